What follows belongs to an exercise in optimizing a design on an open flow for small area, a short achievable clock period and few clock cycles per item; a production flow would make more cautious choices.
Only simulation tests tie the RTL to the original design; equivalence was not proved.
Order is by start time. A run may have started before the one above it ended, and the first run may already hold edits.
Not every run is shown, and edits may drop behaviour that the tests do not exercise.
Power figures rest on the tool's default switching activity, not on a simulated workload.

==> design/flow/design.v <==
package gffc_pkg;
    localparam int IDX_W            = 6;
    localparam int MASK_W           = 64;
    localparam int COLOR_SPACE      = 64;
    localparam int LANES            = 8;
    localparam int LANE_W           = 3;
    localparam int GROUPS           = COLOR_SPACE / LANES;
    localparam int ROW_FIELD_W      = IDX_W - LANE_W;
    localparam int DEF_MAX_VERTICES = 64;
    localparam logic [IDX_W-1:0] COLOR_MAX = IDX_W'(COLOR_SPACE - 1);
    typedef enum logic [2:0] {
        ST_IDLE = 3'b001,
        ST_SCAN = 3'b010,
        ST_FIND = 3'b100
    } gffc_state_t;
    typedef struct packed {
        logic                   wr_en;
        logic [LANE_W-1:0]      wr_lane;
        logic [ROW_FIELD_W-1:0] wr_row;
        logic [IDX_W-1:0]       wr_color;
        logic [ROW_FIELD_W-1:0] rd_row;
    } lane_ctrl_t;
endpackage
module gffc_lane #(
    parameter int LANE_ID = 0,
    parameter int ROW_W   = 3
) (
    input  logic                   clk,
    input  gffc_pkg::lane_ctrl_t             ctrl,
    input  logic                   nbr,
    output logic [gffc_pkg::COLOR_SPACE-1:0] used
);
    localparam int BANK_DEPTH = 2 ** ROW_W;
    logic [gffc_pkg::IDX_W-1:0] bank_reg [BANK_DEPTH];
    logic [gffc_pkg::IDX_W-1:0] rd_color;
    always_ff @(posedge clk)
    begin
        if (ctrl.wr_en && ctrl.wr_lane == gffc_pkg::LANE_W'(LANE_ID))
        begin
            bank_reg[ctrl.wr_row[ROW_W-1:0]] <= ctrl.wr_color;
        end
    end
    assign rd_color = bank_reg[ctrl.rd_row[ROW_W-1:0]];
    assign used = nbr ? (gffc_pkg::COLOR_SPACE'(1) << rd_color) : '0;
endmodule
module gffc_merge (
    input  logic                   clk,
    input  logic                   rst_n,
    input  logic                   clear,
    input  logic                   accum,
    input  logic [gffc_pkg::LANES-1:0][gffc_pkg::COLOR_SPACE-1:0] lane_used,
    output logic [gffc_pkg::IDX_W-1:0]       color
);
    logic [gffc_pkg::COLOR_SPACE-1:0] used_reg;
    logic [gffc_pkg::COLOR_SPACE-1:0] used_next;
    logic [gffc_pkg::COLOR_SPACE-1:0] row_used;
    logic [gffc_pkg::COLOR_SPACE-1:0] search;
    logic [gffc_pkg::GROUPS-1:0]      grp_zero;
    logic [gffc_pkg::GROUPS-1:0][gffc_pkg::LANE_W-1:0] grp_pos;
    logic [gffc_pkg::LANE_W-1:0]      grp_sel;
    always_comb
    begin
        row_used = '0;
        for (int l = 0; l < gffc_pkg::LANES; l++)
        begin
            row_used = row_used | lane_used[l];
        end
    end
    always_comb
    begin
        used_next = used_reg;
        if (clear)
        begin
            used_next = '0;
        end
        else if (accum)
        begin
            used_next = used_reg | row_used;
        end
    end
    always_ff @(posedge clk or negedge rst_n)
    begin
        if (!rst_n)
        begin
            used_reg <= '0;
        end
        else
        begin
            used_reg <= used_next;
        end
    end
    assign search = {1'b0, used_reg[gffc_pkg::COLOR_SPACE-2:0]};
    always_comb
    begin
        for (int g = 0; g < gffc_pkg::GROUPS; g++)
        begin
            grp_zero[g] = ~&search[g*gffc_pkg::LANES +: gffc_pkg::LANES];
            grp_pos[g]  = '0;
            for (int b = gffc_pkg::LANES - 1; b >= 0; b--)
            begin
                if (!search[g*gffc_pkg::LANES + b])
                begin
                    grp_pos[g] = gffc_pkg::LANE_W'(b);
                end
            end
        end
    end
    always_comb
    begin
        grp_sel = '0;
        for (int g = gffc_pkg::GROUPS - 1; g >= 0; g--)
        begin
            if (grp_zero[g])
            begin
                grp_sel = gffc_pkg::LANE_W'(g);
            end
        end
    end
    assign color = gffc_pkg::IDX_W'({grp_sel, grp_pos[grp_sel]});
endmodule
module greedy_first_fit_graph_coloring #(
    parameter int MAX_VERTICES = gffc_pkg::DEF_MAX_VERTICES
) (
    input  logic                   clk,
    input  logic                   rst_n,
    input  logic                   item_valid,
    output logic                   item_ready,
    input  logic [gffc_pkg::MASK_W-1:0]      item_neighbor_mask,
    input  logic                   item_final_vertex,
    output logic                   result_valid,
    input  logic                   result_ready,
    output logic [gffc_pkg::IDX_W-1:0]       result_vertex_index,
    output logic [gffc_pkg::IDX_W-1:0]       result_assigned_color,
    output logic                   result_graph_done
);
    localparam int ROWS  = (MAX_VERTICES + gffc_pkg::LANES - 1) / gffc_pkg::LANES;
    localparam int ROW_W = (ROWS > 1) ? $clog2(ROWS) : 1;
    localparam logic [gffc_pkg::IDX_W-1:0] LAST_IDX = gffc_pkg::IDX_W'(MAX_VERTICES - 1);
    gffc_pkg::gffc_state_t      state_reg, state_next;
    logic [gffc_pkg::IDX_W-1:0] cnt_reg, cnt_next;
    logic [ROW_W-1:0] row_reg, row_next;
    logic [ROW_W-1:0] last_row_reg, last_row_next;
    logic             out_valid_reg, out_valid_next;
    logic [gffc_pkg::IDX_W-1:0]  idx_reg;
    logic [gffc_pkg::MASK_W-1:0] mask_reg;
    logic              last_reg;
    logic [gffc_pkg::IDX_W-1:0] out_idx_reg;
    logic [gffc_pkg::IDX_W-1:0] out_color_reg;
    logic             out_done_reg;
    logic                   accept;
    logic                   find_fire;
    logic                   in_last;
    logic [gffc_pkg::MASK_W-1:0]      earlier;
    logic [gffc_pkg::IDX_W-1:0]       row_base;
    logic [gffc_pkg::LANES-1:0]       row_nbr;
    logic [gffc_pkg::IDX_W-1:0]       color;
    logic [gffc_pkg::LANES-1:0][gffc_pkg::COLOR_SPACE-1:0] lane_used;
    gffc_pkg::lane_ctrl_t             lane_ctrl;
    assign item_ready = (state_reg == gffc_pkg::ST_IDLE);
    assign accept     = item_valid && item_ready;
    assign find_fire  = (state_reg == gffc_pkg::ST_FIND) && (!out_valid_reg || result_ready);
    assign earlier = (gffc_pkg::MASK_W'(1) << cnt_reg) - gffc_pkg::MASK_W'(1);
    assign in_last = item_final_vertex || (cnt_reg == LAST_IDX);
    always_comb
    begin
        state_next    = state_reg;
        cnt_next      = cnt_reg;
        row_next      = row_reg;
        last_row_next = last_row_reg;
        case (state_reg)
            gffc_pkg::ST_IDLE:
            begin
                if (accept)
                begin
                    state_next    = gffc_pkg::ST_SCAN;
                    cnt_next      = in_last ? '0 : cnt_reg + gffc_pkg::IDX_W'(1);
                    row_next      = '0;
                    last_row_next = ROW_W'(cnt_reg >> gffc_pkg::LANE_W);
                end
            end
            gffc_pkg::ST_SCAN:
            begin
                if (row_reg == last_row_reg)
                begin
                    state_next = gffc_pkg::ST_FIND;
                end
                else
                begin
                    row_next = row_reg + ROW_W'(1);
                end
            end
            gffc_pkg::ST_FIND:
            begin
                if (find_fire)
                begin
                    state_next = gffc_pkg::ST_IDLE;
                end
            end
            default:
            begin
                state_next = gffc_pkg::ST_IDLE;
            end
        endcase
    end
    always_comb
    begin
        out_valid_next = out_valid_reg;
        if (find_fire)
        begin
            out_valid_next = 1'b1;
        end
        else if (result_ready)
        begin
            out_valid_next = 1'b0;
        end
    end
    always_ff @(posedge clk or negedge rst_n)
    begin
        if (!rst_n)
        begin
            state_reg     <= gffc_pkg::ST_IDLE;
            cnt_reg       <= '0;
            row_reg       <= '0;
            last_row_reg  <= '0;
            out_valid_reg <= 1'b0;
        end
        else
        begin
            state_reg     <= state_next;
            cnt_reg       <= cnt_next;
            row_reg       <= row_next;
            last_row_reg  <= last_row_next;
            out_valid_reg <= out_valid_next;
        end
    end
    always_ff @(posedge clk)
    begin
        if (accept)
        begin
            idx_reg  <= cnt_reg;
            mask_reg <= item_neighbor_mask & earlier;
            last_reg <= in_last;
        end
        if (find_fire)
        begin
            out_idx_reg   <= idx_reg;
            out_color_reg <= color;
            out_done_reg  <= last_reg;
        end
    end
    assign row_base = gffc_pkg::IDX_W'({row_reg, {gffc_pkg::LANE_W{1'b0}}});
    assign row_nbr  = mask_reg[row_base +: gffc_pkg::LANES];
    assign lane_ctrl.wr_en    = find_fire;
    assign lane_ctrl.wr_lane  = idx_reg[gffc_pkg::LANE_W-1:0];
    assign lane_ctrl.wr_row   = gffc_pkg::ROW_FIELD_W'(idx_reg >> gffc_pkg::LANE_W);
    assign lane_ctrl.wr_color = color;
    assign lane_ctrl.rd_row   = gffc_pkg::ROW_FIELD_W'(row_reg);
    for (genvar l = 0; l < gffc_pkg::LANES; l++)
    begin : g_lane
        gffc_lane #(
            .LANE_ID (l),
            .ROW_W   (ROW_W)
        ) u_lane (
            .clk  (clk),
            .ctrl (lane_ctrl),
            .nbr  (row_nbr[l]),
            .used (lane_used[l])
        );
    end
    gffc_merge u_merge (
        .clk       (clk),
        .rst_n     (rst_n),
        .clear     (accept),
        .accum     (state_reg == gffc_pkg::ST_SCAN),
        .lane_used (lane_used),
        .color     (color)
    );
    assign result_valid          = out_valid_reg;
    assign result_vertex_index   = out_idx_reg;
    assign result_assigned_color = out_color_reg;
    assign result_graph_done     = out_done_reg;
endmodule
==> design/flow/run.sh <==
#!/bin/bash
# synth_recipe.tcl (not shown) runs the flow's synth.tcl, then flattens the netlist and writes it again
# the make line also repeats each setting of config.mk as NAME=value (left out here)
make -C /OpenROAD-flow-scripts/flow DESIGN_CONFIG=/design/flow/config.mk WORK_HOME=/design/flow/orfs CLKGATE_MAP_FILE= SYNTH_SCRIPT=/design/flow/synth_recipe.tcl finish
==> design/flow/config.mk <==
export PLATFORM = sky130hd
export DESIGN_NAME = greedy_first_fit_graph_coloring
export DESIGN_NICKNAME = greedy_first_fit_graph_coloring
export VERILOG_FILES = /design/flow/design.v
export SDC_FILE = /design/flow/constraint.sdc
export NUM_CORES = 4
export LEC_CHECK = 0
export CAP_MARGIN = 20
export CORE_MARGIN = 2
export CORE_UTILIZATION = 40
export SLEW_MARGIN = 20
==> design/flow/constraint.sdc <==
create_clock -name core_clock -period 6.0 [get_ports {clk}]
set_input_delay 1.2000 -clock core_clock [delete_from_list [all_inputs] [get_ports {clk}]]
set_output_delay 1.2000 -clock core_clock [all_outputs]
set_load 0.01 [all_outputs]
==> results.yml, run 1 <==
status:
  status: "complete, no violations"
clock_tree:
  cts_hold_buffers: 0
  cts_tree: "done"
  htreeDepth: 2
  postCtsSetupBuffers: 0
  cts.sinks: 547
  clockRootBuffer: "clkbuf_16"
  cts_made_buffers: 60
  clk_latency_ns: 0.65
  path_clk_slew_ns: 0.06
  cts_buffer_depth: 3
  ctsResizeCount: 0
flow_run:
  max_cap_violations: 0
sta:
  fin_setup_tns_ns: 0
  period_needed_ns: 4.15
  fin_worst_skew_ns: 0.0370
  worst_pin_slew_ns: 1.18
  rsz0062_at_grt: "false"
  finalHoldViolCount: 0
  setup_viol: 0
  slew_headroom_pct: 21.1
  fmax_mhz: 241
  timing.final.crit_share_pct: 69.1
  drv_slew: 0
global_route:
  grt_pass1_vias: 21100
  grt_max_degree: 74
  track_usage_pct: 28.5
  met1_usage_pct: 38.0
  grt_first_pass_wirelength_um: 148000
  antenna_found_initial: 4
  grt_use_met3_pct: 6.08
  busiest_layer: "met2"
  met2_usage_pct: 45.4
  overflow: 0
logic_synthesis:
  syn_area_um2: 27800
  synthFlopType: "edfxtp_1"
  yosys_warnings: 10
  syn_area_per_cell_um2: 12.3
  seq_area_frac_synth_pct: 57.6
  synth-edff-count: 468
  synth_seq_cells: 547
  synth.distinct_cells: 90
  async_flop_share_pct: 14.4
  syn_nets: 2341
  syn-instance-count: 2264
pwr:
  vdd_ir_drop_max_uv: 242
  p_leak_uw: 0.00875
  p_per_area_nw_per_um2: 341
cells_and_area:
  finish.utilization_pct: 46.2
  fillers: 6243
  diodes: 0
  mostFrequentLayoutCells: "edfxtp_1 (468), nor2_1 (287), nand2_1 (213)"
  syn_to_final_growth_pct: 14.0
  layout.nets: 2410
  seqCellArea_um2: 16000
  multiInputGateArea_um2: 11100
  largest_reg_flops: 384
  drive_above_1_share_pct: 15.4
  final_common_cell: "edfxtp_1"
critical_path:
  crit_buf_inv: 1
  slowest_stage: "dfrtp_4"
  critPathMaxStageDelay_ns: 0.72
  cp-end-kind: "flip-flop"
  cp_top_family: "multiplexers"
  path_cells: "buf_12 -> mux4_2 -> mux2_2 -> nor2b_1 -> nand2_1 -> o22ai_1 -> nor4_1 -> a221oi_1"
  cp.required_ns: 6.46
  cp_max_fo: 67
  worst_r2r_path_depth: 8
  cp.arrival_ns: 4.60
  startpoint_type: "flip-flop"
  critPathKind: "flip-flop to flip-flop"
  cp.depth: 8
floorplan:
  rows: 96
  die_y_um: 268
  die_w_um: 268
  initial_utilization_pct: 40.5
  io_pins: 84
  core_area_um2: 68700
  dieArea_um2: 71700
hold_path:
  hold_class: "flip-flop to flip-flop"
  whs_path_depth: 0
drt:
  drt_wl_total_um: 102000
  vias: 21300
  first_pass_iters: 8
  drtAntennaViolNets: 0
  wl_per_cell_um: 30.8
  first_iter_violations: 2956
  via_per_inst: 6.41
  drc: 0
placement:
  dpl.hpwl_um: 70500
  port_buffers: 83
  gp_congestion: 1.10
==> final timing paths <==
check,end,from,slack [ns]
min,out_done_reg,last_reg,0.43
min reg2reg,out_done_reg,last_reg,0.43
min in group asynchronous,u_merge.used_reg[27],rst_n,0.52
max reg2reg,u_merge.used_reg[61],row_reg[0],1.85
max,u_merge.used_reg[61],row_reg[0],1.85
max in group asynchronous,row_reg[0],rst_n,4.24
==> worst register-to-register path: cells and delay by family, from the launching register on <==
kind                   cells  cell delay (ns)
multiplexers               2             1.07
AO/OA/AOI/OAI              2             0.68
buffers and inverters      1             0.50
AND/OR/NAND/NOR            3             1.01
flip-flops                 1             0.72
==> synth_stat cells, drive strengths merged (13+ instances only) <==
cell,count,area share [%]
mux2i,42,1.6
or3,19,0.43
nor4,52,1.2
mux4,112,9.1
xnor2,14,0.44
and2,36,0.84
o22ai,174,3.9
clkbuf,68,0.92
nand3,55,1.1
dfrtp,78,7.0
nand4,22,0.49
nand2,216,2.9
nor2b,33,0.74
buf,50,1.3
o32ai,17,0.53
a21boi,20,0.54
a31oi,18,0.40
a21oi,67,1.2
o21ai,106,1.9
edfxtp,468,50
mux2,52,2.1
nor3,35,0.65
or2,13,0.29
nor2,292,4.0
nand3b,18,0.54
nand2b,15,0.34
inv,26,0.35
==> cells by family (layout without fill, tap and decap cells) <==
group | after synthesis | after routing | synth area share [%]
AOI/OAI and AO/OA | 496 | 496 | 11.4
xor gates and xnor gates | 22 | 22 | 0.692
adders and majority gates | 8 | 8 | 0.360
buffers and inverters | 144 | 265 | 2.61
DFF | 547 | 547 | 57.6
muxes | 206 | 206 | 12.7
and+or+nand+nor | 841 | 841 | 14.6
==> report_power, final <==
part | internal (µW) | switching (µW) | leakage, µW | total, µW
combinational | 766 | 1620 | 0.00304 | 2390
clock | 2230 | 1620 | 0.000996 | 3850
sequential | 4420 | 150 | 0.00472 | 4560
==> metal layers <==
layer | wire (µm) | vias to the layer above
met5 | 42 | -
met4 | 4880 | 6
met3 | 9730 | 332
met2 | 47300 | 1325
met1 | 40200 | 10600
li1 | - | 8978
==> layout make-up <==
cell class                 instances  share of cell area, %
multi-input combinational       1573                   35.1
timing repair buffer             125                   3.81
clock inverter                    47                   1.66
clock buffer                      67                   4.88
tap                              931                   3.67
inverter                          26                  0.312
sequential                       547                   50.6
==> metrics by stage <==
| step | instance area [µm²] | std cells | total power, µW | setup slack (ns) | hold WS (ns) |
|---|---|---|---|---|---|
| after floorplan | 27800 | 2264 | 6080 | 0.374 | 0.400 |
| final | 31700 | 3316 | 10800 | 1.85 | 0.433 |
| after global placement | 29600 | 3200 | 6970 | 1.82 | 0.402 |
| after global routing | 31700 | 3316 | 11200 | 1.61 | 0.439 |
| after CTS | 31700 | 3314 | 10800 | 1.72 | 0.438 |
| after detailed placement | 29600 | 3200 | 6970 | 1.75 | 0.422 |
Testbench counts, summed over its fixed seeds: cycles 132,279, items 24,000.
==> run 2, diff against run 1 <==
==> design/flow/design.v (replaced) <==
package gffc_pkg;
    localparam int IDX_W       = 6;
    localparam int MASK_W      = 64;
    localparam int COLOR_SPACE = 64;
    localparam int NSTORE      = COLOR_SPACE - 1;
    localparam int CREDITS     = 4;
endpackage
module gffc_lane #(
    parameter int J = 1
) (
    input  logic                          clk,
    input  logic                          wr_en,
    input  logic [gffc_pkg::IDX_W-1:0]    wr_color,
    input  logic                          nbr,
    output logic [7:0]                    hi,
    output logic [7:0]                    lo
);
    localparam int W = $clog2(J + 1);
    logic [W-1:0]               color_reg;
    logic [gffc_pkg::IDX_W-1:0] color;
    always_ff @(posedge clk)
    begin
        if (wr_en)
        begin
            color_reg <= wr_color[W-1:0];
        end
    end
    assign color = gffc_pkg::IDX_W'(color_reg);
    always_comb
    begin
        for (int g = 0; g < 8; g++)
        begin
            hi[g] = nbr && (color[5:3] == 3'(g));
        end
        for (int b = 0; b < 8; b++)
        begin
            lo[b] = (color[2:0] == 3'(b));
        end
    end
endmodule
module gffc_merge (
    input  logic [gffc_pkg::NSTORE-1:0]   used,
    output logic [gffc_pkg::IDX_W-1:0]    color
);
    logic [63:0]      f0;
    logic [31:0]      f1;
    logic [31:0][0:0] p1;
    logic [15:0]      f2;
    logic [15:0][1:0] p2;
    logic [7:0]       f3;
    logic [7:0][2:0]  p3;
    logic [3:0]       f4;
    logic [3:0][3:0]  p4;
    logic [1:0]       f5;
    logic [1:0][4:0]  p5;
    assign f0 = {1'b1, ~used};
    always_comb
    begin
        for (int i = 0; i < 32; i++)
        begin
            f1[i] = f0[2*i] | f0[2*i+1];
            p1[i] = f0[2*i] ? 1'b0 : 1'b1;
        end
        for (int i = 0; i < 16; i++)
        begin
            f2[i] = f1[2*i] | f1[2*i+1];
            p2[i] = f1[2*i] ? {1'b0, p1[2*i]} : {1'b1, p1[2*i+1]};
        end
        for (int i = 0; i < 8; i++)
        begin
            f3[i] = f2[2*i] | f2[2*i+1];
            p3[i] = f2[2*i] ? {1'b0, p2[2*i]} : {1'b1, p2[2*i+1]};
        end
        for (int i = 0; i < 4; i++)
        begin
            f4[i] = f3[2*i] | f3[2*i+1];
            p4[i] = f3[2*i] ? {1'b0, p3[2*i]} : {1'b1, p3[2*i+1]};
        end
        for (int i = 0; i < 2; i++)
        begin
            f5[i] = f4[2*i] | f4[2*i+1];
            p5[i] = f4[2*i] ? {1'b0, p4[2*i]} : {1'b1, p4[2*i+1]};
        end
    end
    assign color = f5[0] ? {1'b0, p5[0]} : {1'b1, p5[1]};
endmodule
module greedy_first_fit_graph_coloring (
    input  logic                          clk,
    input  logic                          rst_n,
    input  logic                          item_valid,
    output logic                          item_ready,
    input  logic [gffc_pkg::MASK_W-1:0]   item_neighbor_mask,
    input  logic                          item_final_vertex,
    output logic                          result_valid,
    input  logic                          result_ready,
    output logic [gffc_pkg::IDX_W-1:0]    result_vertex_index,
    output logic [gffc_pkg::IDX_W-1:0]    result_assigned_color,
    output logic                          result_graph_done
);
    localparam int NS = gffc_pkg::NSTORE;
    localparam int CR = gffc_pkg::CREDITS;
    logic [gffc_pkg::IDX_W-1:0] cnt_reg;
    logic [2:0]                 credit_reg;
    logic                       ready_reg;
    logic                       v1_reg;
    logic                       v2_reg;
    logic [CR-1:0]              qv_reg;
    logic [gffc_pkg::IDX_W-1:0] oidx_reg;
    logic [gffc_pkg::IDX_W-1:0] idx1_reg;
    logic                       done1_reg;
    logic [NS-1:0]              m1_reg;
    logic [gffc_pkg::IDX_W-1:0] idx2_reg;
    logic                       done2_reg;
    logic                       adj2_reg;
    logic [NS-1:0]              p2_reg;
    logic [gffc_pkg::IDX_W-1:0] last_color_reg;
    logic [CR-1:0][gffc_pkg::IDX_W-1:0] qc_reg;
    logic [CR-1:0]                      qd_reg;
    logic                       accept;
    logic                       pop;
    logic                       in_last;
    logic [NS-1:0]              earlier;
    logic [2:0]                 credit_next;
    logic [NS-1:0]              excl;
    logic [NS-1:0]              nbr;
    logic                       adj;
    logic [NS-1:0][7:0]         lane_hi;
    logic [NS-1:0][7:0]         lane_lo;
    logic [NS-1:0]              p1;
    logic [NS-1:0]              used2;
    logic [gffc_pkg::IDX_W-1:0] color;
    logic [CR-1:0]              qv_next;
    logic [CR-1:0][gffc_pkg::IDX_W-1:0] qc_next;
    logic [CR-1:0]              qd_next;
    assign item_ready = ready_reg;
    assign accept     = item_valid && ready_reg;
    assign pop        = qv_reg[0] && result_ready;
    assign in_last    = item_final_vertex || (cnt_reg == gffc_pkg::IDX_W'(63));
    always_comb
    begin
        for (int j = 0; j < NS; j++)
        begin
            earlier[j] = (gffc_pkg::IDX_W'(j) < cnt_reg);
        end
    end
    assign credit_next = credit_reg + 3'(accept) - 3'(pop);
    always_ff @(posedge clk or negedge rst_n)
    begin
        if (!rst_n)
        begin
            cnt_reg    <= '0;
            credit_reg <= '0;
            ready_reg  <= 1'b1;
            v1_reg     <= 1'b0;
            v2_reg     <= 1'b0;
            qv_reg     <= '0;
            oidx_reg   <= '0;
        end
        else
        begin
            if (accept)
            begin
                cnt_reg <= in_last ? '0 : cnt_reg + gffc_pkg::IDX_W'(1);
            end
            credit_reg <= credit_next;
            ready_reg  <= (credit_next < 3'(CR));
            v1_reg     <= accept;
            v2_reg     <= v1_reg;
            qv_reg     <= qv_next;
            if (pop)
            begin
                oidx_reg <= qd_reg[0] ? '0 : oidx_reg + gffc_pkg::IDX_W'(1);
            end
        end
    end
    always_ff @(posedge clk)
    begin
        m1_reg    <= item_neighbor_mask[NS-1:0] & earlier;
        idx1_reg  <= cnt_reg;
        done1_reg <= in_last;
    end
    always_comb
    begin
        for (int j = 0; j < NS; j++)
        begin
            excl[j] = (idx1_reg == gffc_pkg::IDX_W'(j + 1));
        end
    end
    assign nbr = m1_reg & ~excl;
    assign adj = |(m1_reg & excl);
    assign lane_hi[0] = {7'b0, nbr[0]};
    assign lane_lo[0] = 8'b1;
    for (genvar j = 1; j < NS; j++)
    begin : g_lane
        gffc_lane #(
            .J (j)
        ) u_lane (
            .clk      (clk),
            .wr_en    (v2_reg && (idx2_reg == gffc_pkg::IDX_W'(j))),
            .wr_color (color),
            .nbr      (nbr[j]),
            .hi       (lane_hi[j]),
            .lo       (lane_lo[j])
        );
    end
    always_comb
    begin
        for (int c = 0; c < NS; c++)
        begin
            p1[c] = 1'b0;
            for (int j = c; j < NS; j++)
            begin
                p1[c] = p1[c] | (lane_hi[j][c / 8] & lane_lo[j][c % 8]);
            end
        end
    end
    always_ff @(posedge clk)
    begin
        p2_reg    <= p1;
        adj2_reg  <= adj;
        idx2_reg  <= idx1_reg;
        done2_reg <= done1_reg;
        if (v2_reg)
        begin
            last_color_reg <= color;
        end
    end
    assign used2 = p2_reg | (adj2_reg ? (NS'(1) << last_color_reg) : '0);
    gffc_merge u_merge (
        .used  (used2),
        .color (color)
    );
    always_comb
    begin
        logic placed;
        qv_next = qv_reg;
        qc_next = qc_reg;
        qd_next = qd_reg;
        if (pop)
        begin
            for (int k = 0; k < CR - 1; k++)
            begin
                qv_next[k] = qv_reg[k + 1];
                qc_next[k] = qc_reg[k + 1];
                qd_next[k] = qd_reg[k + 1];
            end
            qv_next[CR-1] = 1'b0;
        end
        placed = 1'b0;
        for (int k = 0; k < CR; k++)
        begin
            if (v2_reg && !placed && !qv_next[k])
            begin
                qv_next[k] = 1'b1;
                qc_next[k] = color;
                qd_next[k] = done2_reg;
                placed     = 1'b1;
            end
        end
    end
    always_ff @(posedge clk)
    begin
        qc_reg <= qc_next;
        qd_reg <= qd_next;
    end
    assign result_valid          = qv_reg[0];
    assign result_vertex_index   = oidx_reg;
    assign result_assigned_color = qc_reg[0];
    assign result_graph_done     = qd_reg[0];
endmodule
==> results.yml, run 2 <==
floorplan:
  die_y_um: 304
  io_pins: 84
  rows: 109
  initial_utilization_pct: 40.5
  die_w_um: 304
logic_synthesis:
  synth_top_area_share_pct: 29.2
  synthFlopType: "edfxtp_1"
  synth_seq_cells: 512
  syn_area_um2: 35900
  synth.distinct_cells: 102
  yosysMostFrequentCell: "nor2_1"
  synth-simple-area-share_pct: 30.7
  synth_compound_area_share_pct: 26.3
  yosys.area_share.adder_pct: 0.230
  yosys_warnings: 64
  synth_comb_area_leader: "simple AND/OR/NAND/NOR gates"
  syn-instance-count: 4251
  synth-edff-count: 349
  synth.largest_area_cell: "edfxtp_1"
  seq_area_frac_synth_pct: 38.6
  synth_xor_area_share_pct: 0.0732
  synth.area.top_cells: "edfxtp_1 (29%), o22ai_1 (8.2%), dfxtp_1 (7.9%)"
  muxShareOfSynthArea_pct: 0.384
  netlist_top_cells_count: "nor2_1 (479), o22ai_1 (470), nand2_1 (404)"
  syn_area_per_cell_um2: 8.44
  syn_nets: 4326
  async_flop_share_pct: 4.30
clock_tree:
  ctsResizeCount: 0
  cts_made_buffers: 57
  postCtsSetupBuffers: 0
  cts_buffer_depth: 3
  cts_hold_buffers: 0
  clockRootBuffer: "clkbuf_16"
  htreeDepth: 2
  cts.sinks: 512
global_route:
  grt_pass1_vias: 50200
  grt_first_pass_wirelength_um: 505000
  overflow: 309
  grt_max_degree: 64
  track_usage_pct: 80.3
placement:
  port_buffers: 82
  post_dp_cell_area_um2: 39400
  gp_congestion: 1.35
  dpl.hpwl_um: 265000
status:
  status: "stopped before the end"
  lastStage: "global routing (5_1_grt)"
  error: "[ERROR GRT-0116] Global routing finished with congestion. Check the congestion regions in the DRC Viewer."
run 2: power by group through the flow:
stage                     Sequential, µW  Clock [µW]  Combinational, µW
after floorplan                     4170           0                764
after global placement              4270           0               1240
after detailed placement            4290           0               1290
after CTS                           4230        3570               1310
run 2: worst max path at each step:
stage,to,cells after the start
3_5_place_dp,p2_reg[1],8
2_1_floorplan,g_lane[10].u_lane.color_reg[0],9
3_3_place_gp,p2_reg[14],8
4_1_cts,p2_reg[1],8
run 2: cell families after synthesis:
kind of cell,Yosys count
xor gates and xnor gates,3
buffers and inverters,327
DFF,512
and+or+nand+nor,2039
adders and majority gates,6
muxes,13
AOI/OAI and AO/OA,1351
run 2: per-layer routing:
metal  overflow  GRT usage, %
met1         13          83.2
met2        132          89.8
met5          1          51.6
met3         21          71.8
met4        142          72.5
run 2: stage by stage:
step                      cells  worst slack, ns  hold slack (ns)  power (µW)
after CTS                  5630             1.20            0.374        9110
after detailed placement   5524             1.31            0.350        5590
after global placement     5524             1.31            0.334        5520
after floorplan            4251             2.62            0.310        4930
Testbench counts for the RTL of run 2, summed over its fixed seeds: cycles 24,024, items 24,000.
==> run 3, diff against run 2 <==
--- a/design/flow/design.v
+++ b/design/flow/design.v
@@ -3,7 +3,7 @@
     localparam int MASK_W      = 64;
     localparam int COLOR_SPACE = 64;
     localparam int NSTORE      = COLOR_SPACE - 1;
-    localparam int CREDITS     = 4;
+    localparam int CREDITS     = 3;
 endpackage
 module gffc_lane #(
     parameter int J = 1
@@ -102,13 +102,9 @@
     logic [gffc_pkg::IDX_W-1:0] cnt_reg;
     logic [2:0]                 credit_reg;
     logic                       ready_reg;
-    logic                       v1_reg;
     logic                       v2_reg;
     logic [CR-1:0]              qv_reg;
     logic [gffc_pkg::IDX_W-1:0] oidx_reg;
-    logic [gffc_pkg::IDX_W-1:0] idx1_reg;
-    logic                       done1_reg;
-    logic [NS-1:0]              m1_reg;
     logic [gffc_pkg::IDX_W-1:0] idx2_reg;
     logic                       done2_reg;
     logic                       adj2_reg;
@@ -151,7 +147,6 @@
             cnt_reg    <= '0;
             credit_reg <= '0;
             ready_reg  <= 1'b1;
-            v1_reg     <= 1'b0;
             v2_reg     <= 1'b0;
             qv_reg     <= '0;
             oidx_reg   <= '0;
@@ -164,8 +159,7 @@
             end
             credit_reg <= credit_next;
             ready_reg  <= (credit_next < 3'(CR));
-            v1_reg     <= accept;
-            v2_reg     <= v1_reg;
+            v2_reg     <= accept;
             qv_reg     <= qv_next;
             if (pop)
             begin
@@ -173,21 +167,15 @@
             end
         end
     end
-    always_ff @(posedge clk)
-    begin
-        m1_reg    <= item_neighbor_mask[NS-1:0] & earlier;
-        idx1_reg  <= cnt_reg;
-        done1_reg <= in_last;
-    end
     always_comb
     begin
         for (int j = 0; j < NS; j++)
         begin
-            excl[j] = (idx1_reg == gffc_pkg::IDX_W'(j + 1));
-        end
-    end
-    assign nbr = m1_reg & ~excl;
-    assign adj = |(m1_reg & excl);
+            excl[j] = (cnt_reg == gffc_pkg::IDX_W'(j + 1));
+        end
+    end
+    assign nbr = item_neighbor_mask[NS-1:0] & earlier & ~excl;
+    assign adj = |(item_neighbor_mask[NS-1:0] & excl);
     assign lane_hi[0] = {7'b0, nbr[0]};
     assign lane_lo[0] = 8'b1;
     for (genvar j = 1; j < NS; j++)
@@ -218,8 +206,8 @@
     begin
         p2_reg    <= p1;
         adj2_reg  <= adj;
-        idx2_reg  <= idx1_reg;
-        done2_reg <= done1_reg;
+        idx2_reg  <= cnt_reg;
+        done2_reg <= in_last;
         if (v2_reg)
         begin
             last_color_reg <= color;
--- a/design/flow/config.mk
+++ b/design/flow/config.mk
@@ -7,5 +7,5 @@
 export LEC_CHECK = 0
 export CAP_MARGIN = 20
 export CORE_MARGIN = 2
-export CORE_UTILIZATION = 40
+export CORE_UTILIZATION = 18
 export SLEW_MARGIN = 20
==> results.yml, run 3 <==
status:
  status: "complete, no violations"
drt:
  via_per_inst: 6.45
  drtAntennaViolNets: 0
  drt_wl_total_um: 395000
  first_iter_violations: 8501
  first_pass_iters: 6
  wl_per_cell_um: 55.3
  vias: 46000
  drc: 0
global_route:
  grt_max_degree: 64
  busiest_layer: "met2"
  grt_first_pass_wirelength_um: 487000
  grt_use_met3_pct: 10.3
  overflow: 0
  track_usage_pct: 39.4
  met2_usage_pct: 56.4
  met1_usage_pct: 51.8
  antenna_found_initial: 73
  grt_pass1_vias: 40600
critical_path:
  critPathMaxStageDelay_ns: 1.08
  regToRegEndpoint: "p2_reg[22]"
  cp_common_cell: "nand2b_1"
  startpoint: "cnt_reg[1]"
  cp.arrival_ns: 5.75
  worst_r2r_path_depth: 10
  startpoint_type: "flip-flop"
  cp_top_family: "simple AND/OR/NAND/NOR gates"
  cp-end-kind: "flip-flop"
  path_cells: "inv_1 -> ha_1 -> nand2b_1 -> a31oi_1 -> nor4bb_2 -> nand2b_1 -> o311ai_0 -> buf_4 -> nor4_1 -> nand4_1"
  critPathKind: "flip-flop to flip-flop"
  timing.rr.start: "cnt_reg[1]"
  cp.required_ns: 6.67
  crit_buf_inv: 2
  cp_max_fo: 12
  slowest_stage: "nor4bb_2"
  r2r_slack_ns: 0.92
hold_path:
  hold_class: "flip-flop to flip-flop"
  whs_path_depth: 0
  min_from: "done2_reg"
  min_to: "qd_reg[2]"
cells_and_area:
  mostFrequentLayoutCells: "buf_4 (539), nor2_1 (481), nand2_1 (374)"
  largest_reg_flops: 315
  drive_above_1_share_pct: 19.4
  layout.nets: 4645
  final_cells: 7138
  fillers: 20800
  syn_to_final_growth_pct: 30.2
  final_common_cell: "buf_4"
sta:
  worst_pin_slew_ns: 1.35
  setup_viol: 0
  fmax_mhz: 197
  slew_headroom_pct: 9.67
  drv_slew: 0
  fin_setup_tns_ns: 0
  rsz0062_at_grt: "false"
  timing.final.crit_share_pct: 84.7
  setup_ws_ns: 0.917
  fin_worst_skew_ns: 0.0458
  finalHoldViolCount: 0
  period_needed_ns: 5.08
placement:
  port_buffers: 82
  pre_cts_ws_ns: 1.07
  gp_congestion: 1.10
  dp_cells: 7000
  dpl.hpwl_um: 321000
clock_tree:
  ctsResizeCount: 0
  cts_tree: "done"
  clockRootBuffer: "clkbuf_16"
  cts.sinks: 433
  cts_hold_buffers: 0
  htreeDepth: 2
  postCtsSetupBuffers: 0
  cts_made_buffers: 60
  path_clk_slew_ns: 0.06
  clk_latency_ns: 0.76
  cts_buffer_depth: 3
logic_synthesis:
  synthFlopType: "edfxtp_1"
  syn_area_um2: 34100
  syn_area_per_cell_um2: 8.33
  synth.area.top_cells: "edfxtp_1 (30%), nor2_1 (5.4%), o22ai_1 (5.0%)"
  synth.largest_area_cell: "edfxtp_1"
  yosysMostFrequentCell: "nor2_1"
  seq_area_frac_synth_pct: 35.7
  netlist_top_cells_count: "nor2_1 (488), nand2_1 (376), edfxtp_1 (342)"
  synth_top_area_share_pct: 30.1
  synth-edff-count: 342
  synth_seq_cells: 433
  synth.distinct_cells: 106
  syn_nets: 4176
  yosys_warnings: 64
  syn-instance-count: 4099
  async_flop_share_pct: 4.62
floorplan:
  core_area_um2: 188000
  io_pins: 84
  die_w_um: 440
  dieArea_um2: 193000
  initial_utilization_pct: 18.1
  rows: 159
  die_y_um: 440
flow_run:
  max_cap_violations: 0
pwr:
  p_per_area_nw_per_um2: 205
  vdd_ir_drop_max_uv: 251
  p_leak_uw: 0.0140
## run 3: logic make-up after synthesis
family | after synthesis | share of synthesized area (%)
AND/OR/NAND/NOR | 1915 | 30.4
AO/OA/AOI/OAI | 1372 | 29.0
flip-flops | 433 | 35.7
buffers and inverters | 360 | 4.31
multiplexers | 8 | 0.242
adder cells (fa/ha/maj) | 8 | 0.315
XOR/XNOR | 3 | 0.0770
## run 3: where the power goes
part / total [µW] / switching (µW) / internal (µW) / leakage [µW]
Clock: 3830 / 1670 / 2160 / 0.000979
Sequential: 3590 / 176 / 3410 / 0.00398
Combinational: 1700 / 1260 / 441 / 0.00903
Total: 9110 / 3110 / 6010 / 0.0140
## run 3: how the worst max path moves through the flow
stage | end | slack, ns | cells after the start
2_1_floorplan | g_lane[10].u_lane.color_reg[0] | 1.56 | 9
4_1_cts | p2_reg[20] | 1.11 | 14
6_report | p2_reg[22] | 0.92 | 10
3_5_place_dp | p2_reg[20] | 1.07 | 13
5_1_grt | p2_reg[35] | 0.96 | 12
3_3_place_gp | p2_reg[14] | 1.10 | 11
## run 3: cell type report
type                       instances  area (µm²)  area share (%)
inverter                         127         479            1.08
clock inverter                    41         463            1.04
multi-input combinational       3306       21300            48.0
clock buffer                      72        1580            3.55
tap                             2495        3120            7.02
timing repair buffer             640        5230            11.8
sequential                       433       12200            27.4
antenna                           24        60.1           0.135
## run 3: layer usage
metal / part of all wire, % / vias to the layer above
met5: 0.030 / -
met4: 8.1 / 18
met3: 11 / 874
met2: 41 / 3755
met1: 41 / 23900
li1: - / 17500
## run 3: stage by stage
stage	total power [µW]	util, %	hold WS, ns	area, µm²
after floorplan	4290	-	0.368	34100
after global placement	5300	22.5	0.495	42300
after detailed placement	5290	22.5	0.507	42300
after CTS	9110	23.6	0.520	44400
after global routing	9290	23.6	0.527	44400
final	9110	23.6	0.512	44400
Testbench counts for the RTL of run 3, summed over its fixed seeds: cycles 24,016, items 24,000.
==> run 4, diff against run 3 <==
--- a/design/flow/design.v
+++ b/design/flow/design.v
@@ -3,6 +3,7 @@
     localparam int MASK_W      = 64;
     localparam int COLOR_SPACE = 64;
     localparam int NSTORE      = COLOR_SPACE - 1;
+    localparam int NTAB        = COLOR_SPACE - 2;
     localparam int CREDITS     = 3;
 endpackage
 module gffc_lane #(
@@ -98,8 +99,10 @@
     output logic                          result_graph_done
 );
     localparam int NS = gffc_pkg::NSTORE;
+    localparam int NT = gffc_pkg::NTAB;
     localparam int CR = gffc_pkg::CREDITS;
-    logic [gffc_pkg::IDX_W-1:0] cnt_reg;
+    logic [gffc_pkg::IDX_W-1:0] cnt_reg;       
+    logic [NS-1:0]              below_reg;     
     logic [2:0]                 credit_reg;
     logic                       ready_reg;
     logic                       v2_reg;
@@ -115,13 +118,11 @@
     logic                       accept;
     logic                       pop;
     logic                       in_last;
-    logic [NS-1:0]              earlier;
     logic [2:0]                 credit_next;
-    logic [NS-1:0]              excl;
-    logic [NS-1:0]              nbr;
+    logic [NT-1:0]              nbr;
     logic                       adj;
-    logic [NS-1:0][7:0]         lane_hi;
-    logic [NS-1:0][7:0]         lane_lo;
+    logic [NT-1:0][7:0]         lane_hi;
+    logic [NT-1:0][7:0]         lane_lo;
     logic [NS-1:0]              p1;
     logic [NS-1:0]              used2;
     logic [gffc_pkg::IDX_W-1:0] color;
@@ -131,20 +132,14 @@
     assign item_ready = ready_reg;
     assign accept     = item_valid && ready_reg;
     assign pop        = qv_reg[0] && result_ready;
-    assign in_last    = item_final_vertex || (cnt_reg == gffc_pkg::IDX_W'(63));
-    always_comb
-    begin
-        for (int j = 0; j < NS; j++)
-        begin
-            earlier[j] = (gffc_pkg::IDX_W'(j) < cnt_reg);
-        end
-    end
+    assign in_last    = item_final_vertex || below_reg[NS-1];
     assign credit_next = credit_reg + 3'(accept) - 3'(pop);
     always_ff @(posedge clk or negedge rst_n)
     begin
         if (!rst_n)
         begin
             cnt_reg    <= '0;
+            below_reg  <= '0;
             credit_reg <= '0;
             ready_reg  <= 1'b1;
             v2_reg     <= 1'b0;
@@ -155,7 +150,8 @@
         begin
             if (accept)
             begin
-                cnt_reg <= in_last ? '0 : cnt_reg + gffc_pkg::IDX_W'(1);
+                cnt_reg   <= in_last ? '0 : cnt_reg + gffc_pkg::IDX_W'(1);
+                below_reg <= in_last ? '0 : {below_reg[NS-2:0], 1'b1};
             end
             credit_reg <= credit_next;
             ready_reg  <= (credit_next < 3'(CR));
@@ -169,16 +165,20 @@
     end
     always_comb
     begin
-        for (int j = 0; j < NS; j++)
-        begin
-            excl[j] = (cnt_reg == gffc_pkg::IDX_W'(j + 1));
-        end
-    end
-    assign nbr = item_neighbor_mask[NS-1:0] & earlier & ~excl;
-    assign adj = |(item_neighbor_mask[NS-1:0] & excl);
+        for (int j = 0; j < NT; j++)
+        begin
+            nbr[j] = item_neighbor_mask[j] && below_reg[j+1];
+        end
+        adj = 1'b0;
+        for (int j = 0; j < NS - 1; j++)
+        begin
+            adj = adj | (item_neighbor_mask[j] && below_reg[j] && !below_reg[j+1]);
+        end
+        adj = adj | (item_neighbor_mask[NS-1] && below_reg[NS-1]);
+    end
     assign lane_hi[0] = {7'b0, nbr[0]};
     assign lane_lo[0] = 8'b1;
-    for (genvar j = 1; j < NS; j++)
+    for (genvar j = 1; j < NT; j++)
     begin : g_lane
         gffc_lane #(
             .J (j)
@@ -193,10 +193,10 @@
     end
     always_comb
     begin
-        for (int c = 0; c < NS; c++)
-        begin
-            p1[c] = 1'b0;
-            for (int j = c; j < NS; j++)
+        p1 = '0;
+        for (int c = 0; c < NT; c++)
+        begin
+            for (int j = c; j < NT; j++)
             begin
                 p1[c] = p1[c] | (lane_hi[j][c / 8] & lane_lo[j][c % 8]);
             end
--- a/design/flow/config.mk
+++ b/design/flow/config.mk
@@ -7,5 +7,5 @@
 export LEC_CHECK = 0
 export CAP_MARGIN = 20
 export CORE_MARGIN = 2
-export CORE_UTILIZATION = 18
+export CORE_UTILIZATION = 20
 export SLEW_MARGIN = 20
==> results.yml, run 4 <==
status:
  status: "finished with violations"
  failed_checks: "max-capacitance violations, max-slew violations"
sta:
  timing.final.crit_share_pct: 78.9
  period_needed_ns: 4.73
  fin_worst_skew_ns: 0.0479
  finalHoldViolCount: 0
  rsz0062_at_grt: "false"
  worst_pin_slew_ns: 1.50
  setup_viol: 0
  fin_setup_tns_ns: 0
  fmax_mhz: 211
  slew_headroom_pct: -0.00945
  hold-worst-slack_ns: 0.389
  drv_slew: 4
critical_path:
  startpoint_type: "input pin"
  cp_max_fo: 6
  critPathKind: "input pin to flip-flop"
  cp.required_ns: 6.58
  timing.rr.start: "last_color_reg[2]"
  regToRegEndpoint: "g_lane[2].u_lane.color_reg[0]"
  cp-end-kind: "flip-flop"
  worst_r2r_path_depth: 8
  cp.arrival_ns: 5.31
  r2r_slack_ns: 1.46
clock_tree:
  clk_latency_ns: 0.75
  cts_tree: "done"
  htreeDepth: 3
  cts.sinks: 489
  cts_buffer_depth: 3
  path_clk_slew_ns: 0.06
  cts_hold_buffers: 0
  cts_made_buffers: 66
  ctsResizeCount: 0
  clockRootBuffer: "clkbuf_16"
  postCtsSetupBuffers: 0
hold_path:
  hold_class: "flip-flop to flip-flop"
  min_from: "cnt_reg[5]"
  min_to: "idx2_reg[5]"
  whs_path_depth: 0
logic_synthesis:
  synthFlopType: "edfxtp_1"
  syn_area_per_cell_um2: 8.57
  syn_area_um2: 33900
  synth-simple-area-share_pct: 30.7
  netlist_top_cells_count: "o22ai_1 (549), nand2_1 (421), nor2_1 (398)"
  yosys_warnings: 63
  syn_nets: 4030
  synth-edff-count: 336
  yosys.area_share.adder_pct: 0.207
  synth.area.top_cells: "edfxtp_1 (30%), o22ai_1 (10%), dfrtp_1 (6.0%)"
  synth.largest_area_cell: "edfxtp_1"
  syn-instance-count: 3956
  muxShareOfSynthArea_pct: 0.192
  seq_area_frac_synth_pct: 40.0
  synth_top_area_share_pct: 29.7
  yosysMostFrequentCell: "o22ai_1"
  synth.distinct_cells: 92
  synth_compound_area_share_pct: 25.5
  async_flop_share_pct: 17.0
  synth_comb_area_leader: "simple AND/OR/NAND/NOR gates"
  synth_xor_area_share_pct: 0.0516
  synth_seq_cells: 489
floorplan:
  die_y_um: 416
  core_area_um2: 169000
  io_pins: 84
  die_w_um: 416
  rows: 151
  initial_utilization_pct: 20.1
  dieArea_um2: 173000
cells_and_area:
  layout.nets: 4395
  largest_reg_flops: 309
  mostFrequentLayoutCells: "o22ai_1 (546), nand2_1 (417), buf_4 (414)"
  fillers: 18400
  syn_to_final_growth_pct: 26.7
  final_common_cell: "o22ai_1"
  drive_above_1_share_pct: 16.6
  seqCellArea_um2: 13600
  multiInputGateArea_um2: 19700
placement:
  dpl.hpwl_um: 380000
  port_buffers: 82
  gp_congestion: 1.16
global_route:
  grt_max_degree: 64
  grt_first_pass_wirelength_um: 555000
  grt_pass1_vias: 41000
  overflow: 0
  antenna_found_initial: 152
  track_usage_pct: 51.9
drt:
  wl_met2_um: 183000
  wl_per_cell_um: 69.3
  first_iter_violations: 9558
  drt_wl_total_um: 465000
  highest_layer: "met5"
  wl_met3_um: 58800
  via_per_inst: 7.20
  vias: 48400
  drtAntennaViolNets: 0
  first_pass_iters: 10
  drc: 0
  wl_met1_um: 167000
pwr:
  vdd_ir_drop_max_uv: 194
  p_per_area_nw_per_um2: 220
  p_leak_uw: 0.0135
  p_total_uw: 9450
  p_sw_share_pct: 30.5
  power_frac_seq_pct: 41.6
  switchingPower_uw: 2880
  p_clk_share_pct: 45.5
  comb_power_share_pct: 12.9
  intPower_uw: 6560
flow_run:
  max_cap_violations: 1
==> run 4: cell count changes after synthesis, sizes merged, moves of 53 or more <==
| cell | before | now |
|---|---|---|
| nor2 | 488 | 398 |
| o22ai | 275 | 549 |
| a211oi | 92 | 37 |
| a21oi | 163 | 88 |
| o2111ai | 131 | 22 |
| dfrtp | 19 | 82 |
| a22oi | 138 | 21 |
| nand3b | 86 | 151 |
| a22o | 14 | 67 |
==> run 4: worst max path at each step <==
| stage | start | to | slack (ns) | depth (start not counted) |
|---|---|---|---|---|
| 2_1_floorplan | last_color_reg[0] | g_lane[10].u_lane.color_reg[0] | 1.83 | 9 |
| 3_3_place_gp | item_neighbor_mask[58] | p2_reg[9] | 0.82 | 9 |
| 3_5_place_dp | item_neighbor_mask[58] | p2_reg[9] | 0.75 | 9 |
| 4_1_cts | item_neighbor_mask[58] | p2_reg[9] | 1.47 | 9 |
| 5_1_grt | last_color_reg[2] | g_lane[19].u_lane.color_reg[0] | 1.18 | 8 |
| 6_report | item_neighbor_mask[58] | p2_reg[9] | 1.27 | 9 |
==> run 4: metal layers <==
layer / vias up / track usage, %
met5: - / 2.56
met4: 40 / 52.6
met3: 1635 / 23.6
met2: 5228 / 70.4
met1: 24700 / 58.4
li1: 16800 / -
==> run 4: cells by family after synthesis <==
logic type	after synthesis
buffers and inverters	283
adder cells (fa/ha/maj)	5
multiplexers	6
AO/OA/AOI/OAI	1235
XOR/XNOR	2
flip-flops	489
AND/OR/NAND/NOR	1936
==> run 4: layout make-up <==
cell class | instances | share of cell area [%]
clock inverter | 35 | 0.891
timing repair buffer | 506 | 9.52
sequential | 489 | 31.6
clock buffer | 85 | 4.38
multi-input combinational | 3184 | 45.8
antenna | 121 | 0.705
inverter | 74 | 0.658
tap | 2218 | 6.46
==> run 4: metrics by stage <==
stage                     instance area (µm²)  utilization, %  instances  worst slack [ns]
final                                   43000            25.4       6712              1.27
after global routing                    42800            25.3       6633              1.18
after CTS                               42600            25.2       6588              1.47
after detailed placement                40300            23.9       6468             0.752
after global placement                  40300            23.8       6463             0.816
after floorplan                         33900               -       3956              1.83
==> run 4: critical path: stages <==
cell and delay, ns:
clkdlybuf4s50_1 0.77, and3_1 0.39, and2_1 0.52, a2111oi_0 1.07, buf_4 0.28, nand4_1 0.10, buf_4 0.24, or4_1 0.47
buf_4 0.20
==> run 4: power by group through the flow <==
stage,combinational [µW],sequential [µW],clock (µW)
after CTS,1160,3930,4280
after detailed placement,1160,3990,0
final,1210,3930,4300
after floorplan,457,3930,0
after global routing,1210,3950,4410
after global placement,1150,3990,0
Testbench counts for the RTL of run 4, summed over its fixed seeds: cycles 24,016, items 24,000.
==> run 5, diff against run 4 <==
--- a/design/flow/design.v
+++ b/design/flow/design.v
@@ -3,8 +3,8 @@
     localparam int MASK_W      = 64;
     localparam int COLOR_SPACE = 64;
     localparam int NSTORE      = COLOR_SPACE - 1;
-    localparam int NTAB        = COLOR_SPACE - 2;
-    localparam int CREDITS     = 3;
+    localparam int NTAB        = COLOR_SPACE - 3;
+    localparam int CREDITS     = 4;
 endpackage
 module gffc_lane #(
     parameter int J = 1
@@ -101,8 +101,10 @@
     localparam int NS = gffc_pkg::NSTORE;
     localparam int NT = gffc_pkg::NTAB;
     localparam int CR = gffc_pkg::CREDITS;
+    localparam int NLO = (NT + 1) / 2;
     logic [gffc_pkg::IDX_W-1:0] cnt_reg;       
     logic [NS-1:0]              below_reg;     
+    logic                       clear_reg;     
     logic [2:0]                 credit_reg;
     logic                       ready_reg;
     logic                       v2_reg;
@@ -111,8 +113,14 @@
     logic [gffc_pkg::IDX_W-1:0] idx2_reg;
     logic                       done2_reg;
     logic                       adj2_reg;
-    logic [NS-1:0]              p2_reg;
-    logic [gffc_pkg::IDX_W-1:0] last_color_reg;
+    logic [NS-1:0]              p2_reg;        
+    logic [NLO-1:0]             p2lo_reg;      
+    logic [gffc_pkg::IDX_W-1:0] last_color_reg;    
+    logic [gffc_pkg::IDX_W-1:0] prev_color_reg;    
+    logic                       v3_reg;
+    logic [gffc_pkg::IDX_W-1:0] idx3_reg;
+    logic [gffc_pkg::IDX_W-1:0] color3_reg;        
+    logic                       done3_reg;
     logic [CR-1:0][gffc_pkg::IDX_W-1:0] qc_reg;
     logic [CR-1:0]                      qd_reg;
     logic                       accept;
@@ -121,14 +129,21 @@
     logic [2:0]                 credit_next;
     logic [NT-1:0]              nbr;
     logic                       adj;
+    logic                       adj_b;
+    logic                       adj2b_reg;
     logic [NT-1:0][7:0]         lane_hi;
     logic [NT-1:0][7:0]         lane_lo;
     logic [NS-1:0]              p1;
+    logic [NLO-1:0]             p1lo;
     logic [NS-1:0]              used2;
     logic [gffc_pkg::IDX_W-1:0] color;
     logic [CR-1:0]              qv_next;
     logic [CR-1:0][gffc_pkg::IDX_W-1:0] qc_next;
     logic [CR-1:0]              qd_next;
+    logic [CR-1:0]                      hv, sv;
+    logic [CR-1:0][gffc_pkg::IDX_W-1:0] hc, sc;
+    logic [CR-1:0]                      hd, sd;
+    logic                               hp, sp;
     assign item_ready = ready_reg;
     assign accept     = item_valid && ready_reg;
     assign pop        = qv_reg[0] && result_ready;
@@ -139,10 +154,11 @@
         if (!rst_n)
         begin
             cnt_reg    <= '0;
-            below_reg  <= '0;
+            clear_reg  <= 1'b1;
             credit_reg <= '0;
-            ready_reg  <= 1'b1;
+            ready_reg  <= 1'b0;
             v2_reg     <= 1'b0;
+            v3_reg     <= 1'b0;
             qv_reg     <= '0;
             oidx_reg   <= '0;
         end
@@ -150,12 +166,13 @@
         begin
             if (accept)
             begin
-                cnt_reg   <= in_last ? '0 : cnt_reg + gffc_pkg::IDX_W'(1);
-                below_reg <= in_last ? '0 : {below_reg[NS-2:0], 1'b1};
-            end
+                cnt_reg <= in_last ? '0 : cnt_reg + gffc_pkg::IDX_W'(1);
+            end
+            clear_reg  <= 1'b0;
             credit_reg <= credit_next;
             ready_reg  <= (credit_next < 3'(CR));
             v2_reg     <= accept;
+            v3_reg     <= v2_reg;
             qv_reg     <= qv_next;
             if (pop)
             begin
@@ -163,18 +180,35 @@
             end
         end
     end
+    always_ff @(posedge clk)
+    begin
+        if (clear_reg || (accept && in_last))
+        begin
+            below_reg <= '0;
+        end
+        else if (accept)
+        begin
+            below_reg <= {below_reg[NS-2:0], 1'b1};
+        end
+    end
     always_comb
     begin
         for (int j = 0; j < NT; j++)
         begin
-            nbr[j] = item_neighbor_mask[j] && below_reg[j+1];
-        end
-        adj = 1'b0;
+            nbr[j] = item_neighbor_mask[j] && below_reg[j+2];
+        end
+        adj   = 1'b0;
+        adj_b = 1'b0;
         for (int j = 0; j < NS - 1; j++)
         begin
             adj = adj | (item_neighbor_mask[j] && below_reg[j] && !below_reg[j+1]);
         end
         adj = adj | (item_neighbor_mask[NS-1] && below_reg[NS-1]);
+        for (int j = 0; j < NS - 2; j++)
+        begin
+            adj_b = adj_b | (item_neighbor_mask[j] && below_reg[j+1] && !below_reg[j+2]);
+        end
+        adj_b = adj_b | (item_neighbor_mask[NS-2] && below_reg[NS-1]);
     end
     assign lane_hi[0] = {7'b0, nbr[0]};
     assign lane_lo[0] = 8'b1;
@@ -184,8 +218,8 @@
             .J (j)
         ) u_lane (
             .clk      (clk),
-            .wr_en    (v2_reg && (idx2_reg == gffc_pkg::IDX_W'(j))),
-            .wr_color (color),
+            .wr_en    (v3_reg && (idx3_reg == gffc_pkg::IDX_W'(j))),
+            .wr_color (color3_reg),
             .nbr      (nbr[j]),
             .hi       (lane_hi[j]),
             .lo       (lane_lo[j])
@@ -193,58 +227,81 @@
     end
     always_comb
     begin
-        p1 = '0;
+        p1   = '0;
+        p1lo = '0;
         for (int c = 0; c < NT; c++)
         begin
             for (int j = c; j < NT; j++)
             begin
-                p1[c] = p1[c] | (lane_hi[j][c / 8] & lane_lo[j][c % 8]);
+                if (j < NLO)
+                begin
+                    p1lo[c] = p1lo[c] | (lane_hi[j][c / 8] & lane_lo[j][c % 8]);
+                end
+                else
+                begin
+                    p1[c] = p1[c] | (lane_hi[j][c / 8] & lane_lo[j][c % 8]);
+                end
             end
         end
     end
     always_ff @(posedge clk)
     begin
         p2_reg    <= p1;
+        p2lo_reg  <= p1lo;
         adj2_reg  <= adj;
         idx2_reg  <= cnt_reg;
         done2_reg <= in_last;
+        adj2b_reg <= adj_b;
+        idx3_reg  <= idx2_reg;
+        color3_reg <= color;
+        done3_reg <= done2_reg;
         if (v2_reg)
         begin
             last_color_reg <= color;
-        end
-    end
-    assign used2 = p2_reg | (adj2_reg ? (NS'(1) << last_color_reg) : '0);
+            prev_color_reg <= last_color_reg;
+        end
+    end
+    assign used2 = p2_reg
+                 | NS'(p2lo_reg)
+                 | (adj2_reg  ? (NS'(1) << last_color_reg) : '0)
+                 | (adj2b_reg ? (NS'(1) << prev_color_reg) : '0);
     gffc_merge u_merge (
         .used  (used2),
         .color (color)
     );
     always_comb
     begin
-        logic placed;
-        qv_next = qv_reg;
-        qc_next = qc_reg;
-        qd_next = qd_reg;
-        if (pop)
-        begin
-            for (int k = 0; k < CR - 1; k++)
-            begin
-                qv_next[k] = qv_reg[k + 1];
-                qc_next[k] = qc_reg[k + 1];
-                qd_next[k] = qd_reg[k + 1];
-            end
-            qv_next[CR-1] = 1'b0;
-        end
-        placed = 1'b0;
+        hp = 1'b0;
         for (int k = 0; k < CR; k++)
         begin
-            if (v2_reg && !placed && !qv_next[k])
-            begin
-                qv_next[k] = 1'b1;
-                qc_next[k] = color;
-                qd_next[k] = done2_reg;
-                placed     = 1'b1;
-            end
-        end
+            hv[k] = qv_reg[k];
+            hc[k] = qc_reg[k];
+            hd[k] = qd_reg[k];
+            if (v3_reg && !hp && !qv_reg[k])
+            begin
+                hv[k] = 1'b1;
+                hc[k] = color3_reg;
+                hd[k] = done3_reg;
+                hp    = 1'b1;
+            end
+        end
+        sp = 1'b0;
+        for (int k = 0; k < CR; k++)
+        begin
+            sv[k] = (k < CR - 1) ? qv_reg[(k + 1) % CR] : 1'b0;
+            sc[k] = qc_reg[(k + 1) % CR];
+            sd[k] = qd_reg[(k + 1) % CR];
+            if (v3_reg && !sp && !sv[k])
+            begin
+                sv[k] = 1'b1;
+                sc[k] = color3_reg;
+                sd[k] = done3_reg;
+                sp    = 1'b1;
+            end
+        end
+        qv_next = pop ? sv : hv;
+        qc_next = pop ? sc : hc;
+        qd_next = pop ? sd : hd;
     end
     always_ff @(posedge clk)
     begin
--- a/design/flow/config.mk
+++ b/design/flow/config.mk
@@ -5,7 +5,8 @@
 export SDC_FILE = /design/flow/constraint.sdc
 export NUM_CORES = 4
 export LEC_CHECK = 0
-export CAP_MARGIN = 20
+export CAP_MARGIN = 30
 export CORE_MARGIN = 2
-export CORE_UTILIZATION = 20
-export SLEW_MARGIN = 20
+export CORE_UTILIZATION = 27
+export SETUP_SLACK_MARGIN = 3
+export SLEW_MARGIN = 30
==> results.yml, run 5 <==
status:
  status: "complete, no violations"
pwr:
  p_per_area_nw_per_um2: 229
  vdd_ir_drop_max_uv: 220
  p_clk_share_pct: 45.8
  switchingPower_uw: 2720
  comb_power_share_pct: 10.3
  power_frac_seq_pct: 43.9
  p_total_uw: 9770
  intPower_uw: 7050
  p_sw_share_pct: 27.8
  p_leak_uw: 0.0136
clock_tree:
  cts_buffer_depth: 3
  clk_latency_ns: 0.72
  cts_tree: "done"
  cts_made_buffers: 69
  htreeDepth: 3
  path_clk_slew_ns: 0.06
  clockRootBuffer: "clkbuf_16"
  cts.sinks: 543
logic_synthesis:
  yosys_warnings: 62
  yosysMostFrequentCell: "o22ai_1"
  syn_nets: 4034
  synth.area.top_cells: "edfxtp_1 (30%), o22ai_1 (11%), dfxtp_1 (10%)"
  synth.distinct_cells: 103
  synth_top_area_share_pct: 30.0
  seq_area_frac_synth_pct: 42.0
  async_flop_share_pct: 4.24
  synthFlopType: "edfxtp_1"
  netlist_top_cells_count: "o22ai_1 (623), nand2_1 (495), nor2_1 (432)"
  syn_area_um2: 34300
  synth.largest_area_cell: "edfxtp_1"
  syn-instance-count: 3960
  synth-edff-count: 343
  syn_area_per_cell_um2: 8.66
  synth_seq_cells: 543
placement:
  post_dp_cell_area_um2: 38100
  dpl.hpwl_um: 239000
  port_buffers: 82
  gp_congestion: 1.14
flow_run:
  max_cap_violations: 0
floorplan:
  rows: 130
  die_w_um: 360
  die_y_um: 360
  io_pins: 84
  initial_utilization_pct: 27.2
  core_area_um2: 126000
  dieArea_um2: 130000
critical_path:
  slowest_stage: "a311oi_1"
  critPathKind: "input pin to flip-flop"
  critPathMaxStageDelay_ns: 0.65
  cp.arrival_ns: 3.63
  path_cells: "dlygate4sd2_1 -> and3_2 -> nand2_1 -> o22ai_1 -> a311oi_1 -> nand3_2"
  cp_top_family: "simple AND/OR/NAND/NOR gates"
  startpoint_type: "input pin"
  cp_max_fo: 7
  crit_buf_inv: 1
  cp-end-kind: "flip-flop"
  cp.required_ns: 6.41
global_route:
  grt_first_pass_wirelength_um: 399000
  track_usage_pct: 46.5
  grt_max_degree: 68
  grt_pass1_vias: 38800
  antenna_found_initial: 62
  overflow: 0
sta:
  worst_pin_slew_ns: 1.18
  setup_viol: 0
  rsz0062_at_grt: "true"
  finalHoldViolCount: 0
  fin_setup_tns_ns: 0
  hold-worst-slack_ns: 0.325
  fmax_mhz: 311
  timing.final.crit_share_pct: 53.7
  fin_worst_skew_ns: 0.0593
  slew_headroom_pct: 20.9
  period_needed_ns: 3.22
  drv_slew: 0
cells_and_area:
  mostFrequentLayoutCells: "o22ai_1 (616), nand2_1 (435), nor2_1 (420)"
  seqCellArea_um2: 14400
  syn_to_final_growth_pct: 24.6
  fillers: 13200
  drive_above_1_share_pct: 19.1
  design_area_um2: 42800
  largest_reg_flops: 303
  multiInputGateArea_um2: 20200
  layout.nets: 4333
  final_common_cell: "o22ai_1"
drt:
  drtAntennaViolNets: 0
  via_per_inst: 7.25
  first_pass_iters: 7
  first_iter_violations: 7850
  vias: 43600
  drt_wl_total_um: 313000
  wl_per_cell_um: 52.1
  drc: 0
hold_path:
  hold_class: "flip-flop to flip-flop"
run 5: cell count changes in the layout (fill, tap and decap cells not counted), sizes merged, moves of 44 or more:
cell           before  now
diode             121   48
nor2b              45   98
dfxtp              70  177
buf               425  315
o22ai             549  623
a22oi              21   65
dfrtp              82   22
nand2             421  495
a22o               67    5
clkdlybuf4s50      81   35
run 5: worst register-to-register path, cell delays in order, from the launching register on:
cell and delay [ns]:
edfxtp_1 0.51, nor3b_1 0.96, inv_1 0.62, o22ai_1 0.35
nor2_2 0.12, nand4_1 0.26, or3_4 0.26
run 5: what timing repair did:
action,4_1_cts,5_1_grt
pin swaps,48,30
setup buffers,81,24
resized for setup,226,95
setup endpoints to repair,84,68
hold buffers,0,0
run 5: stage by stage:
| stage | setup WS, ns | util [%] | instances |
|---|---|---|---|
| after floorplan | 3.02 | - | 3960 |
| after global placement | 1.23 | 30.2 | 5723 |
| after detailed placement | 1.33 | 30.3 | 5729 |
| after CTS | 2.99 | 33.4 | 5938 |
| after global routing | 2.96 | 33.9 | 5986 |
| final | 2.78 | 34.0 | 6014 |
run 5: final timing paths:
path	start	slack [ns]	cells past startpoint	endpoint
max	item_neighbor_mask[54]	2.78	6	p2_reg[48]
min	idx2_reg[2]	0.32	0	idx3_reg[2]
max reg2reg	g_lane[42].u_lane.color_reg[2]	2.82	6	p2_reg[34]
min reg2reg	idx2_reg[2]	0.32	0	idx3_reg[2]
max in group asynchronous	rst_n	5.11	1	v2_reg
min in group asynchronous	rst_n	0.50	1	ready_reg
run 5: cell families (layout without fill, tap and decap cells):
| group | after synthesis | count (layout) | synth area share, % |
|---|---|---|---|
| buf+inv | 214 | 570 | 2.58 |
| mux | 31 | 31 | 1.01 |
| simple gates | 1981 | 1981 | 30.7 |
| fa+ha+maj | 5 | 5 | 0.204 |
| flops | 543 | 543 | 42.0 |
| xor+xnor | 2 | 2 | 0.0511 |
| compound gates | 1183 | 1183 | 23.4 |
| other cells | 1 | 49 | 0.0109 |
run 5: power by group through the flow:
stage	Clock (µW)	Sequential (µW)	Combinational [µW]
after floorplan	0	4330	483
after global routing	4650	4310	1060
after CTS	4520	4280	978
final	4480	4290	1010
after global placement	0	4410	859
after detailed placement	0	4420	868
run 5: cell type report:
cell class / instances / area share (%)
multi-input combinational: 3203 / 47.2
timing repair buffer: 391 / 7.86
antenna: 48 / 0.281
sequential: 543 / 33.7
tap: 1650 / 4.83
clock inverter: 33 / 0.934
clock buffer: 95 / 4.71
inverter: 51 / 0.451
run 5: metal layers:
metal / track usage (%) / part of all wire [%] / vias to the layer above
met5: 0.148 / 0.066 / -
met4: 32.8 / 8.8 / 28
met3: 21.7 / 15 / 1188
met2: 62.1 / 38 / 4180
met1: 58.2 / 38 / 21800
li1: - / - / 16400
Testbench counts for the RTL of run 5, summed over its fixed seeds: cycles 24,024, items 24,000.
==> run 6, diff against run 5 <==
--- a/design/flow/config.mk
+++ b/design/flow/config.mk
@@ -7,6 +7,6 @@
 export LEC_CHECK = 0
 export CAP_MARGIN = 30
 export CORE_MARGIN = 2
-export CORE_UTILIZATION = 27
+export CORE_UTILIZATION = 24
 export SETUP_SLACK_MARGIN = 3
 export SLEW_MARGIN = 30
==> results.yml, run 6 <==
clock_tree:
  cts_hold_buffers: 0
  clk_latency_ns: 0.68
  cts_tree: "done"
  cts_made_buffers: 69
  path_clk_slew_ns: 0.06
  htreeDepth: 3
  cts_buffer_depth: 3
  cts.sinks: 543
  clockRootBuffer: "clkbuf_16"
placement:
  dpl.hpwl_um: 223000
  gp_congestion: 1.14
  dp_cells: 5913
  pre_cts_ws_ns: 1.49
  port_buffers: 82
status:
  status: "complete, no violations"
floorplan:
  rows: 138
  core_area_um2: 142000
  die_y_um: 382
  initial_utilization_pct: 24.2
  dieArea_um2: 146000
  die_w_um: 382
  io_pins: 84
sta:
  fmax_mhz: 309
  worst_pin_slew_ns: 1.21
  hold-worst-slack_ns: 0.325
  period_needed_ns: 3.24
  setup_viol: 0
  setup_ws_ns: 2.76
  drv_slew: 0
  timing.final.crit_share_pct: 53.9
  slew_headroom_pct: 18.6
  fin_setup_tns_ns: 0
  finalHoldViolCount: 0
  fin_worst_skew_ns: 0.0238
  rsz0062_at_grt: "true"
global_route:
  overflow: 0
  grt_first_pass_wirelength_um: 371000
  antenna_found_initial: 46
  track_usage_pct: 37.9
  grt_max_degree: 72
  grt_pass1_vias: 38300
pwr:
  comb_power_share_pct: 10.4
  switchingPower_uw: 2550
  intPower_uw: 6920
  power_frac_seq_pct: 45.2
  vdd_ir_drop_max_uv: 241
  p_sw_share_pct: 26.9
  p_per_area_nw_per_um2: 225
  p_leak_uw: 0.0131
  p_clk_share_pct: 44.4
critical_path:
  cp_max_fo: 5
  r2r_slack_ns: 2.83
  timing.rr.start: "g_lane[47].u_lane.color_reg[1]"
  regToRegEndpoint: "p2_reg[8]"
  cp-end-kind: "flip-flop"
  slowest_stage: "or3_4"
  startpoint_type: "input pin"
  cp.arrival_ns: 3.61
  worst_r2r_path_depth: 6
  path_cells: "buf_2 -> nand3_1 -> nor2_1 -> nand2_1 -> o221ai_1 -> or3_4 -> nor3_1 -> nand4_1"
  critPathMaxStageDelay_ns: 0.56
  cp.required_ns: 6.38
  critPathKind: "input pin to flip-flop"
logic_synthesis:
  synth_top_area_share_pct: 30.0
  async_flop_share_pct: 4.24
  synth.largest_area_cell: "edfxtp_1"
  syn-instance-count: 3960
  syn_area_per_cell_um2: 8.66
  synth.area.top_cells: "edfxtp_1 (30%), o22ai_1 (11%), dfxtp_1 (10%)"
  yosysMostFrequentCell: "o22ai_1"
  netlist_top_cells_count: "o22ai_1 (623), nand2_1 (495), nor2_1 (432)"
  syn_nets: 4034
  synth_seq_cells: 543
  seq_area_frac_synth_pct: 42.0
  synth-edff-count: 343
  synthFlopType: "edfxtp_1"
  synth.distinct_cells: 103
  yosys_warnings: 62
  syn_area_um2: 34300
drt:
  first_iter_violations: 7861
  first_pass_iters: 9
  drt_wl_total_um: 289000
  drc: 0
  wl_per_cell_um: 47.0
  via_per_inst: 6.98
  vias: 42900
  drtAntennaViolNets: 0
cells_and_area:
  final_cells: 6148
  layout.nets: 4248
  drive_above_1_share_pct: 16.5
  mostFrequentLayoutCells: "o22ai_1 (620), nand2_1 (435), nor2_1 (420)"
  largest_reg_flops: 303
  syn_to_final_growth_pct: 22.6
  final_common_cell: "o22ai_1"
  fillers: 15100
hold_path:
  min_to: "idx3_reg[3]"
  whs_path_depth: 0
  min_from: "idx2_reg[3]"
  hold_class: "flip-flop to flip-flop"
flow_run:
  max_cap_violations: 0
run 6: cell counts after synthesis:
No cell type changed its count.
run 6: power by group through the flow:
stage,Sequential [µW],Combinational [µW],Clock (µW)
after global placement,4400,822,0
after detailed placement,4410,835,0
final,4280,984,4210
after floorplan,4330,483,0
after CTS,4280,943,4280
after global routing,4300,1040,4410
run 6: logic make-up (layout without fill, tap and decap cells):
| logic type | Yosys count | count (layout) | share of synthesized area (%) |
|---|---|---|---|
| other cells | 1 | 29 | 0.0109 |
| simple gates | 1981 | 1981 | 30.7 |
| xor+xnor | 2 | 2 | 0.0511 |
| mux | 31 | 31 | 1.01 |
| buf+inv | 214 | 484 | 2.58 |
| flops | 543 | 543 | 42.0 |
| compound gates | 1183 | 1183 | 23.4 |
| fa+ha+maj | 5 | 5 | 0.204 |
run 6: per-stage QoR:
stage | util [%] | total power [µW] | instance area (µm²)
6_report | 29.7 | 9470 | 42100
4_1_cts | 29.2 | 9500 | 41400
5_1_grt | 29.6 | 9760 | 42000
2_1_floorplan | - | 4820 | 34300
3_3_place_gp | 26.7 | 5220 | 37900
3_5_place_dp | 26.8 | 5240 | 38000
run 6: layout make-up:
| class | instances | area [µm²] | area share, % |
|---|---|---|---|
| antenna | 28 | 70.1 | 0.167 |
| clock inverter | 32 | 304 | 0.723 |
| timing repair buffer | 306 | 2610 | 6.20 |
| tap | 1890 | 2360 | 5.62 |
| sequential | 543 | 14400 | 34.3 |
| inverter | 51 | 195 | 0.464 |
| clock buffer | 95 | 1980 | 4.71 |
| multi-input combinational | 3203 | 20100 | 47.8 |
run 6: how the worst max path moves through the flow:
stage	from	depth (start not counted)	slack, ns	to
floorplan	item_valid	10	3.02	ready_reg
global placement	item_neighbor_mask[48]	9	1.38	p2_reg[11]
detailed placement	item_neighbor_mask[39]	8	1.49	p2_reg[19]
CTS	item_neighbor_mask[55]	7	3.00	p2_reg[18]
global route	item_neighbor_mask[51]	8	2.87	p2_reg[29]
finish	item_neighbor_mask[53]	8	2.76	p2_reg[30]
run 6: metal layers:
layer  vias to the layer above  track usage (%)  wire length [µm]
met4                        28             27.0             25500
met1                     21200             47.8            110000
met3                      1196             14.8             40100
met2                      4226             52.3            113000
met5                         -           0.0331               180
li1                      16200                -                 -
run 6: what timing repair did:
action                                 4_1_cts  5_1_grt
setup buffers                               58       21
endpoints found under the hold margin        0        0
setup endpoints to repair                   79       49
gates resized for setup                    200      102
pin swaps                                   30       31
run 6: worst max-delay path: cells and delay by family:
| kind | cells | cell delay, ns |
|---|---|---|
| AND/OR/NAND/NOR | 6 | 1.83 |
| AO/OA/AOI/OAI | 1 | 0.30 |
| buffers and inverters | 1 | 0.26 |
==> run 7, diff against run 6 <==
==> design/flow/flow/run.sh (new file) <==
#!/bin/bash
# The standard layout (standard.sh: standard synthesis and ORFS steps,
# unchanged), with one difference: the buffers ORFS puts on the input and
# output ports are plain buffers (buf_4) instead of the delay cells that
# buffer_ports would otherwise pick.
set -euo pipefail
export BUFFER_PORTS_ARGS="-buffer_cell sky130_fd_sc_hd__buf_4"
bash standard.sh finish > standard_flow.log 2>&1
==> design/flow/standard.sh (new file) <==
#!/bin/bash
# synth_recipe.tcl (not shown) runs the flow's synth.tcl, then flattens the netlist and writes it again
# the make line also repeats each setting of config.mk as NAME=value (left out here)
make -C /OpenROAD-flow-scripts/flow DESIGN_CONFIG=/design/flow/config.mk WORK_HOME=/design/flow/orfs CLKGATE_MAP_FILE= SYNTH_SCRIPT=/design/flow/synth_recipe.tcl "${@:-finish}"
--- a/design/flow/config.mk
+++ b/design/flow/config.mk
@@ -7,6 +7,6 @@
 export LEC_CHECK = 0
 export CAP_MARGIN = 30
 export CORE_MARGIN = 2
-export CORE_UTILIZATION = 24
+export CORE_UTILIZATION = 26
 export SETUP_SLACK_MARGIN = 3
 export SLEW_MARGIN = 30
removed: design/flow/run.sh
==> results.yml, run 7 <==
clock_tree:
  cts_buffer_depth: 3
  cts_tree: "done"
  clockRootBuffer: "clkbuf_16"
  path_clk_slew_ns: 0.06
  cts.sinks: 543
  htreeDepth: 2
  clk_latency_ns: 0.70
  cts_made_buffers: 61
critical_path:
  crit_buf_inv: 2
  path_cells: "buf_4 -> and3_1 -> nand2_1 -> buf_4 -> o22ai_1 -> nor4_1 -> nand4_1"
  critPathMaxStageDelay_ns: 0.91
  cp_max_fo: 7
  critPathKind: "input pin to flip-flop"
  cp.arrival_ns: 3.65
  cp_top_family: "simple AND/OR/NAND/NOR gates"
  cp.required_ns: 6.45
  cp-end-kind: "flip-flop"
  slowest_stage: "nor4_1"
  startpoint_type: "input pin"
  r2r_slack_ns: 2.91
  cp_common_cell: "buf_4"
status:
  status: "complete, no violations"
hold_path:
  hold_class: "flip-flop to flip-flop"
placement:
  post_dp_cell_area_um2: 37600
  dpl.hpwl_um: 227000
  port_buffers: 82
  gp_congestion: 1.11
  pre_cts_ws_ns: 1.87
logic_synthesis:
  synth_seq_cells: 543
  synth.area.top_cells: "edfxtp_1 (30%), o22ai_1 (11%), dfxtp_1 (10%)"
  netlist_top_cells_count: "o22ai_1 (623), nand2_1 (495), nor2_1 (432)"
  syn_nets: 4034
  seq_area_frac_synth_pct: 42.0
  syn_area_um2: 34300
  synth_top_area_share_pct: 30.0
  syn_area_per_cell_um2: 8.66
  async_flop_share_pct: 4.24
  yosysMostFrequentCell: "o22ai_1"
  yosys_warnings: 62
  syn-instance-count: 3960
  synth.distinct_cells: 103
  synth-edff-count: 343
  synthFlopType: "edfxtp_1"
  synth.largest_area_cell: "edfxtp_1"
global_route:
  overflow: 0
  grt_pass1_vias: 37800
  grt_first_pass_wirelength_um: 377000
  antenna_found_initial: 39
  track_usage_pct: 41.9
  grt_max_degree: 73
floorplan:
  io_pins: 84
  dieArea_um2: 135000
  die_w_um: 367
  core_area_um2: 131000
  rows: 133
  initial_utilization_pct: 26.2
  die_y_um: 367
cells_and_area:
  design_area_um2: 40800
  mostFrequentLayoutCells: "o22ai_1 (623), nand2_1 (464), nor2_1 (428)"
  final_common_cell: "o22ai_1"
  syn_to_final_growth_pct: 18.8
  layout.nets: 4199
  fillers: 14000
  largest_reg_flops: 303
  drive_above_1_share_pct: 15.5
sta:
  timing.final.crit_share_pct: 53.4
  finalHoldViolCount: 0
  setup_viol: 0
  drv_slew: 0
  rsz0062_at_grt: "true"
  hold-worst-slack_ns: 0.324
  fin_setup_tns_ns: 0
  fmax_mhz: 312
  fin_worst_skew_ns: 0.0286
  setup_ws_ns: 2.80
  worst_pin_slew_ns: 1.10
  slew_headroom_pct: 26.7
  period_needed_ns: 3.20
drt:
  wl_per_cell_um: 49.6
  drt_wl_total_um: 295000
  first_pass_iters: 9
  via_per_inst: 7.10
  first_iter_violations: 8006
  vias: 42300
  drc: 0
  drtAntennaViolNets: 0
flow_run:
  max_cap_violations: 0
pwr:
  vdd_ir_drop_max_uv: 253
  p_total_uw: 9430
  p_per_area_nw_per_um2: 231
  p_leak_uw: 0.0125
-- run 7: cell counts after synthesis --
Identical to the previous run, type by type.
-- run 7: metal layers --
metal | wire length, µm | vias to the layer above | global-route usage, %
li1 | - | 16100 | -
met1 | 116000 | 21200 | 54.9
met2 | 117000 | 3887 | 58.4
met3 | 37300 | 1032 | 13.3
met4 | 25000 | 20 | 28.2
met5 | 134 | - | 0
-- run 7: cell type report --
| cell class | count | area (µm²) | share of cell area (%) |
|---|---|---|---|
| repair buffers | 265 | 2090 | 5.13 |
| inverters | 51 | 191 | 0.470 |
| well taps | 1755 | 2200 | 5.39 |
| diodes | 21 | 52.6 | 0.129 |
| flip-flops and latches | 543 | 14400 | 35.4 |
| clock inverters | 42 | 497 | 1.22 |
| clock buffers | 74 | 1730 | 4.25 |
| multi-input cells | 3203 | 19600 | 48.0 |
-- run 7: path summary, 6_finish.rpt --
kind | cells past startpoint | end | startpoint
worst min register to register | 0 | idx3_reg[1] | idx2_reg[1]
worst min-delay path | 0 | idx3_reg[1] | idx2_reg[1]
worst max-delay path | 7 | p2_reg[25] | item_neighbor_mask[50]
max in group asynchronous | 1 | clear_reg | rst_n
min in group asynchronous | 1 | ready_reg | rst_n
worst max register to register | 5 | p2_reg[25] | g_lane[45].u_lane.color_reg[3]
-- run 7: through the flow --
step / std cells / util (%)
3_5_place_dp: 5769 / 28.7
5_1_grt: 5942 / 31.1
3_3_place_gp: 5765 / 28.6
6_report: 5954 / 31.1
4_1_cts: 5911 / 30.7
2_1_floorplan: 3960 / -
-- run 7: what timing repair did --
item	CTS	global route
gates cloned	0	1
hold buffers	0	0
gates resized for setup	39	50
setup endpoints to repair	33	26
setup buffers	26	19
pin swaps	5	14
-- run 7: cells by family after synthesis --
| logic type | Yosys count | share of synthesized area (%) |
|---|---|---|
| fa+ha+maj | 5 | 0.204 |
| buf+inv | 214 | 2.58 |
| xor+xnor | 2 | 0.0511 |
| mux | 31 | 1.01 |
| simple gates | 1981 | 30.7 |
| compound gates | 1183 | 23.4 |
| flops | 543 | 42.0 |
| other cells | 1 | 0.0109 |
-- run 7: worst reg2reg max path, cell delays in order (launching register included) --
cell	delay, ns
edfxtp_1	0.48
nor2b_1	0.20
nand4_1	0.60
o22ai_1	0.22
nor4_1	0.91
nand4_1	0.44
-- run 7: power by group --
group	total [µW]	internal (µW)	switching [µW]
clock network	4150	2420	1730
registers	4300	4130	162
logic	980	333	647
total	9430	6890	2540
==> run 8, diff against run 7 <==
==> design/flow/run.sh (new file) <==
#!/bin/bash
# synth_recipe.tcl (not shown) runs the flow's synth.tcl, then flattens the netlist and writes it again
# the make line also repeats each setting of config.mk as NAME=value (left out here)
make -C /OpenROAD-flow-scripts/flow DESIGN_CONFIG=/design/flow/config.mk WORK_HOME=/design/flow/orfs CLKGATE_MAP_FILE= SYNTH_SCRIPT=/design/flow/synth_recipe.tcl finish
--- a/design/flow/config.mk
+++ b/design/flow/config.mk
@@ -7,6 +7,6 @@
 export LEC_CHECK = 0
 export CAP_MARGIN = 30
 export CORE_MARGIN = 2
-export CORE_UTILIZATION = 26
-export SETUP_SLACK_MARGIN = 3
+export CORE_UTILIZATION = 27
+export SETUP_SLACK_MARGIN = 3.4
 export SLEW_MARGIN = 30
removed: design/flow/flow/run.sh
removed: design/flow/standard.sh
==> results.yml, run 8 <==
global_route:
  grt_max_degree: 67
  grt_first_pass_wirelength_um: 386000
  overflow: 0
  grt_pass1_vias: 39200
  track_usage_pct: 44.6
  antenna_found_initial: 40
logic_synthesis:
  netlist_top_cells_count: "o22ai_1 (623), nand2_1 (495), nor2_1 (432)"
  synth.largest_area_cell: "edfxtp_1"
  synth.area.top_cells: "edfxtp_1 (30%), o22ai_1 (11%), dfxtp_1 (10%)"
  synth_seq_cells: 543
  syn_area_per_cell_um2: 8.66
  syn-instance-count: 3960
  synth_xor_area_share_pct: 0.0511
  synth-edff-count: 343
  synth_top_area_share_pct: 30.0
  synth.distinct_cells: 103
  synth_compound_area_share_pct: 23.4
  muxShareOfSynthArea_pct: 1.01
  yosys_warnings: 62
  syn_area_um2: 34300
  seq_area_frac_synth_pct: 42.0
  async_flop_share_pct: 4.24
  synth-simple-area-share_pct: 30.7
  yosysMostFrequentCell: "o22ai_1"
  syn_nets: 4034
  synth_comb_area_leader: "simple AND/OR/NAND/NOR gates"
  yosys.area_share.adder_pct: 0.204
  synthFlopType: "edfxtp_1"
drt:
  drtAntennaViolNets: 0
  first_pass_iters: 9
  via_per_inst: 7.18
  drt_wl_total_um: 302000
  wl_per_cell_um: 48.9
  first_iter_violations: 8376
  vias: 44400
  drc: 0
clock_tree:
  cts_tree: "done"
  clk_latency_ns: 0.74
  cts_made_buffers: 68
  cts.sinks: 543
  htreeDepth: 3
  path_clk_slew_ns: 0.06
  cts_buffer_depth: 3
  clockRootBuffer: "clkbuf_16"
sta:
  setup_viol: 0
  slew_headroom_pct: 28.2
  drv_slew: 0
  timing.final.crit_share_pct: 48.1
  rsz0062_at_grt: "true"
  fmax_mhz: 346
  fin_setup_tns_ns: 0
  finalHoldViolCount: 0
  worst_pin_slew_ns: 1.08
  fin_worst_skew_ns: 0.0714
  period_needed_ns: 2.89
  hold-worst-slack_ns: 0.321
floorplan:
  core_area_um2: 126000
  die_y_um: 360
  dieArea_um2: 130000
  io_pins: 84
  die_w_um: 360
  rows: 130
  initial_utilization_pct: 27.2
cells_and_area:
  final_common_cell: "o22ai_1"
  mostFrequentLayoutCells: "o22ai_1 (610), buf_4 (418), nor2_1 (396)"
  drive_above_1_share_pct: 27.9
  syn_to_final_growth_pct: 33.8
  layout.nets: 4523
  largest_reg_flops: 303
placement:
  dpl.hpwl_um: 228000
  port_buffers: 82
  gp_congestion: 1.11
pwr:
  p_leak_uw: 0.0152
  p_per_area_nw_per_um2: 214
  vdd_ir_drop_max_uv: 257
critical_path:
  r2r_slack_ns: 3.11
  timing.rr.start: "prev_color_reg[2]"
  cp_max_fo: 8
  cp-end-kind: "flip-flop"
  startpoint_type: "flip-flop"
  critPathMaxStageDelay_ns: 0.49
  slowest_stage: "edfxtp_1"
  worst_r2r_path_depth: 9
  regToRegEndpoint: "last_color_reg[3]"
  critPathKind: "flip-flop to flip-flop"
  path_cells: "buf_12 -> nor4b_4 -> a211oi_1 -> a21oi_1 -> and4b_1 -> and2_4 -> nand3_4 -> a31oi_4 -> a2111oi_4"
  cp.required_ns: 6.45
  cp.arrival_ns: 3.33
hold_path:
  min_to: "idx3_reg[5]"
  whs_path_depth: 0
  hold_class: "flip-flop to flip-flop"
  min_from: "idx2_reg[5]"
flow_run:
  max_cap_violations: 0
status:
  status: "complete, no violations"
[run 8: cell counts after synthesis]
Identical to the previous run, type by type.
[run 8: stage by stage]
stage | total power (µW) | instances | setup slack (ns) | utilization, % | area, µm²
4_1_cts | 9770 | 6043 | 3.26 | 34.9 | 44000
2_1_floorplan | 4850 | 3960 | 3.30 | - | 34400
3_3_place_gp | 5290 | 5697 | 1.39 | 30.1 | 37900
3_5_place_dp | 5310 | 5699 | 1.42 | 30.2 | 38000
6_report | 9810 | 6187 | 3.11 | 36.4 | 45900
5_1_grt | 10000 | 6164 | 3.09 | 36.4 | 45800
[run 8: power breakdown]
group	switching (µW)	leakage (µW)	total [µW]	internal (µW)
clock	1890	0.00111	4370	2470
combinational	754	0.00909	1170	416
sequential	143	0.00497	4280	4140
[run 8: what timing repair did]
| action | CTS | global route |
|---|---|---|
| cloned | 3 | 1 |
| hold buffers | 0 | 0 |
| pin swaps | 136 | 107 |
| setup buffers | 215 | 110 |
| resized for setup | 648 | 262 |
| endpoints found under the setup margin | 130 | 85 |
[run 8: cell families (layout without fill, tap and decap cells)]
group,Yosys count,count (layout)
compound gates,1183,1183
xor+xnor,2,2
fa+ha+maj,5,5
buf+inv,214,756
flops,543,543
mux,31,31
other cells,1,33
simple gates,1981,1984
[run 8: layer usage]
| layer | GRT usage (%) | up-vias | share of wire (%) |
|---|---|---|---|
| li1 | - | 16900 | - |
| met1 | 56.8 | 22200 | 38 |
| met2 | 60.5 | 4240 | 39 |
| met3 | 18.9 | 1102 | 14 |
| met4 | 30.1 | 26 | 8.6 |
| met5 | 0.407 | - | 0.14 |
[run 8: final cells by class]
| class | count | area (µm²) |
|---|---|---|
| Sequential cell | 543 | 14400 |
| Timing Repair Buffer | 579 | 5150 |
| Inverter | 51 | 193 |
| Fill cell | 13000 | 80000 |
| Clock inverter | 40 | 438 |
| Antenna cell | 32 | 80.1 |
| Clock buffer | 86 | 1870 |
| Multi-Input combinational cell | 3206 | 21600 |
| Tap cell | 1650 | 2060 |
[run 8: worst max path at each step]
stage / from / to / slack (ns) / cells after the start
floorplan: item_neighbor_mask[52] / p2_reg[35] / 3.30 / 7
global placement: item_neighbor_mask[56] / p2_reg[15] / 1.39 / 8
detailed placement: item_neighbor_mask[56] / p2_reg[15] / 1.42 / 8
CTS: prev_color_reg[0] / last_color_reg[3] / 3.26 / 9
global route: last_color_reg[0] / last_color_reg[3] / 3.09 / 12
finish: prev_color_reg[2] / last_color_reg[3] / 3.11 / 9
[run 8: critical path: cells and delay by family, from the launching register on]
kind / cells / cell delay (ns)
AND/OR/NAND/NOR: 4 / 1.04
AO/OA/AOI/OAI: 4 / 0.90
buffers and inverters: 1 / 0.20
flip-flops: 1 / 0.49
==> run 9, diff against run 8 <==
--- a/design/flow/config.mk
+++ b/design/flow/config.mk
@@ -7,6 +7,6 @@
 export LEC_CHECK = 0
 export CAP_MARGIN = 30
 export CORE_MARGIN = 2
-export CORE_UTILIZATION = 27
+export CORE_UTILIZATION = 24
 export SETUP_SLACK_MARGIN = 3.4
 export SLEW_MARGIN = 30
==> results.yml, run 9 <==
placement:
  pre_cts_ws_ns: 1.27
  port_buffers: 82
  post_dp_cell_area_um2: 38300
  dpl.hpwl_um: 236000
  gp_congestion: 1.12
drt:
  first_pass_iters: 7
  via_per_inst: 6.95
  wl_per_cell_um: 49.0
  drc: 0
  drtAntennaViolNets: 0
  drt_wl_total_um: 311000
  vias: 44100
  first_iter_violations: 7799
pwr:
  power_frac_seq_pct: 45.0
  p_per_area_nw_per_um2: 209
  p_clk_share_pct: 43.1
  comb_power_share_pct: 11.8
  intPower_uw: 6880
  switchingPower_uw: 2630
  p_leak_uw: 0.0148
  vdd_ir_drop_max_uv: 219
  p_sw_share_pct: 27.6
global_route:
  grt_first_pass_wirelength_um: 397000
  antenna_found_initial: 43
  track_usage_pct: 40.9
  grt_pass1_vias: 39400
  overflow: 0
  grt_max_degree: 68
sta:
  setup_viol: 0
  rsz0062_at_grt: "true"
  slew_headroom_pct: 19.7
  worst_pin_slew_ns: 1.20
  setup_ws_ns: 3.12
  fin_setup_tns_ns: 0
  drv_slew: 0
  finalHoldViolCount: 0
  fin_worst_skew_ns: 0.0292
  timing.final.crit_share_pct: 48.0
  fmax_mhz: 347
  period_needed_ns: 2.88
logic_synthesis:
  yosys_warnings: 62
  synth_seq_cells: 543
  syn_area_per_cell_um2: 8.66
  synth.distinct_cells: 103
  syn-instance-count: 3960
  seq_area_frac_synth_pct: 42.0
  netlist_top_cells_count: "o22ai_1 (623), nand2_1 (495), nor2_1 (432)"
  syn_nets: 4034
  synth.largest_area_cell: "edfxtp_1"
  async_flop_share_pct: 4.24
  synth_top_area_share_pct: 30.0
  synth-edff-count: 343
  yosysMostFrequentCell: "o22ai_1"
  synth.area.top_cells: "edfxtp_1 (30%), o22ai_1 (11%), dfxtp_1 (10%)"
  syn_area_um2: 34300
  synthFlopType: "edfxtp_1"
clock_tree:
  cts_made_buffers: 67
  clockRootBuffer: "clkbuf_16"
  cts_hold_buffers: 0
  path_clk_slew_ns: 0.06
  htreeDepth: 3
  clk_latency_ns: 0.69
  cts.sinks: 543
  cts_tree: "done"
  cts_buffer_depth: 3
critical_path:
  cp-end-kind: "flip-flop"
  cp.required_ns: 6.41
  cp_max_fo: 11
  cp.arrival_ns: 3.29
  startpoint_type: "flip-flop"
  crit_buf_inv: 3
  critPathMaxStageDelay_ns: 0.43
  path_cells: "buf_12 -> nor4b_4 -> buf_4 -> a221oi_1 -> nor4_2 -> inv_1 -> nor2_4 -> nand2_2 -> o311ai_4 -> o31ai_4"
  slowest_stage: "edfxtp_1"
  critPathKind: "flip-flop to flip-flop"
  cp_top_family: "simple AND/OR/NAND/NOR gates"
flow_run:
  max_cap_violations: 0
floorplan:
  core_area_um2: 142000
  dieArea_um2: 146000
  io_pins: 84
  die_w_um: 382
  die_y_um: 382
  initial_utilization_pct: 24.2
  rows: 138
cells_and_area:
  drive_above_1_share_pct: 26.4
  fillers: 14900
  layout.nets: 4444
  final_common_cell: "o22ai_1"
  syn_to_final_growth_pct: 32.4
  largest_reg_flops: 303
  design_area_um2: 45400
  mostFrequentLayoutCells: "o22ai_1 (612), nor2_1 (393), nand2_1 (381)"
status:
  status: "complete, no violations"
hold_path:
  hold_class: "flip-flop to flip-flop"
==> run 9: kinds of logic (layout without fill, tap and decap cells) <==
group,after synthesis,in the layout,synth area share [%]
AO/OA/AOI/OAI,1183,1183,23.4
XOR/XNOR,2,2,0.0511
adder cells (fa/ha/maj),5,5,0.204
buffers and inverters,214,676,2.58
flip-flops,543,543,42.0
multiplexers,31,31,1.01
other,1,36,0.0109
AND/OR/NAND/NOR,1981,1983,30.7
==> run 9: metrics by stage <==
stage	utilization (%)	cells	power (µW)	hold slack, ns
5_1_grt	32.0	6324	9790	0.322
2_1_floorplan	-	3960	4850	0.310
3_5_place_dp	27.0	5945	5290	0.312
6_report	32.0	6349	9510	0.318
4_1_cts	31.1	6256	9520	0.312
3_3_place_gp	27.0	5939	5270	0.311
==> run 9: layout make-up <==
type	count	area (µm²)	share of cell area, %
clock inverter	41	393	0.865
antenna	35	87.6	0.193
clock buffer	82	1820	4.02
multi-input combinational	3205	21600	47.6
tap	1890	2360	5.21
sequential	543	14400	31.8
timing repair buffer	502	4480	9.86
inverter	51	194	0.427
==> run 9: layer usage <==
| layer | GRT usage [%] | vias up | routed length (µm) |
|---|---|---|---|
| met4 | 29.5 | 28 | 27800 |
| met1 | 51.9 | 22100 | 120000 |
| met5 | 0.0331 | - | 189 |
| met2 | 55.5 | 4210 | 120000 |
| met3 | 16.5 | 1142 | 42500 |
| li1 | - | 16700 | - |
==> run 9: path summary, 6_finish.rpt <==
check,from,to,slack [ns],depth (start not counted)
setup / recovery,last_color_reg[0],last_color_reg[1],3.12,10
hold / removal,idx2_reg[4],idx3_reg[4],0.32,0
setup reg to reg,last_color_reg[0],last_color_reg[1],3.12,10
hold reg to reg,idx2_reg[4],idx3_reg[4],0.32,0
max in group asynchronous,rst_n,clear_reg,4.80,2
min in group asynchronous,rst_n,ready_reg,0.89,2
==> run 9: power by group through the flow <==
stage | registers [µW] | clock network [µW] | logic [µW]
floorplan | 4340 | 0 | 508
global placement | 4420 | 0 | 849
detailed placement | 4430 | 0 | 858
CTS | 4280 | 4170 | 1080
global route | 4300 | 4300 | 1180
finish | 4280 | 4100 | 1130
==> run 9: what timing repair did <==
action,4_1_cts,5_1_grt
pin swaps,141,90
gates cloned,2,1
setup buffers,186,57
setup endpoints to repair,204,87
endpoints found under the hold margin,0,0
gates resized for setup,701,165
==> run 9: worst reg2reg max path: cells and delay by family (launching register included) <==
kind | cells | cell delay, ns
AO/OA/AOI/OAI | 3 | 0.66
AND/OR/NAND/NOR | 4 | 1.00
buffers and inverters | 3 | 0.52
flip-flops | 1 | 0.43
==> run 10, diff against run 9 <==
==> design/flow/flow/run.sh (new file) <==
#!/bin/bash
# The standard layout (standard.sh: standard synthesis and ORFS steps,
# unchanged), with one difference: the buffers ORFS puts on the input and
# output ports are plain buffers (buf_4) instead of the delay cells that
# buffer_ports would otherwise pick.
set -euo pipefail
export BUFFER_PORTS_ARGS="-buffer_cell sky130_fd_sc_hd__buf_4"
bash standard.sh finish > standard_flow.log 2>&1
==> design/flow/standard.sh (new file) <==
#!/bin/bash
# synth_recipe.tcl (not shown) runs the flow's synth.tcl, then flattens the netlist and writes it again
# the make line also repeats each setting of config.mk as NAME=value (left out here)
make -C /OpenROAD-flow-scripts/flow DESIGN_CONFIG=/design/flow/config.mk WORK_HOME=/design/flow/orfs CLKGATE_MAP_FILE= SYNTH_SCRIPT=/design/flow/synth_recipe.tcl "${@:-finish}"
--- a/design/flow/config.mk
+++ b/design/flow/config.mk
@@ -8,5 +8,5 @@
 export CAP_MARGIN = 30
 export CORE_MARGIN = 2
 export CORE_UTILIZATION = 24
-export SETUP_SLACK_MARGIN = 3.4
+export SETUP_SLACK_MARGIN = 3
 export SLEW_MARGIN = 30
removed: design/flow/run.sh
==> results.yml, run 10 <==
status:
  status: "complete, no violations"
cells_and_area:
  design_area_um2: 41000
  multiInputGateArea_um2: 19700
  layout.nets: 4210
  final_common_cell: "o22ai_1"
  fillers: 15100
  syn_to_final_growth_pct: 19.4
  seqCellArea_um2: 14400
  largest_reg_flops: 303
  mostFrequentLayoutCells: "o22ai_1 (622), nand2_1 (453), nor2_1 (424)"
  drive_above_1_share_pct: 16.0
  final_cells: 6102
placement:
  gp_congestion: 1.13
  dpl.hpwl_um: 214000
  port_buffers: 82
  dp_cells: 5891
  pre_cts_ws_ns: 1.81
  post_dp_cell_area_um2: 37600
flow_run:
  max_cap_violations: 0
drt:
  first_iter_violations: 8027
  via_per_inst: 6.89
  drt_wl_total_um: 281000
  first_pass_iters: 9
  vias: 42000
  drc: 0
  wl_per_cell_um: 46.1
  drtAntennaViolNets: 0
sta:
  setup_ws_ns: 2.65
  worst_pin_slew_ns: 1.16
  period_needed_ns: 3.35
  rsz0062_at_grt: "true"
  setup_viol: 0
  fin_setup_tns_ns: 0
  timing.final.crit_share_pct: 55.8
  fmax_mhz: 299
  fin_worst_skew_ns: 0.0311
  finalHoldViolCount: 0
  drv_slew: 0
  slew_headroom_pct: 21.6
logic_synthesis:
  syn_nets: 4034
  synthFlopType: "edfxtp_1"
  synth.area.top_cells: "edfxtp_1 (30%), o22ai_1 (11%), dfxtp_1 (10%)"
  synth_seq_cells: 543
  syn_area_per_cell_um2: 8.66
  syn_area_um2: 34300
  yosysMostFrequentCell: "o22ai_1"
  seq_area_frac_synth_pct: 42.0
  syn-instance-count: 3960
  synth.distinct_cells: 103
  synth.largest_area_cell: "edfxtp_1"
  netlist_top_cells_count: "o22ai_1 (623), nand2_1 (495), nor2_1 (432)"
  synth-edff-count: 343
  yosys_warnings: 62
  synth_top_area_share_pct: 30.0
  async_flop_share_pct: 4.24
floorplan:
  io_pins: 84
  initial_utilization_pct: 24.2
  core_area_um2: 142000
  rows: 138
  die_w_um: 382
  die_y_um: 382
  dieArea_um2: 146000
global_route:
  grt_first_pass_wirelength_um: 362000
  overflow: 0
  antenna_found_initial: 45
  grt_pass1_vias: 37300
  track_usage_pct: 36.8
  grt_max_degree: 73
clock_tree:
  clockRootBuffer: "clkbuf_16"
  clk_latency_ns: 0.70
  cts_made_buffers: 60
  cts.sinks: 543
  path_clk_slew_ns: 0.06
  cts_hold_buffers: 0
  cts_buffer_depth: 3
  htreeDepth: 2
  cts_tree: "done"
hold_path:
  hold_class: "flip-flop to flip-flop"
critical_path:
  cp-end-kind: "flip-flop"
  startpoint_type: "input pin"
  cp_max_fo: 8
  critPathKind: "input pin to flip-flop"
  cp.required_ns: 6.47
  cp.arrival_ns: 3.81
pwr:
  p_per_area_nw_per_um2: 220
  p_total_uw: 9000
  p_leak_uw: 0.0126
  vdd_ir_drop_max_uv: 302
run 10: cell counts after synthesis:
Identical to the previous run, type by type.
run 10: logic make-up after synthesis:
group	share of synthesized area (%)
compound gates	23.4
xor+xnor	0.0511
fa+ha+maj	0.204
buf+inv	2.58
flops	42.0
mux	1.01
other cells	0.0109
simple gates	30.7
run 10: cell type report:
class                      count  area share (%)
sequential                   543            35.2
inverter                      51           0.476
clock inverter                45           0.953
tap                         1890            5.77
timing repair buffer         276            5.43
antenna                       24           0.147
multi-input combinational   3204            48.1
clock buffer                  69            3.90
run 10: metrics by stage:
stage	hold slack, ns	util (%)
6_report	0.326	28.9
5_1_grt	0.332	28.9
4_1_cts	0.327	28.3
3_5_place_dp	0.312	26.6
3_3_place_gp	0.311	26.5
2_1_floorplan	0.310	-
run 10: what timing repair did:
action	CTS	global route
gates resized for setup	43	83
gates cloned	0	1
setup buffers	38	33
pin swaps	6	24
endpoints found under the hold margin	0	0
setup endpoints to repair	27	26
run 10: power by group:
part / total (µW) / internal [µW] / leakage, µW / switching (µW)
sequential: 4290 / 4130 / 0.00497 / 160
clock: 3740 / 2060 / 0.000985 / 1680
combinational: 960 / 335 / 0.00667 / 625
total: 9000 / 6530 / 0.0126 / 2470
run 10: critical path, stage by stage:
cell,delay [ns]
buf_4,0.14
and3_1,0.23
nand2_1,0.54
o22ai_1,0.20
or4_1,0.56
nor4_1,0.52
nand2_1,0.41
run 10: worst paths after layout:
kind                                        start          to  slack, ns  cells past startpoint
min in group asynchronous                   rst_n   ready_reg       0.40                      1
min                                     done2_reg   done3_reg       0.33                      0
min reg2reg                             done2_reg   done3_reg       0.33                      0
max                        item_neighbor_mask[50]  p2_reg[19]       2.65                      7
max in group asynchronous                   rst_n   clear_reg       5.31                      1
max reg2reg                         below_reg[60]  p2_reg[40]       2.86                      6
run 10: metal layers:
metal	part of all wire, %	track usage, %	vias to the layer above
li1	-	-	16200
met1	39	46.5	20900
met2	39	50.8	3823
met3	14	15.4	1041
met4	8.4	24.1	42
met5	0.17	1.16	-
==> run 11, diff against run 10 <==
--- a/design/flow/config.mk
+++ b/design/flow/config.mk
@@ -8,5 +8,5 @@
 export CAP_MARGIN = 30
 export CORE_MARGIN = 2
 export CORE_UTILIZATION = 24
-export SETUP_SLACK_MARGIN = 3
+export SETUP_SLACK_MARGIN = 3.4
 export SLEW_MARGIN = 30
==> results.yml, run 11 <==
clock_tree:
  cts_buffer_depth: 3
  cts.sinks: 543
  htreeDepth: 3
  cts_tree: "done"
  clockRootBuffer: "clkbuf_16"
  clk_latency_ns: 0.75
  cts_made_buffers: 67
  path_clk_slew_ns: 0.06
floorplan:
  initial_utilization_pct: 24.2
  rows: 138
  die_y_um: 382
  die_w_um: 382
  io_pins: 84
  dieArea_um2: 146000
  core_area_um2: 142000
pwr:
  p_per_area_nw_per_um2: 218
  power_frac_seq_pct: 44.1
  vdd_ir_drop_max_uv: 227
  p_sw_share_pct: 27.9
  comb_power_share_pct: 11.4
  p_leak_uw: 0.0146
  p_total_uw: 9750
  switchingPower_uw: 2720
  p_clk_share_pct: 44.5
  intPower_uw: 7030
logic_synthesis:
  syn_area_um2: 34300
  synth_seq_cells: 543
  seq_area_frac_synth_pct: 42.0
  yosysMostFrequentCell: "o22ai_1"
  synth.distinct_cells: 103
  netlist_top_cells_count: "o22ai_1 (623), nand2_1 (495), nor2_1 (432)"
  synth_top_area_share_pct: 30.0
  syn-instance-count: 3960
  syn_nets: 4034
  synth.area.top_cells: "edfxtp_1 (30%), o22ai_1 (11%), dfxtp_1 (10%)"
  synth-edff-count: 343
  synthFlopType: "edfxtp_1"
  yosys_warnings: 62
  synth.largest_area_cell: "edfxtp_1"
  async_flop_share_pct: 4.24
  syn_area_per_cell_um2: 8.66
placement:
  gp_congestion: 1.10
  port_buffers: 82
  dp_cells: 5912
  dpl.hpwl_um: 234000
drt:
  first_pass_iters: 6
  drc: 0
  first_iter_violations: 7733
  via_per_inst: 6.85
  drt_wl_total_um: 303000
  wl_per_cell_um: 48.1
  vias: 43100
  drtAntennaViolNets: 0
flow_run:
  max_cap_violations: 0
global_route:
  grt_pass1_vias: 38800
  grt_first_pass_wirelength_um: 387000
  track_usage_pct: 39.8
  grt_max_degree: 73
  antenna_found_initial: 44
  overflow: 0
sta:
  fin_worst_skew_ns: 0.0874
  slew_headroom_pct: 15.8
  fin_setup_tns_ns: 0
  fmax_mhz: 337
  timing.final.crit_share_pct: 49.5
  finalHoldViolCount: 0
  hold-worst-slack_ns: 0.326
  setup_viol: 0
  rsz0062_at_grt: "true"
  period_needed_ns: 2.97
  worst_pin_slew_ns: 1.26
  drv_slew: 0
hold_path:
  hold_class: "flip-flop to flip-flop"
cells_and_area:
  layout.nets: 4382
  mostFrequentLayoutCells: "o22ai_1 (618), nor2_1 (407), nand2_1 (405)"
  finish.utilization_pct: 31.5
  largest_reg_flops: 303
  final_cells: 6290
  syn_to_final_growth_pct: 30.4
  final_common_cell: "o22ai_1"
  drive_above_1_share_pct: 24.4
critical_path:
  cp.required_ns: 6.55
  cp-end-kind: "flip-flop"
  startpoint_type: "flip-flop"
  cp.arrival_ns: 3.52
  critPathKind: "flip-flop to flip-flop"
  cp_max_fo: 8
status:
  status: "complete, no violations"
[run 11: cell counts after synthesis]
Identical to the previous run, type by type.
[run 11: area by class of cell]
cell class | instances | area, µm²
Antenna cell | 37 | 92.6
Inverter | 51 | 195
Tap cell | 1890 | 2360
Fill cell | 14800 | 97000
Timing Repair Buffer | 441 | 3980
Multi-Input combinational cell | 3204 | 21400
Sequential cell | 543 | 14400
Clock buffer | 85 | 1840
Clock inverter | 39 | 475
[run 11: logic make-up (layout without fill, tap and decap cells)]
group	count (synthesis)	count (layout)	share of synthesized area, %
AOI/OAI and AO/OA	1183	1183	23.4
xor gates and xnor gates	2	2	0.0511
adders and majority gates	5	5	0.204
buffers and inverters	214	616	2.58
DFF	543	543	42.0
muxes	31	31	1.01
other	1	38	0.0109
and+or+nand+nor	1981	1982	30.7
[run 11: metal layers]
layer	GRT usage, %	vias to the layer above	routed length [µm]
li1	-	16500	-
met1	51.5	21700	120000
met2	54.9	3787	119000
met3	13.1	989	37200
met4	28.9	20	26500
met5	0	-	161
[run 11: worst max-delay path, cell delays in order (launching register included)]
cell and delay, ns:
edfxtp_1 0.49, nand3b_1 0.68, o22ai_1 0.21, or4_4 0.65
or4_4 0.50, or2_1 0.29
[run 11: timing repair]
action	in CTS	in global routing
pin swaps	65	88
resized for setup	273	217
hold buffers	0	0
gates cloned	2	0
setup buffers	124	91
endpoints found under the hold margin	0	0
setup endpoints to repair	138	94
[run 11: worst paths after layout]
| kind | start | to | slack [ns] | cells after the start |
|---|---|---|---|---|
| min in group asynchronous | rst_n | ready_reg | 0.44 | 1 |
| max in group asynchronous | rst_n | clear_reg | 5.25 | 1 |
| setup reg to reg | g_lane[38].u_lane.color_reg[1] | p2_reg[35] | 3.03 | 5 |
| hold reg to reg | idx2_reg[0] | idx3_reg[0] | 0.33 | 0 |
| setup / recovery | g_lane[38].u_lane.color_reg[1] | p2_reg[35] | 3.03 | 5 |
| hold / removal | idx2_reg[0] | idx3_reg[0] | 0.33 | 0 |
[run 11: power groups by stage]
stage	combinational [µW]	clock (µW)	sequential [µW]
2_1_floorplan	508	0	4340
3_3_place_gp	829	0	4420
3_5_place_dp	844	0	4430
4_1_cts	1030	4390	4300
5_1_grt	1160	4520	4320
6_report	1110	4340	4300
[run 11: metrics by stage]
step,setup slack [ns],cell area (µm²)
floorplan,3.30,34400
global placement,1.72,37800
detailed placement,1.75,38000
CTS,3.11,42700
global route,3.10,44700
finish,3.03,44700

## afterwards: timing with drivers on the ports
The results above use ideal ports. As a check the final layouts listed here were re-extracted and re-timed, cells and wires unchanged. Step 1: set_driving_cell puts a clkbuf_16 on clk and a buf_2 on each other input, an assumption about the parent block. Step 2 moves the port delays by t, midway between the first and last clock arrival at a register: inputs arrive t later, outputs are due t later. That takes back most of the time a late clock gives input paths. Slacks: ideal / step 1 / step 2; pairs: ideal / step 1.
run	t (ns)	slack for setup (ns)	hold WS [ns]	worst setup path at the end	slew at the worst register clock pin (ns)
run 1	0.701	1.854 / 1.854 / 1.854	0.433 / 0.433 / 0.433	register to register	0.07 / 0.07
run 3	0.832	0.917 / 0.917 / 0.814	0.512 / 0.512 / 0.512	input to register	0.07 / 0.07
run 4	0.814	1.269 / 1.337 / 0.523	0.389 / 0.338 / 0.389	input to register	0.07 / 0.07
run 5	0.768	2.781 / 2.822 / 2.065	0.325 / 0.325 / 0.325	input to register	0.07 / 0.07
run 6	0.748	2.763 / 2.815 / 2.067	0.325 / 0.325 / 0.325	input to register	0.08 / 0.08
run 7	0.772	2.795 / 2.851 / 2.079	0.324 / 0.324 / 0.324	input to register	0.07 / 0.07
run 8	0.788	3.112 / 3.112 / 2.493	0.321 / 0.321 / 0.321	input to register	0.10 / 0.10
run 9	0.756	3.119 / 3.119 / 2.502	0.318 / 0.318 / 0.318	input to register	0.07 / 0.07
run 10	0.768	2.652 / 2.706 / 1.937	0.326 / 0.326 / 0.326	input to register	0.07 / 0.07
run 11	0.787	3.028 / 3.028 / 2.335	0.326 / 0.326 / 0.326	input to register	0.09 / 0.09
For run 4, which loses most, drivers alone change the setup slack by +0.068 ns; drivers and shift together by -0.746 ns.
